From an optimization exercise on the open Yosys and OpenROAD flow, aimed at a short achievable clock period and few clock cycles per item; shortcuts taken in it are not production practice.
Only simulation tests tie the RTL to the original design; equivalence was not proved.
Runs are listed by start time; runs that overlapped did not see each other's results, and the first one shown may already differ from the original design.
The series may have gaps, and a smaller design here may also do less where the tests do not look.
Power and IR drop assume default switching activity.

## design.v

```verilog
`timescale 1ns/1ps
package host_if_pkg;
  typedef enum logic [1:0] {
    TGT_NONE = 2'd0,
    TGT_MEM  = 2'd1,
    TGT_DMA  = 2'd2
  } target_e;
  typedef struct packed {
    target_e                  target;
    logic                     wr;
    logic                     rd;
    logic [32-1:0]  addr;    
    logic [32-1:0]  count;   
  } xfer_req_t;
  typedef struct packed {
    logic                         rdy;
    logic [24-1:0] size;
    logic [32-1:0]      data;
  } ing_src_t;
  typedef struct packed {
    logic act;
    logic stb;
  } ing_ctl_t;
  typedef struct packed {
    logic [2-1:0]      rdy;
    logic [24-1:0] size;
  } egr_sink_t;
  typedef struct packed {
    logic [2-1:0] act;
    logic                    stb;
    logic [32-1:0] data;
  } egr_src_t;
endpackage
`timescale 1ns/1ps
module host_target_router (
  input  host_if_pkg::xfer_req_t i_req,
  input  host_if_pkg::ing_src_t  i_host_ing,
  output host_if_pkg::ing_ctl_t  o_host_ing,
  input  host_if_pkg::egr_sink_t i_host_egr,
  output host_if_pkg::egr_src_t  o_host_egr,
  output host_if_pkg::ing_src_t  o_mem_ing,
  input  host_if_pkg::ing_ctl_t  i_mem_ing,
  output host_if_pkg::egr_sink_t o_mem_egr,
  input  host_if_pkg::egr_src_t  i_mem_egr,
  output host_if_pkg::ing_src_t  o_dma_ing,
  input  host_if_pkg::ing_ctl_t  i_dma_ing,
  output host_if_pkg::egr_sink_t o_dma_egr,
  input  host_if_pkg::egr_src_t  i_dma_egr,
  output logic                   o_mem_wr_en,
  output logic                   o_mem_rd_en,
  output logic                   o_dma_rd_en,
  input  logic                   i_mem_wr_fin,
  input  logic                   i_mem_rd_fin,
  input  logic                   i_dma_idle,
  input  logic                   i_dma_rd_fin,
  output logic                   o_write_fin,
  output logic                   o_read_fin
);
  logic mem_wr_sel;
  logic mem_rd_sel;
  logic dma_wr_sel;
  logic dma_rd_sel;
  assign mem_wr_sel = (i_req.target == host_if_pkg::TGT_MEM) && i_req.wr;
  assign mem_rd_sel = (i_req.target == host_if_pkg::TGT_MEM) && i_req.rd;
  assign dma_wr_sel = (i_req.target == host_if_pkg::TGT_DMA) && i_req.wr;
  assign dma_rd_sel = (i_req.target == host_if_pkg::TGT_DMA) && i_req.rd;
  assign o_mem_wr_en = mem_wr_sel;
  assign o_mem_rd_en = mem_rd_sel;
  assign o_dma_rd_en = dma_rd_sel;
  assign o_mem_ing = mem_wr_sel ? i_host_ing : '0;
  assign o_dma_ing = dma_wr_sel ? i_host_ing : '0;
  assign o_mem_egr = mem_rd_sel ? i_host_egr : '0;
  assign o_dma_egr = dma_rd_sel ? i_host_egr : '0;
  assign o_host_ing = mem_wr_sel ? i_mem_ing :
                      dma_wr_sel ? i_dma_ing : '0;
  assign o_host_egr = mem_rd_sel ? i_mem_egr :
                      dma_rd_sel ? i_dma_egr : '0;
  assign o_write_fin = mem_wr_sel ? i_mem_wr_fin :
                       dma_wr_sel ? i_dma_idle   : 1'b0;
  assign o_read_fin  = mem_rd_sel ? i_mem_rd_fin :
                       dma_rd_sel ? i_dma_rd_fin : 1'b0;
endmodule
`timescale 1ns/1ps
module ppfifo_mem_writer (
  input  logic                         clk,
  input  logic                         rst,
  input  logic                         i_en,
  input  logic [8-1:0]      i_base,
  input  logic [32-1:0]      i_count,
  input  host_if_pkg::ing_src_t        i_ing,
  output host_if_pkg::ing_ctl_t        o_ing,
  output logic                         o_wr_en,
  output logic [8-1:0]      o_wr_addr,
  output logic [32-1:0]      o_wr_data,
  output logic                         o_fin
);
  logic                         run;
  logic                         own;       
  logic                         more;      
  logic                         fin;
  logic [24-1:0] bcnt1;     
  logic [32-1:0]      total;     
  logic [32-1:0]      total1;    
  logic                         take;
  logic                         pop;
  logic [24-1:0] bcnt1_eff;
  logic                         buf_last;
  logic                         xfer_last;
  assign run       = i_en && !rst;
  assign take      = run && !own && more && i_ing.rdy;
  assign pop       = (run && own) || take;
  assign bcnt1_eff = own ? bcnt1 : {{(24-1){1'b0}}, 1'b1};
  assign buf_last  = (bcnt1_eff == i_ing.size);
  assign xfer_last = (total1 == i_count);
  assign o_ing.act = pop;
  assign o_ing.stb = pop;
  assign o_fin     = fin;
  always_ff @(posedge clk) begin
    if (!run) begin
      own    <= 1'b0;
      more   <= 1'b0;
      fin    <= 1'b0;
      bcnt1  <= '0;
      total  <= '0;
      total1 <= {{(32-1){1'b0}}, 1'b1};
    end else begin
      own   <= pop && !buf_last && !xfer_last;
      bcnt1 <= bcnt1_eff + 1'b1;
      if (pop) begin
        total  <= total1;
        total1 <= total1 + 1'b1;
        more   <= !xfer_last;
        fin    <= xfer_last;
      end else begin
        more   <= (total != i_count);
        fin    <= (total == i_count);
      end
    end
  end
  always_ff @(posedge clk) begin
    o_wr_en   <= pop;
    o_wr_addr <= i_base + total[8-1:0];
    o_wr_data <= i_ing.data;
  end
endmodule
`timescale 1ns/1ps
module ppfifo_mem_reader (
  input  logic                         clk,
  input  logic                         rst,
  input  logic                         i_en,
  input  logic [8-1:0]      i_base,
  input  logic [32-1:0]      i_count,
  input  host_if_pkg::egr_sink_t       i_egr,
  output host_if_pkg::egr_src_t        o_egr,
  output logic [8-1:0]      o_rd_addr,
  input  logic [32-1:0]      i_rd_data,
  output logic                         o_fin
);
  localparam int QD = 4;
  logic                         run;
  logic [8-1:0]      rd_addr;
  logic                         issued_any;
  logic                         rd_vld;      
  logic                         mem_vld;     
  logic [2:0]                   items;       
  logic                         issue;
  logic [32-1:0]      q_data [QD];
  logic [1:0]                   q_wp;
  logic [1:0]                   q_rp;
  logic [2:0]                   q_cnt;
  logic                         q_ne;
  logic                         hold;        
  logic                         cur;
  logic                         more;        
  logic                         fin;
  logic [24-1:0] bcnt1;       
  logic [32-1:0]      sent;
  logic [32-1:0]      sent1;
  logic                         take_ok;
  logic [2-1:0]      take;
  logic                         stb;
  logic [24-1:0] bcnt1_eff;
  logic                         buf_last;
  logic                         xfer_last;
  assign run = i_en && !rst;
  assign issue     = run && (items != QD);
  assign o_rd_addr = rd_addr;
  always_ff @(posedge clk) begin
    if (issue) begin
      rd_addr <= issued_any ? rd_addr + 1'b1 : i_base;
    end
  end
  always_ff @(posedge clk) begin
    if (!run) begin
      issued_any <= 1'b0;
      rd_vld     <= 1'b0;
      mem_vld    <= 1'b0;
      items      <= '0;
      q_wp       <= '0;
      q_rp       <= '0;
      q_cnt      <= '0;
      q_ne       <= 1'b0;
    end else begin
      issued_any <= issued_any || issue;
      rd_vld     <= issue;
      mem_vld    <= rd_vld;
      items      <= items + issue - stb;
      if (mem_vld) q_wp <= q_wp + 1'b1;
      if (stb)     q_rp <= q_rp + 1'b1;
      q_cnt      <= q_cnt + mem_vld - stb;
      q_ne       <= (q_cnt + mem_vld - stb) != '0;
    end
  end
  always_ff @(posedge clk) begin
    if (mem_vld) q_data[q_wp] <= i_rd_data;
  end
  assign take_ok   = run && !hold && more;
  assign take[0]   = take_ok && i_egr.rdy[0] && (cur  || !i_egr.rdy[1]);
  assign take[1]   = take_ok && i_egr.rdy[1] && (!cur || !i_egr.rdy[0]);
  assign stb       = ((run && hold) || (take != '0)) && q_ne;
  assign bcnt1_eff = hold ? bcnt1 : {{(24-1){1'b0}}, 1'b1};
  assign buf_last  = (bcnt1_eff == i_egr.size);
  assign xfer_last = (sent1 == i_count);
  assign o_egr.act  = (run && hold) ? (cur ? 2'b10 : 2'b01) : take;
  assign o_egr.stb  = stb;
  assign o_egr.data = q_data[q_rp];
  assign o_fin      = fin;
  always_ff @(posedge clk) begin
    if (!run) begin
      hold  <= 1'b0;
      cur   <= 1'b1;
      more  <= 1'b0;
      fin   <= 1'b0;
      bcnt1 <= '0;
      sent  <= '0;
      sent1 <= {{(32-1){1'b0}}, 1'b1};
    end else begin
      hold <= (hold || (take != '0)) && !(stb && (buf_last || xfer_last));
      if (take != '0) cur <= take[1];
      if (stb) bcnt1 <= bcnt1_eff + 1'b1;
      else     bcnt1 <= bcnt1_eff;
      if (stb) begin
        sent  <= sent1;
        sent1 <= sent1 + 1'b1;
        more  <= !xfer_last;
        fin   <= xfer_last;
      end else begin
        more  <= (sent != i_count);
        fin   <= (sent == i_count);
      end
    end
  end
endmodule
`timescale 1ns/1ps
module word_mem (
  input  logic                    clk,
  input  logic                    i_wr_en,
  input  logic [8-1:0] i_wr_addr,
  input  logic [32-1:0] i_wr_data,
  input  logic [8-1:0] i_rd_addr,
  output logic [32-1:0] o_rd_data
);
  localparam int DEPTH = 1 << 8;
  localparam int GRP   = 16;
  localparam int NGRP  = DEPTH / GRP;
  logic [NGRP-1:0][GRP-1:0][32-1:0] words;
  logic [NGRP-1:0][32-1:0]  cand;
  logic [8-5:0]            hi;
  for (genvar i = 0; i < DEPTH; i++) begin : g_word
    always_ff @(posedge clk) begin
      if (i_wr_en && (i_wr_addr == i)) begin
        words[i / GRP][i % GRP] <= i_wr_data;
      end
    end
  end
  for (genvar g = 0; g < NGRP; g++) begin : g_grp
    always_ff @(posedge clk) begin
      cand[g] <= words[g][i_rd_addr[3:0]];
    end
  end
  always_ff @(posedge clk) begin
    hi <= i_rd_addr[8-1:4];
  end
  assign o_rd_data = cand[hi];
endmodule
`timescale 1ns/1ps
module dma_read_tracker (
  input  logic                    clk,
  input  logic                    rst,
  input  logic                    i_en,
  input  logic [32-1:0] i_count,
  input  logic                    i_stb,
  output logic                    o_fin
);
  logic [32-1:0] cnt;
  logic [32-1:0] cnt1;
  logic                    below;
  logic                    adv;
  assign below = (cnt < i_count);
  assign adv   = i_stb && below;
  always_ff @(posedge clk) begin
    if (rst || !i_en) begin
      cnt   <= '0;
      cnt1  <= {{(32-1){1'b0}}, 1'b1};
      o_fin <= 1'b0;
    end else begin
      if (adv) begin
        cnt  <= cnt1;
        cnt1 <= cnt1 + 1'b1;
      end
      o_fin <= adv ? (cnt1 == i_count) : !below;
    end
  end
endmodule
`timescale 1ns/1ps
module pcie_host_interface (
  input  logic                   clk,
  input  logic                   rst,
  input  host_if_pkg::xfer_req_t i_req,
  input  host_if_pkg::ing_src_t  i_host_ing,
  output host_if_pkg::ing_ctl_t  o_host_ing,
  input  host_if_pkg::egr_sink_t i_host_egr,
  output host_if_pkg::egr_src_t  o_host_egr,
  output host_if_pkg::ing_src_t  o_dma_ing,
  input  host_if_pkg::ing_ctl_t  i_dma_ing,
  output host_if_pkg::egr_sink_t o_dma_egr,
  input  host_if_pkg::egr_src_t  i_dma_egr,
  input  logic                   i_dma_idle,
  output logic                   o_write_fin,
  output logic                   o_read_fin
);
  host_if_pkg::ing_src_t   mem_ing_src;
  host_if_pkg::ing_ctl_t   mem_ing_ctl;
  host_if_pkg::egr_sink_t  mem_egr_sink;
  host_if_pkg::egr_src_t   mem_egr_src;
  logic                    mem_wr_en;
  logic                    mem_rd_en;
  logic                    dma_rd_en;
  logic                    mem_wr_fin;
  logic                    mem_rd_fin;
  logic                    dma_rd_fin;
  logic                    ram_wr_en;
  logic [8-1:0] ram_wr_addr;
  logic [32-1:0] ram_wr_data;
  logic [8-1:0] ram_rd_addr;
  logic [32-1:0] ram_rd_data;
  host_target_router u_router (
    .i_req        (i_req),
    .i_host_ing   (i_host_ing),
    .o_host_ing   (o_host_ing),
    .i_host_egr   (i_host_egr),
    .o_host_egr   (o_host_egr),
    .o_mem_ing    (mem_ing_src),
    .i_mem_ing    (mem_ing_ctl),
    .o_mem_egr    (mem_egr_sink),
    .i_mem_egr    (mem_egr_src),
    .o_dma_ing    (o_dma_ing),
    .i_dma_ing    (i_dma_ing),
    .o_dma_egr    (o_dma_egr),
    .i_dma_egr    (i_dma_egr),
    .o_mem_wr_en  (mem_wr_en),
    .o_mem_rd_en  (mem_rd_en),
    .o_dma_rd_en  (dma_rd_en),
    .i_mem_wr_fin (mem_wr_fin),
    .i_mem_rd_fin (mem_rd_fin),
    .i_dma_idle   (i_dma_idle),
    .i_dma_rd_fin (dma_rd_fin),
    .o_write_fin  (o_write_fin),
    .o_read_fin   (o_read_fin)
  );
  ppfifo_mem_writer u_writer (
    .clk       (clk),
    .rst       (rst),
    .i_en      (mem_wr_en),
    .i_base    (i_req.addr[8-1:0]),
    .i_count   (i_req.count),
    .i_ing     (mem_ing_src),
    .o_ing     (mem_ing_ctl),
    .o_wr_en   (ram_wr_en),
    .o_wr_addr (ram_wr_addr),
    .o_wr_data (ram_wr_data),
    .o_fin     (mem_wr_fin)
  );
  ppfifo_mem_reader u_reader (
    .clk       (clk),
    .rst       (rst),
    .i_en      (mem_rd_en),
    .i_base    (i_req.addr[8-1:0]),
    .i_count   (i_req.count),
    .i_egr     (mem_egr_sink),
    .o_egr     (mem_egr_src),
    .o_rd_addr (ram_rd_addr),
    .i_rd_data (ram_rd_data),
    .o_fin     (mem_rd_fin)
  );
  word_mem u_mem (
    .clk       (clk),
    .i_wr_en   (ram_wr_en),
    .i_wr_addr (ram_wr_addr),
    .i_wr_data (ram_wr_data),
    .i_rd_addr (ram_rd_addr),
    .o_rd_data (ram_rd_data)
  );
  dma_read_tracker u_tracker (
    .clk     (clk),
    .rst     (rst),
    .i_en    (dma_rd_en),
    .i_count (i_req.count),
    .i_stb   (i_dma_egr.stb),
    .o_fin   (dma_rd_fin)
  );
endmodule
`timescale 1ns/1ps
module pcie_host_if_top (
  input  logic        clk,
  input  logic        rst,
  input  logic [1:0]  i_req_target,
  input  logic        i_req_wr,
  input  logic        i_req_rd,
  input  logic [31:0] i_req_addr,
  input  logic [31:0] i_req_count,
  input  logic        i_host_ing_rdy,
  input  logic [23:0] i_host_ing_size,
  input  logic [31:0] i_host_ing_data,
  output logic        o_host_ing_act,
  output logic        o_host_ing_stb,
  input  logic [1:0]  i_host_egr_rdy,
  input  logic [23:0] i_host_egr_size,
  output logic [1:0]  o_host_egr_act,
  output logic        o_host_egr_stb,
  output logic [31:0] o_host_egr_data,
  output logic        o_dma_ing_rdy,
  output logic [23:0] o_dma_ing_size,
  output logic [31:0] o_dma_ing_data,
  input  logic        i_dma_ing_act,
  input  logic        i_dma_ing_stb,
  output logic [1:0]  o_dma_egr_rdy,
  output logic [23:0] o_dma_egr_size,
  input  logic [1:0]  i_dma_egr_act,
  input  logic        i_dma_egr_stb,
  input  logic [31:0] i_dma_egr_data,
  input  logic        i_dma_idle,
  output logic        o_write_fin,
  output logic        o_read_fin
);
  host_if_pkg::xfer_req_t  req;
  host_if_pkg::ing_src_t   host_ing_src;
  host_if_pkg::ing_ctl_t   host_ing_ctl;
  host_if_pkg::egr_sink_t  host_egr_sink;
  host_if_pkg::egr_src_t   host_egr_src;
  host_if_pkg::ing_src_t   dma_ing_src;
  host_if_pkg::ing_ctl_t   dma_ing_ctl;
  host_if_pkg::egr_sink_t  dma_egr_sink;
  host_if_pkg::egr_src_t   dma_egr_src;
  assign req.target = host_if_pkg::target_e'(i_req_target);
  assign req.wr     = i_req_wr;
  assign req.rd     = i_req_rd;
  assign req.addr   = i_req_addr;
  assign req.count  = i_req_count;
  assign host_ing_src.rdy  = i_host_ing_rdy;
  assign host_ing_src.size = i_host_ing_size;
  assign host_ing_src.data = i_host_ing_data;
  assign o_host_ing_act    = host_ing_ctl.act;
  assign o_host_ing_stb    = host_ing_ctl.stb;
  assign host_egr_sink.rdy  = i_host_egr_rdy;
  assign host_egr_sink.size = i_host_egr_size;
  assign o_host_egr_act     = host_egr_src.act;
  assign o_host_egr_stb     = host_egr_src.stb;
  assign o_host_egr_data    = host_egr_src.data;
  assign o_dma_ing_rdy    = dma_ing_src.rdy;
  assign o_dma_ing_size   = dma_ing_src.size;
  assign o_dma_ing_data   = dma_ing_src.data;
  assign dma_ing_ctl.act  = i_dma_ing_act;
  assign dma_ing_ctl.stb  = i_dma_ing_stb;
  assign o_dma_egr_rdy    = dma_egr_sink.rdy;
  assign o_dma_egr_size   = dma_egr_sink.size;
  assign dma_egr_src.act  = i_dma_egr_act;
  assign dma_egr_src.stb  = i_dma_egr_stb;
  assign dma_egr_src.data = i_dma_egr_data;
  pcie_host_interface u_core (
    .clk         (clk),
    .rst         (rst),
    .i_req       (req),
    .i_host_ing  (host_ing_src),
    .o_host_ing  (host_ing_ctl),
    .i_host_egr  (host_egr_sink),
    .o_host_egr  (host_egr_src),
    .o_dma_ing   (dma_ing_src),
    .i_dma_ing   (dma_ing_ctl),
    .o_dma_egr   (dma_egr_sink),
    .i_dma_egr   (dma_egr_src),
    .i_dma_idle  (i_dma_idle),
    .o_write_fin (o_write_fin),
    .o_read_fin  (o_read_fin)
  );
endmodule
```

## run.sh

```bash
#!/bin/bash
# synth_recipe.tcl (not shown) runs the flow's synth.tcl, then flattens the netlist and writes it again
# the make line also repeats each setting of config.mk as NAME=value (left out here)
make -C /OpenROAD-flow-scripts/flow DESIGN_CONFIG=/design/flow/config.mk WORK_HOME=/design/flow/orfs CLKGATE_MAP_FILE= SYNTH_SCRIPT=/design/flow/synth_recipe.tcl finish
```

## config.mk

```make
export PLATFORM = sky130hd
export DESIGN_NAME = pcie_host_if_top
export DESIGN_NICKNAME = pcie_host_if_top
export VERILOG_FILES = /design/flow/design.v
export SDC_FILE = /design/flow/constraint.sdc
export NUM_CORES = 4
export LEC_CHECK = 0
export CAP_MARGIN = 20
export CORE_MARGIN = 2
export CORE_UTILIZATION = 25
export GPL_ROUTABILITY_DRIVEN = 1
export PLACE_DENSITY = 0.3
export SETUP_SLACK_MARGIN = 2.5
export SLEW_MARGIN = 20
export SYNTH_MEMORY_MAX_BITS = 16384
```

## constraint.sdc

```tcl
create_clock -name core_clock -period 6.5 [get_ports {clk}]
set_input_delay 1.3000 -clock core_clock [delete_from_list [all_inputs] [get_ports {clk}]]
set_output_delay 1.3000 -clock core_clock [all_outputs]
set_load 0.01 [all_outputs]
```

==> results of run 1 <==
## state kept, by name, summed over array words and instances, names as in the netlist, 2 cells and up, named ones only
| register | flops |
|---|---|
| u_core.u_mem.hi | 4 |
| u_core.u_reader.q_cnt | 3 |
| u_core.u_reader.sent | 32 |
| u_core.u_reader.rd_addr | 8 |
| u_core.u_reader.q_wp | 2 |
| u_core.u_writer.bcnt1 | 24 |
| u_core.u_tracker.cnt1 | 32 |
| u_core.u_mem.words | 8192 |
| u_core.u_writer.total | 32 |
| u_core.u_reader.sent1 | 32 |
| u_core.u_reader.bcnt1 | 24 |
| u_core.u_mem.cand | 512 |
| u_core.u_reader.q_data | 128 |
| u_core.u_writer.o_wr_addr | 8 |
| u_core.u_reader.items | 3 |
| u_core.u_writer.total1 | 32 |
| u_core.u_writer.o_wr_data | 32 |
| u_core.u_reader.q_rp | 2 |
| u_core.u_tracker.cnt | 32 |
## final timing paths
check | startpoint | endpoint | slack, ps | cells after the start
hold / removal | u_core.u_reader.rd_vld | u_core.u_reader.mem_vld | 430 | 1
setup reg to reg | u_core.u_writer.o_wr_addr[6] | u_core.u_mem.words[4068] | 2570 | 4
setup / recovery | flip-flop | o_host_egr_data[15] | 2040 | 7
hold reg to reg | u_core.u_reader.rd_vld | u_core.u_reader.mem_vld | 430 | 1
## final cells by class
type                       instances  area [sq um]  share of cell area [%]
clock inverter                   409          3316                  0.8002
antenna                           96         240.2                 0.05798
tap                            18140         22700                   5.479
clock buffer                    1642         32990                   7.962
multi-input combinational       4718         75960                   18.33
sequential                      9149        266700                   64.36
timing repair buffer            1220         12200                   2.945
inverter                          72         271.5                 0.06553
## routing by layer
metal / global-route usage (%) / vias up / share of wire, %
li1: - / 65860 / -
met1: 25.29 / 90760 / 45
met2: 30.18 / 4175 / 49
met3: 2.688 / 1355 / 4.5
met4: 3.062 / 22 / 1.6
met5: 0 / - / 0.012
## stage by stage
step	hold WS (ps)	util [%]	area (sq um)	setup slack [ps]	total power, mW
finish	432.7	30.24	414300	2040	128.9
global route	446.4	30.22	414200	1928	133.3
CTS	436.6	30.17	413500	1860	131.2
detailed placement	408.2	27.40	375500	1097	67.49
global placement	411.2	27.36	375000	1078	67.49
floorplan	367.7	-	343500	2401	66.08
## repair_timing
action	CTS	global route
pin swaps	76	43
cloned	11	2
endpoints found under the setup margin	3233	308
setup buffers	134	62
hold buffers	0	0
gates resized for setup	243	19
## cell families (layout without fill, tap and decap cells)
logic type | after synthesis | in the layout | synth area share [%]
flip-flops | 9149 | 9149 | 77.61
multiplexers | 2794 | 2794 | 18.17
AND/OR/NAND/NOR | 1235 | 1246 | 1.738
buffers and inverters | 866 | 3343 | 0.9589
AO/OA/AOI/OAI | 338 | 338 | 0.5913
XOR/XNOR | 285 | 285 | 0.7269
adder cells (fa/ha/maj) | 55 | 55 | 0.2069
other | 0 | 96 | 0
## report_power, final
part | switching (mW) | internal [mW] | total (mW)
clock | 25.3 | 37.4 | 62.7
combinational | 1.47 | 0.730 | 2.20
sequential | 0.235 | 63.7 | 64.0
## cells in the mapped netlist (6+ instances only)
master	count
edfxtp_1	8328
o211ai_1	6
dfxtp_1	821
nor4_1	42
nand3_1	88
clkbuf_1	585
nor2b_1	12
xor2_1	122
o21ai_0	81
nand2b_1	22
and4_1	9
buf_1	194
a21oi_1	143
mux4_2	2752
nor3_1	35
o2bb2ai_1	7
a22o_1	35
nor2_1	400
inv_1	71
ha_1	52
and3_1	36
or4_1	19
nand4_1	76
buf_2	9
and2_1	135
o31ai_1	12
and3b_1	6
or3_1	17
nand2_1	305
nor4bb_1	19
a31oi_1	21
xnor2_1	163
mux2i_1	42
==> metrics.yaml, run 1 <==
status: "complete, but fails checks"
violations: "antenna violations"
finClkSkew_ps: 79.11
ys_seq_elements: 9149
dpl.cell_count: 33090
gp_congestion: 0.7198
syn_nets: 14970
startpoint_type: "flip-flop"
drive_gt1_share_pct: 32.87
nFillCells: 131400
fin_tns_setup_ps: 0
crit_type: "reg2out"
fin_cells: 35450
hold_path_class: "reg2reg"
globalRoute.totalOverflow: 0
tightest_slew_ps: 1160
fin_crit_sh_pct: 68.62
placementRows: 430
setup_viol_count_final: 0
fin_crit_ps: 4460
post_drt_via_cell_ratio: 4.575
crit_path_end_kind: "output port"
drt-initial-drc-count: 15770
timing.final.hold_violations: 0
syn_area_sq_um: 343400
report.final.slew_viol_count: 0
grt_usage_pct: 18.05
grt_pass1_vias: 169000
rsz0062_at_grt: "true"
wire_per_inst_microns: 35.99
clockBufferDepth: 6
dr.pass1.iters: 6
synth_top_cell_area_share_pct: 72.82
synth_cell_types: 63
ant_nets: 1
nets: 16600
synthCells: 14720
antenna_found_initial: 208
yosysTopAreaCell: "edfxtp_1"
tritoncts: "built"
synth_area_per_cell_sq_um: 23.33
crit_required_ps: 5200
slowest_stage: "mux4_2"
maxCapViolCount: 0
syn_to_final_growth_pct: 20.65
start_util_pct: 25.06
yosysWarnings: 4
grt_max_degree: 129
synth_area_leaders: "edfxtp_1 (73%), mux4_2 (18%), dfxtp_1 (4.8%), clkbuf_1 (0.64%), nor2_1 (0.44%)"
vias: 162200
path_cells: "buf_12, buf_12, buf_12, buf_12, mux4_2, a22o_1, buf_2"
clkTransAtPathRegs_ps: 60
layout_commonest_cell: "edfxtp_1"
dp_hpwl_microns: 769200
die_width_microns: 1176
crit_path_frequent_cell: "buf_12"
core_sq_um: 1370000
async_reset_ff_share_pct: 0
htreeDepth: 7
max_freq_mhz: 224.2
cp_top_family: "buffers and inverters"
postRouteWirelength_microns: 1276000
portBuffers: 288
root_buffer: "clkbuf_16"
p_per_area_nw_per_um2: 311.1
dieArea_sq_um: 1383000
drc: 0
crit_path_max_incr_delay_ps: 640
ir_drop_v: 0.0001925
path_buf_inv: 5
insertion_delay_ps: 1270
power.leakage_nw: 113.1
cts_sinks: 9149
pin_count: 313
arrival_ps: 3160
synth-edff-count: 8328
slew_headroom_pct: 22.64
grt_pass1_wl_microns: 1681000
ys.flop_type: "edfxtp_1"
die_y_microns: 1176
cts_made_buffers: 1191
critPathMaxFanout: 6
ys_seq_area_share_pct: 77.61
layout_common_cells: "edfxtp_1 (8,328), mux4_2 (2,752), clkbuf_16 (1,218)"
Testbench counts, summed over its fixed seeds: cycles 18,303, words 17,350.
==> inputs of run 2 (changes only) <==
--- a/design.v
+++ b/design.v
@@ -96,18 +96,20 @@
 );
   logic                         run;
   logic                         own;       
+  logic                         tk;        
   logic                         more;      
   logic                         fin;
   logic [24-1:0] bcnt1;     
   logic [32-1:0]      total;     
   logic [32-1:0]      total1;    
+  logic [8-1:0]      waddr;     
   logic                         take;
   logic                         pop;
   logic [24-1:0] bcnt1_eff;
   logic                         buf_last;
   logic                         xfer_last;
   assign run       = i_en && !rst;
-  assign take      = run && !own && more && i_ing.rdy;
+  assign take      = run && tk && i_ing.rdy;
   assign pop       = (run && own) || take;
   assign bcnt1_eff = own ? bcnt1 : {{(24-1){1'b0}}, 1'b1};
   assign buf_last  = (bcnt1_eff == i_ing.size);
@@ -118,6 +120,7 @@
   always_ff @(posedge clk) begin
     if (!run) begin
       own    <= 1'b0;
+      tk     <= 1'b0;
       more   <= 1'b0;
       fin    <= 1'b0;
       bcnt1  <= '0;
@@ -131,17 +134,21 @@
         total1 <= total1 + 1'b1;
         more   <= !xfer_last;
         fin    <= xfer_last;
+        tk     <= (buf_last && !xfer_last);
       end else begin
         more   <= (total != i_count);
         fin    <= (total == i_count);
+        tk     <= (total != i_count);
       end
     end
   end
   always_ff @(posedge clk) begin
-    o_wr_en   <= pop;
-    o_wr_addr <= i_base + total[8-1:0];
-    o_wr_data <= i_ing.data;
+    if (!more && !fin) waddr <= i_base;
+    else if (pop)      waddr <= waddr + 1'b1;
   end
+  assign o_wr_en   = pop;
+  assign o_wr_addr = waddr;
+  assign o_wr_data = i_ing.data;
 endmodule
 `timescale 1ns/1ps
 module ppfifo_mem_reader (
@@ -152,101 +159,112 @@
   input  logic [32-1:0]      i_count,
   input  host_if_pkg::egr_sink_t       i_egr,
   output host_if_pkg::egr_src_t        o_egr,
-  output logic [8-1:0]      o_rd_addr,
+  output logic                         o_rd_first,
+  output logic                         o_rd_adv,
   input  logic [32-1:0]      i_rd_data,
   output logic                         o_fin
 );
   localparam int QD = 4;
   logic                         run;
-  logic [8-1:0]      rd_addr;
   logic                         issued_any;
-  logic                         rd_vld;      
   logic                         mem_vld;     
   logic [2:0]                   items;       
   logic                         issue;
-  logic [32-1:0]      q_data [QD];
-  logic [1:0]                   q_wp;
-  logic [1:0]                   q_rp;
+  logic [32-1:0]      q_data [QD];   
+  logic [QD-1:0]                q_wsel;
   logic [2:0]                   q_cnt;
-  logic                         q_ne;
-  logic                         hold;        
-  logic                         cur;
+  logic [2:0]                   q_cnt_nxt;
+  logic                         q_ne_nxt;
+  logic [2-1:0]      hold;        
+  logic [2-1:0]      tk;          
+  logic                         hq;          
+  logic [2-1:0]      tq;          
+  logic                         pref;        
   logic                         more;        
   logic                         fin;
   logic [24-1:0] bcnt1;       
   logic [32-1:0]      sent;
   logic [32-1:0]      sent1;
-  logic                         take_ok;
   logic [2-1:0]      take;
+  logic [2-1:0]      own;         
   logic                         stb;
   logic [24-1:0] bcnt1_eff;
   logic                         buf_last;
   logic                         xfer_last;
+  logic                         rel;
+  logic                         more_nxt;
+  logic [2-1:0]      hold_nxt;
+  logic                         pref_nxt;
+  logic [2-1:0]      tk_nxt;
   assign run = i_en && !rst;
-  assign issue     = run && (items != QD);
-  assign o_rd_addr = rd_addr;
-  always_ff @(posedge clk) begin
-    if (issue) begin
-      rd_addr <= issued_any ? rd_addr + 1'b1 : i_base;
-    end
-  end
+  assign issue      = run && (items != QD);
+  assign o_rd_first = !issued_any;
+  assign o_rd_adv   = issue;
+  assign q_cnt_nxt = q_cnt + mem_vld - stb;
+  assign q_ne_nxt  = (q_cnt_nxt != '0);
   always_ff @(posedge clk) begin
     if (!run) begin
       issued_any <= 1'b0;
-      rd_vld     <= 1'b0;
       mem_vld    <= 1'b0;
       items      <= '0;
-      q_wp       <= '0;
-      q_rp       <= '0;
       q_cnt      <= '0;
-      q_ne       <= 1'b0;
     end else begin
       issued_any <= issued_any || issue;
-      rd_vld     <= issue;
-      mem_vld    <= rd_vld;
+      mem_vld    <= issue;
       items      <= items + issue - stb;
-      if (mem_vld) q_wp <= q_wp + 1'b1;
-      if (stb)     q_rp <= q_rp + 1'b1;
-      q_cnt      <= q_cnt + mem_vld - stb;
-      q_ne       <= (q_cnt + mem_vld - stb) != '0;
+      q_cnt      <= q_cnt_nxt;
     end
   end
-  always_ff @(posedge clk) begin
-    if (mem_vld) q_data[q_wp] <= i_rd_data;
+  for (genvar i = 0; i < QD; i++) begin : g_q
+    assign q_wsel[i] = mem_vld && (stb ? (q_cnt == i + 1) : (q_cnt == i));
+    always_ff @(posedge clk) begin
+      if (q_wsel[i]) begin
+        q_data[i] <= i_rd_data;
+      end else if (stb) begin
+        q_data[i] <= (i + 1 < QD) ? q_data[(i + 1) % QD] : q_data[i];
+      end
+    end
   end
-  assign take_ok   = run && !hold && more;
-  assign take[0]   = take_ok && i_egr.rdy[0] && (cur  || !i_egr.rdy[1]);
-  assign take[1]   = take_ok && i_egr.rdy[1] && (!cur || !i_egr.rdy[0]);
-  assign stb       = ((run && hold) || (take != '0)) && q_ne;
-  assign bcnt1_eff = hold ? bcnt1 : {{(24-1){1'b0}}, 1'b1};
+  assign take      = {run && tk[1] && i_egr.rdy[1], run && tk[0] && i_egr.rdy[0]};
+  assign own       = (run ? hold : 2'b00) | take;
+  assign stb       = run && (hq || (tq[0] && i_egr.rdy[0]) || (tq[1] && i_egr.rdy[1]));
+  assign bcnt1_eff = (hold != '0) ? bcnt1 : {{(24-1){1'b0}}, 1'b1};
   assign buf_last  = (bcnt1_eff == i_egr.size);
   assign xfer_last = (sent1 == i_count);
-  assign o_egr.act  = (run && hold) ? (cur ? 2'b10 : 2'b01) : take;
+  assign rel       = stb && (buf_last || xfer_last);
+  assign more_nxt  = stb ? !xfer_last : (sent != i_count);
+  assign hold_nxt  = rel ? 2'b00 : own;
+  assign pref_nxt  = rel            ? !own[1] :
+                     (own == 2'b00) ? !pref   : pref;
+  assign tk_nxt    = ((hold_nxt == '0) && more_nxt) ? {pref_nxt, !pref_nxt} : 2'b00;
+  assign o_egr.act  = own;
   assign o_egr.stb  = stb;
-  assign o_egr.data = q_data[q_rp];
+  assign o_egr.data = q_data[0];
   assign o_fin      = fin;
   always_ff @(posedge clk) begin
     if (!run) begin
-      hold  <= 1'b0;
-      cur   <= 1'b1;
+      hold  <= '0;
+      tk    <= '0;
+      hq    <= 1'b0;
+      tq    <= '0;
+      pref  <= 1'b0;
       more  <= 1'b0;
       fin   <= 1'b0;
       bcnt1 <= '0;
       sent  <= '0;
       sent1 <= {{(32-1){1'b0}}, 1'b1};
     end else begin
-      hold <= (hold || (take != '0)) && !(stb && (buf_last || xfer_last));
-      if (take != '0) cur <= take[1];
-      if (stb) bcnt1 <= bcnt1_eff + 1'b1;
-      else     bcnt1 <= bcnt1_eff;
+      hold  <= hold_nxt;
+      tk    <= tk_nxt;
+      hq    <= (hold_nxt != '0) && q_ne_nxt;
+      tq    <= q_ne_nxt ? tk_nxt : 2'b00;
+      pref  <= pref_nxt;
+      more  <= more_nxt;
+      fin   <= stb ? xfer_last : (sent == i_count);
+      bcnt1 <= stb ? bcnt1_eff + 1'b1 : bcnt1_eff;
       if (stb) begin
         sent  <= sent1;
         sent1 <= sent1 + 1'b1;
-        more  <= !xfer_last;
-        fin   <= xfer_last;
-      end else begin
-        more  <= (sent != i_count);
-        fin   <= (sent == i_count);
       end
     end
   end
@@ -257,7 +275,9 @@
   input  logic                    i_wr_en,
   input  logic [8-1:0] i_wr_addr,
   input  logic [32-1:0] i_wr_data,
-  input  logic [8-1:0] i_rd_addr,
+  input  logic                    i_rd_first,
+  input  logic                    i_rd_adv,
+  input  logic [8-1:0] i_rd_base,
   output logic [32-1:0] o_rd_data
 );
   localparam int DEPTH = 1 << 8;
@@ -266,20 +286,50 @@
   logic [NGRP-1:0][GRP-1:0][32-1:0] words;
   logic [NGRP-1:0][32-1:0]  cand;
   logic [8-5:0]            hi;
+  localparam int WGRP  = 32;
+  localparam int NWGRP = DEPTH / WGRP;
+  logic [DEPTH-1:0]                    wr_line;
+  logic [NWGRP-1:0][32-1:0]  wr_data;
+  for (genvar i = 0; i < DEPTH; i++) begin : g_line
+    always_ff @(posedge clk) begin
+      wr_line[i] <= i_wr_en && (i_wr_addr == i);
+    end
+  end
+  for (genvar w = 0; w < NWGRP; w++) begin : g_wdata
+    always_ff @(posedge clk) begin
+      if (i_wr_en && (i_wr_addr[8-1:5] == w)) begin
+        wr_data[w] <= i_wr_data;
+      end
+    end
+  end
   for (genvar i = 0; i < DEPTH; i++) begin : g_word
     always_ff @(posedge clk) begin
-      if (i_wr_en && (i_wr_addr == i)) begin
-        words[i / GRP][i % GRP] <= i_wr_data;
+      if (wr_line[i]) begin
+        words[i / GRP][i % GRP] <= wr_data[i / WGRP];
       end
     end
   end
+  logic [8-1:0] rd_next;
+  logic [8-1:0] rd_cur;
+  logic [8-1:0] rd_inc;
+  assign rd_cur = i_rd_first ? i_rd_base : rd_next;
+  assign rd_inc = rd_cur + 1'b1;
+  always_ff @(posedge clk) begin
+    if (i_rd_adv) rd_next <= rd_inc;
+  end
   for (genvar g = 0; g < NGRP; g++) begin : g_grp
+    logic [3:0] lo_next;    
+    logic [3:0] lo;
+    always_ff @(posedge clk) begin
+      if (i_rd_adv && (rd_inc[8-1:4] == g)) lo_next <= rd_inc[3:0];
+    end
+    assign lo = i_rd_first ? i_rd_base[3:0] : lo_next;
     always_ff @(posedge clk) begin
-      cand[g] <= words[g][i_rd_addr[3:0]];
+      cand[g] <= words[g][lo];
     end
   end
   always_ff @(posedge clk) begin
-    hi <= i_rd_addr[8-1:4];
+    hi <= rd_cur[8-1:4];
   end
   assign o_rd_data = cand[hi];
 endmodule
@@ -342,7 +392,8 @@
   logic                    ram_wr_en;
   logic [8-1:0] ram_wr_addr;
   logic [32-1:0] ram_wr_data;
-  logic [8-1:0] ram_rd_addr;
+  logic                    ram_rd_first;
+  logic                    ram_rd_adv;
   logic [32-1:0] ram_rd_data;
   host_target_router u_router (
     .i_req        (i_req),
@@ -389,7 +440,8 @@
     .i_count   (i_req.count),
     .i_egr     (mem_egr_sink),
     .o_egr     (mem_egr_src),
-    .o_rd_addr (ram_rd_addr),
+    .o_rd_first(ram_rd_first),
+    .o_rd_adv  (ram_rd_adv),
     .i_rd_data (ram_rd_data),
     .o_fin     (mem_rd_fin)
   );
@@ -398,7 +450,9 @@
     .i_wr_en   (ram_wr_en),
     .i_wr_addr (ram_wr_addr),
     .i_wr_data (ram_wr_data),
-    .i_rd_addr (ram_rd_addr),
+    .i_rd_first(ram_rd_first),
+    .i_rd_adv  (ram_rd_adv),
+    .i_rd_base (i_req.addr[8-1:0]),
     .o_rd_data (ram_rd_data)
   );
   dma_read_tracker u_tracker (
==> flow/run.sh (new file) <==
#!/bin/bash
# Standard layout, with two changes:
# - the ports are constrained to one span of the top edge before IO
#   placement (flow/pins.tcl);
# - the port buffers are buf_4 rather than the slow delay buffer
#   buffer_ports picks by default.
set -euo pipefail
W=$(pwd)
bash standard.sh PRE_IO_PLACEMENT_TCL="$W/flow/pins.tcl" \
  BUFFER_PORTS_ARGS="-buffer_cell sky130_fd_sc_hd__buf_4" finish > "$W/orfs_make.log" 2>&1
==> flow/pins.tcl (new file) <==
# Place every signal port in one span in the middle of the top edge, so
# the short paths between ports (the DMA pass-through and the routed
# handshakes) stay short. The clock port goes in the middle of that span,
# nearer the middle of the die than a corner.
set block [ord::get_db_block]
set dbu [$block getDefUnits]
set die [$block getDieArea]
set w [expr {double([$die dx]) / $dbu}]
set span 460.0
set lo [expr {max(10.0, $w / 2.0 - $span / 2.0)}]
set hi [expr {min($w - 10.0, $w / 2.0 + $span / 2.0)}]
set names {}
foreach bt [$block getBTerms] {
  set n [$bt getName]
  if {$n ne "clk" && [$bt getSigType] ne "POWER" && [$bt getSigType] ne "GROUND"} {
    lappend names $n
  }
}
puts "pins.tcl: [llength $names] ports on top:[format %.1f $lo]-[format %.1f $hi]"
set_io_pin_constraint -pin_names $names -region top:[format %.1f $lo]-[format %.1f $hi]
set mid [expr {$w / 2.0}]
set_io_pin_constraint -pin_names {clk} -region top:[format %.1f [expr {$mid - 3.0}]]-[format %.1f [expr {$mid + 3.0}]]
==> standard.sh (new file) <==
#!/bin/bash
# synth_recipe.tcl (not shown) runs the flow's synth.tcl, then flattens the netlist and writes it again
# the make line also repeats each setting of config.mk as NAME=value (left out here)
make -C /OpenROAD-flow-scripts/flow DESIGN_CONFIG=/design/flow/config.mk WORK_HOME=/design/flow/orfs CLKGATE_MAP_FILE= SYNTH_SCRIPT=/design/flow/synth_recipe.tcl "${@:-finish}"
--- a/config.mk
+++ b/config.mk
@@ -7,9 +7,9 @@
 export LEC_CHECK = 0
 export CAP_MARGIN = 20
 export CORE_MARGIN = 2
-export CORE_UTILIZATION = 25
+export CORE_UTILIZATION = 40
 export GPL_ROUTABILITY_DRIVEN = 1
-export PLACE_DENSITY = 0.3
-export SETUP_SLACK_MARGIN = 2.5
+export PLACE_DENSITY = 0.5
+export SETUP_SLACK_MARGIN = 3.0
 export SLEW_MARGIN = 20
 export SYNTH_MEMORY_MAX_BITS = 16384
removed: run.sh
==> run 2 against run 1 <==
- the run now finishes clean
- clock-buffer cell count shrank 116
- sequential share of layout area up 2.5 points
- wire length down 15%
- area after synthesis increased by 5.3%
- final area up 1.5%
- global-route usage is 5.3 points higher
- worst hold slack improved by 6.8 ps
- critical path depth down 1
- final cell count fell by 10%
- clock power is 7.2% lower
- setup slack better by 720 ps
- largest cell class unchanged
- highest routed layer unchanged
==> metrics.yaml, run 2 <==
die_y_microns: 955.0
start_util_pct: 40.10
arrival_ps: 2440
clockBufferDepth: 5
hold_path_class: "reg2reg"
syn_to_final_growth_pct: 16.21
yosysWarnings: 5
cts_made_buffers: 1070
ys_seq_area_share_pct: 77.57
drc: 0
p_per_area_nw_per_um2: 315.3
ant_nets: 0
timing.final.hold_violations: 0
ys.flop_type: "edfxtp_1"
yosysTopAreaCell: "edfxtp_1"
maxCapViolCount: 0
synth-edff-count: 8656
status: "complete, no violations"
cts_sinks: 9690
tightest_slew_ps: 1239
layout_commonest_cell: "edfxtp_1"
syn_nets: 17810
synth_top_cell_area_share_pct: 71.85
ys_seq_elements: 9690
tritoncts: "built"
nets: 19020
report.final.slew_viol_count: 0
synthTopCellsByCount: "edfxtp_1 (8,656), mux4_2 (2,208), nand2_1 (1,239)"
postRouteWirelength_microns: 1090000
insertion_delay_ps: 1150
pin_count: 313
layout_common_cells: "edfxtp_1 (8,656), mux4_2 (2,208), nand2_1 (1,216)"
post_drt_via_cell_ratio: 5.734
syn_area_sq_um: 361800
root_buffer: "clkbuf_16"
grt_usage_pct: 23.39
critPathMaxFanout: 7
antenna_found_initial: 130
dp_hpwl_microns: 618700
synth_area_leaders: "edfxtp_1 (72%), mux4_2 (14%), dfxtp_1 (5.7%), nand2_1 (1.3%), a211oi_1 (1.1%)"
crit_required_ps: 5200
crit_path_end_kind: "output port"
portBuffers: 288
drt-initial-drc-count: 21000
yosysMostFrequentCell: "edfxtp_1"
grt_pass1_wl_microns: 1489000
largest_register_ffs: 8192
fin_tns_setup_ps: 0
hold_ws_ps: 439.5
placementRows: 349
grt_pass1_vias: 181900
ir_drop_v: 0.0002814
power.leakage_nw: 119.7
core_sq_um: 902200
max_freq_mhz: 267.3
grt_max_degree: 73
htreeDepth: 7
die_width_microns: 955.0
slew_headroom_pct: 16.99
async_reset_ff_share_pct: 0
fin_crit_sh_pct: 57.55
dr.pass1.iters: 6
synth_cell_types: 75
setup_viol_count_final: 0
vias: 182100
crit_type: "in2out"
gp_congestion: 0.8296
globalRoute.totalOverflow: 0
regMostFlops: "u_core.u_mem.words"
synthCells: 17570
startpoint_type: "input pin"
clkTransAtPathRegs_ps: 60
rsz0062_at_grt: "true"
finClkSkew_ps: 79.38
largest_registers: "u_core.u_mem.words: 8192 flops, u_core.u_mem.cand: 512 flops"
synth_area_per_cell_sq_um: 20.59
fin_crit_ps: 3741
wire_per_inst_microns: 34.33
drive_gt1_share_pct: 27.63
dieArea_sq_um: 912000
run 2: critical path, cell delays in order:
cell and delay [ps]:
buf_12 110, and3b_4 440, buf_12 160, buf_16 110, and2_4 190, buf_6 110
run 2: cells by family after synthesis:
kind of cell    after synthesis  synth area share, %
simple gates               2706                3.525
flops                      9690                77.57
mux                        2345                14.16
buf+inv                    1047                1.183
fa+ha+maj                    47               0.1667
compound gates             1437                2.675
xor+xnor                    296               0.7187
run 2: stage by stage:
stage	worst slack [ps]	instances	cell area, sq um	total power [mW]	utilization, %
6_report	2759	31760	420400	132.5	46.60
5_1_grt	2767	31670	420200	136.2	46.57
4_1_cts	2796	31400	417500	133.7	46.28
3_5_place_dp	1179	29390	381900	75.49	42.33
3_3_place_gp	1191	29390	381800	75.51	42.32
2_1_floorplan	2802	17570	362200	72.26	-
run 2: repair_timing:
| action | in CTS | in global routing |
|---|---|---|
| endpoints found under the setup margin | 807 | 183 |
| gates cloned | 21 | 5 |
| setup buffers | 103 | 28 |
| hold buffers | 0 | 0 |
| pin swaps | 67 | 33 |
| resized for setup | 238 | 67 |
run 2: path summary, 6_finish.rpt:
| kind | start | end | slack (ps) | cells past startpoint |
|---|---|---|---|---|
| setup / recovery | i_req_target[0] | o_dma_ing_size[1] | 2760 | 6 |
| hold / removal | u_core.u_mem.wr_line[55] | u_core.u_mem.words[1780] | 440 | 0 |
| setup reg to reg | u_core.u_reader.issued_any | u_core.u_mem.g_grp[13].lo_next[0] | 2930 | 8 |
| hold reg to reg | u_core.u_mem.wr_line[55] | u_core.u_mem.words[1780] | 440 | 0 |
run 2: report_power, final:
| part | internal (mW) | total [mW] | switching (mW) |
|---|---|---|---|
| registers | 67.2 | 67.9 | 0.698 |
| logic | 2.54 | 6.40 | 3.86 |
| clock network | 34.0 | 58.2 | 24.2 |
run 2: area by class of cell:
cell class	instances	area, sq um
diodes	229	573.1
clock buffers	1526	30260
clock inverters	359	2940
fillers	75530	481800
inverters	68	264.0
multi-input cells	6838	78640
flip-flops and latches	9690	281000
well taps	11930	14930
repair buffers	1114	11740
run 2: layer usage:
layer / vias to the layer above / share of wire, % / GRT usage, %
li1: 74430 / - / -
met1: 99300 / 42 / 32.70
met2: 6751 / 48 / 37.47
met3: 1597 / 6.5 / 3.787
met4: 24 / 3.5 / 8.318
met5: - / 0.026 / 0.3572
Testbench counts for the RTL of run 2, summed over its fixed seeds: cycles 18,247, words 17,350.
==> inputs of run 3 (changes only) <==
--- a/config.mk
+++ b/config.mk
@@ -7,9 +7,9 @@
 export LEC_CHECK = 0
 export CAP_MARGIN = 20
 export CORE_MARGIN = 2
-export CORE_UTILIZATION = 40
+export CORE_UTILIZATION = 30
 export GPL_ROUTABILITY_DRIVEN = 1
-export PLACE_DENSITY = 0.5
+export PLACE_DENSITY = 0.4
 export SETUP_SLACK_MARGIN = 3.0
 export SLEW_MARGIN = 20
 export SYNTH_MEMORY_MAX_BITS = 16384
==> run 3 against run 2 <==
- flip-flop and latch count is the same
- critical endpoint is now o_host_egr_data[31]
- die area grew 33%
- highest routed layer unchanged
- final cell count grew 13%
- sequential share of layout area shrank 1.3 points
==> metrics.yaml, run 3 <==
status: "complete, no violations"
die_y_microns: 1102
multi_input_area_sq_um: 78870
crit_path_end_kind: "output port"
ys_seq_area_share_pct: 77.57
vias: 181200
max_freq_mhz: 265.7
portBuffers: 288
clkTransAtPathRegs_ps: 60
postLayoutCoreUtil_pct: 35.63
drive_gt1_share_pct: 28.51
globalRoute.totalOverflow: 0
grt_max_degree: 83
htreeDepth: 7
power.leakage_nw: 121.4
root_buffer: "clkbuf_16"
regMostFlops: "u_core.u_mem.words"
synthCells: 17570
gp_congestion: 0.7570
p_comb_share_pct: 4.9
postRouteWirelength_microns: 1196000
setup_viol_count_final: 0
clockBufferDepth: 5
synthTopCellsByCount: "edfxtp_1 (8,656), mux4_2 (2,208), nand2_1 (1,239)"
startpoint_type: "input pin"
wire_per_inst_microns: 33.23
yosysMostFrequentCell: "edfxtp_1"
timing.final.hold_violations: 0
maxCapViolCount: 0
crit_path_start: "i_req_target[1]"
p_sw_mw: 30.30
rsz0062_at_grt: "true"
drc: 0
crit_type: "in2out"
largest_registers: "u_core.u_mem.words: 8192 flops, u_core.u_mem.cand: 512 flops"
ys.flop_type: "edfxtp_1"
hold_path_class: "reg2reg"
synth_area_per_cell_sq_um: 20.59
seq_area_sq_um: 281000
dieArea_sq_um: 1215000
drt-initial-drc-count: 18330
post_drt_via_cell_ratio: 5.033
swShare_pct: 22.50
r2r_start: "u_core.u_reader.issued_any"
p_int_mw: 104.4
syn_area_sq_um: 361800
layout_commonest_cell: "edfxtp_1"
yosysTopAreaCell: "edfxtp_1"
start_util_pct: 30.07
min_from: "u_core.u_mem.wr_line[198]"
dr.pass1.iters: 6
fin_crit_ps: 3764
synth_cell_types: 75
insertion_delay_ps: 1230
synth_top_cell_area_share_pct: 71.85
tightest_slew_ps: 1170
async_reset_ff_share_pct: 0
fin_tns_setup_ps: 0
syn_to_final_growth_pct: 18.50
grt_pass1_vias: 184700
crit_required_ps: 5200
yosysWarnings: 5
slew_headroom_pct: 21.97
largest_register_ffs: 8192
core_sq_um: 1203000
cts_made_buffers: 1078
synth_area_leaders: "edfxtp_1 (72%), mux4_2 (14%), dfxtp_1 (5.7%), nand2_1 (1.3%), a211oi_1 (1.1%)"
fin_crit_sh_pct: 57.91
p_seq_share_pct: 50.5
syn_nets: 17810
ir_drop_v: 0.0002553
synth-edff-count: 8656
nFillCells: 112000
power.clock.fraction_pct: 44.5
dp_hpwl_microns: 685000
ys_seq_elements: 9690
arrival_ps: 2460
grt_usage_pct: 19.17
antenna_found_initial: 137
p_per_area_nw_per_um2: 314.2
critPathMaxFanout: 6
pin_count: 313
tritoncts: "built"
finClkSkew_ps: 50.22
nets: 19190
grt_pass1_wl_microns: 1614000
holdBufCountCts: 0
ant_nets: 0
layout_common_cells: "edfxtp_1 (8,656), mux4_2 (2,208), nand2_1 (1,217)"
report.final.slew_viol_count: 0
die_width_microns: 1102
cts_sinks: 9690
placementRows: 403
run 3: per-layer routing:
metal | up-vias | global-route usage (%) | wire length, microns | part of all wire [%]
met1 | 99980 | 27.22 | 534300 | 45
met5 | - | 0 | 200 | 0.017
met4 | 34 | 5.066 | 32370 | 2.7
met2 | 4949 | 31.25 | 572900 | 48
li1 | 74790 | - | - | -
met3 | 1461 | 2.425 | 56660 | 4.7
run 3: power groups by stage:
| stage | Sequential, mW | Combinational (mW) | Clock, mW |
|---|---|---|---|
| 4_1_cts | 68.1 | 6.79 | 61.5 |
| 3_5_place_dp | 69.4 | 6.58 | 0 |
| 6_report | 68.0 | 6.66 | 60.0 |
| 2_1_floorplan | 68.6 | 3.64 | 0 |
| 3_3_place_gp | 69.4 | 6.61 | 0 |
| 5_1_grt | 68.0 | 7.03 | 63.7 |
run 3: timing repair:
| action | CTS | global route |
|---|---|---|
| setup endpoints to repair | 666 | 213 |
| pin swaps | 65 | 52 |
| gates resized for setup | 218 | 94 |
| gates cloned | 22 | 4 |
| setup buffers | 115 | 22 |
run 3: final cells by class:
| cell class | count | area share (%) |
|---|---|---|
| repair buffers | 1273 | 3.225 |
| clock buffers | 1569 | 7.082 |
| diodes | 162 | 0.09457 |
| inverters | 68 | 0.06188 |
| multi-input cells | 6840 | 18.40 |
| well taps | 16000 | 4.669 |
| flip-flops and latches | 9690 | 65.56 |
| clock inverters | 406 | 0.9103 |
run 3: per-stage QoR:
step | instance area (sq um) | instances | hold WS, ps | setup slack, ps | power (mW)
detailed placement | 388500 | 33560 | 428.9 | 1362 | 75.98
finish | 428700 | 36010 | 437.6 | 2736 | 134.7
floorplan | 362200 | 17570 | 443.6 | 2802 | 72.26
global placement | 388000 | 33530 | 428.2 | 1410 | 76.02
global route | 428500 | 35920 | 395.7 | 2739 | 138.7
CTS | 425300 | 35670 | 342.8 | 2739 | 136.3
run 3: logic make-up after synthesis:
logic type               synth area share (%)
AO/OA/AOI/OAI                           2.675
XOR/XNOR                               0.7187
adder cells (fa/ha/maj)                0.1667
buffers and inverters                   1.183
flip-flops                              77.57
multiplexers                            14.16
AND/OR/NAND/NOR                         3.525
run 3: critical path: stages:
cell and delay (ps):
buf_12 110, and3b_4 410, buf_4 160, buf_6 100
buf_16 120, a22o_1 150, buf_6 110
run 3: worst paths after layout:
kind                            depth (start not counted)                       end  slack, ps
worst min-delay path                                    0  u_core.u_mem.words[6364]        440
worst max register to register                          8    u_core.u_mem.cand[109]       2960
worst max-delay path                                    7       o_host_egr_data[31]       2740
worst min register to register                          0  u_core.u_mem.words[6364]        440
==> inputs of run 4 (changes only) <==
--- a/config.mk
+++ b/config.mk
@@ -7,9 +7,9 @@
 export LEC_CHECK = 0
 export CAP_MARGIN = 20
 export CORE_MARGIN = 2
-export CORE_UTILIZATION = 30
+export CORE_UTILIZATION = 25
 export GPL_ROUTABILITY_DRIVEN = 1
-export PLACE_DENSITY = 0.4
+export PLACE_DENSITY = 0.3
 export SETUP_SLACK_MARGIN = 3.0
 export SLEW_MARGIN = 20
 export SYNTH_MEMORY_MAX_BITS = 16384
==> run 4 against run 3 <==
- die area grew 20%
- final area grew 1.8%
- setup slack lost 17 ps
- combinational power grew 4.7%
- clock skew grew 23 ps
- flip-flop and latch count is the same
- register-to-register slack gained 100 ps
- via count grew 0.33%
- critical path type unchanged
- largest power group unchanged
==> metrics.yaml, run 4 <==
p_per_area_nw_per_um2: 321.7
root_buffer: "clkbuf_16"
yosysTopAreaCell: "edfxtp_1"
wire_per_inst_microns: 34.55
dieArea_sq_um: 1457000
cp_top_family: "buffers and inverters"
path_buf_inv: 5
yosysWarnings: 5
tightest_slew_ps: 1174
reg2reg_depth: 4
globalRoute.totalOverflow: 0
syn_to_final_growth_pct: 20.64
htreeDepth: 7
holdPathStages: 3
rsz0062_at_grt: "true"
min_from: "rst"
fin_crit_ps: 3781
slowest_stage: "a21o_1"
dr.pass1.iters: 5
nets: 19310
clockBufferDepth: 6
fin_tns_setup_ps: 0
portBuffers: 288
r2r_setup_slack_ps: 3060
core_sq_um: 1442000
crit_path_max_incr_delay_ps: 220
pin_count: 313
synth-edff-count: 8656
gp_congestion: 0.7776
finClkSkew_ps: 73.23
power.leakage_nw: 123.0
r2r_start: "u_core.u_mem.hi[0]"
insertion_delay_ps: 1270
crit_path_frequent_cell: "buf_6"
hold_path_class: "in2reg"
die_width_microns: 1207
grt_max_degree: 73
grt_usage_pct: 18.26
arrival_ps: 2480
maxCapViolCount: 0
drt-initial-drc-count: 16340
total_power_mw: 140.4
path_depth: 8
crit_type: "in2out"
path_cells: "buf_12, buf_4, buf_6, nand4bb_4, clkbuf_16, nor2_4, a21o_1, buf_6"
fin_crit_sh_pct: 58.17
hold_path_end: "u_core.u_tracker.cnt1[0]"
synth_area_per_cell_sq_um: 20.59
ys_seq_area_share_pct: 77.57
dpl.cell_count: 36860
yosysMostFrequentCell: "edfxtp_1"
synthTopCellsByCount: "edfxtp_1 (8,656), mux4_2 (2,208), nand2_1 (1,239)"
vias: 181800
synth_top_cell_area_share_pct: 71.85
syn_area_sq_um: 361800
fin_cells: 39490
drive_gt1_share_pct: 28.78
syn_nets: 17810
largest_registers: "u_core.u_mem.words: 8192 flops, u_core.u_mem.cand: 512 flops"
clkTransAtPathRegs_ps: 50
tritoncts: "built"
timing.rr.end: "u_core.u_reader.q_data[0][27]"
ys.flop_type: "edfxtp_1"
max_freq_mhz: 264.5
startpoint_type: "input pin"
synth_cell_types: 75
start_util_pct: 25.08
grt_pass1_wl_microns: 1803000
cts_made_buffers: 1228
synthCells: 17570
ir_drop_v: 0.0002163
grt_pass1_vias: 187800
critPathMaxFanout: 6
cts_sinks: 9690
regMostFlops: "u_core.u_mem.words"
antenna_found_initial: 151
drc: 0
setup_viol_count_final: 0
timing.final.hold_violations: 0
layout_common_cells: "edfxtp_1 (8,656), mux4_2 (2,208), clkbuf_16 (1,266)"
slew_headroom_pct: 21.71
post_drt_via_cell_ratio: 4.604
largest_register_ffs: 8192
synth_area_leaders: "edfxtp_1 (72%), mux4_2 (14%), dfxtp_1 (5.7%), nand2_1 (1.3%), a211oi_1 (1.1%)"
postRouteWirelength_microns: 1365000
ant_nets: 0
ys_seq_elements: 9690
die_y_microns: 1207
dp_hpwl_microns: 794100
crit_required_ps: 5200
crit_path_end_kind: "output port"
layout_commonest_cell: "edfxtp_1"
placementRows: 441
async_reset_ff_share_pct: 0
status: "complete, no violations"
report.final.slew_viol_count: 0
## run 4: changes by cell type in the layout (fill, tap and decap cells not counted), moves of 34 or more
cell	previous run	this run
buf_4	819	785
clkbuf_16	1103	1266
clkinv_1	121	172
dfxtp_2	231	170
dfxtp_4	32	94
diode_2	162	234
## run 4: routing by layer
metal  routed length [microns]  vias up  GRT usage [%]
li1                          -    75150              -
met1                    624500   100800          25.84
met2                    652700     4202          30.09
met3                     55040     1625          2.268
met4                     31770       32          4.002
met5                       580        -         0.1819
## run 4: worst max path at each step
stage,to,start
detailed placement,u_core.u_mem.g_grp[11].lo_next[3],i_req_addr[0]
global placement,u_core.u_mem.g_grp[11].lo_next[0],i_req_addr[0]
global route,o_host_egr_act[0],i_req_target[0]
finish,o_host_egr_act[0],i_req_target[0]
CTS,o_host_ing_act,u_core.u_writer.own
floorplan,u_core.u_mem.g_grp[11].lo_next[0],i_req_addr[0]
## run 4: logic make-up (layout without fill, tap and decap cells)
group	count (synthesis)	after routing	share of synthesized area, %
other	0	234	0
AO/OA/AOI/OAI	1437	1437	2.675
AND/OR/NAND/NOR	2706	2707	3.525
XOR/XNOR	296	296	0.7187
flip-flops	9690	9690	77.57
buffers and inverters	1047	3466	1.183
adder cells (fa/ha/maj)	47	47	0.1667
multiplexers	2345	2345	14.16
## run 4: metrics by stage
step	hold slack [ps]	cell area (sq um)	util (%)	worst slack [ps]
after floorplan	443.6	362200	-	2802
after global placement	454.7	392500	27.21	1148
after detailed placement	456.0	393300	27.27	1174
after CTS	291.8	433500	30.05	2728
after global routing	386.3	436200	30.24	2725
final	455.6	436500	30.26	2719
## run 4: power by group
part           internal, mW  leakage, nW  switching (mW)
sequential             67.2         73.5           0.821
combinational          2.60         31.0            4.37
clock                  38.8         18.5            26.5
## run 4: cell type report
| class | count | area (sq um) |
|---|---|---|
| Clock buffer | 1728 | 34390 |
| Antenna cell | 234 | 585.6 |
| Tap cell | 19270 | 24110 |
| Fill cell | 140100 | 1006000 |
| Clock inverter | 423 | 3385 |
| Multi-Input combinational cell | 6832 | 78810 |
| Inverter | 68 | 266.5 |
| Sequential cell | 9690 | 281200 |
| Timing Repair Buffer | 1247 | 13710 |
## run 4: timing repair
item	in CTS	in global routing
resized for setup	226	93
hold buffers	0	0
cloned	19	3
endpoints found under the setup margin	695	158
setup buffers	100	12
pin swaps	87	36
## run 4: worst reg2reg max path, cell delays in order, from the launching register on
cell and delay [ps]:
dfxtp_4 470, buf_12 350, mux4_2 1140, mux4_2 920
mux2_2 320
==> inputs of run 5 (changes only) <==
==> flow/run.sh (replaced) <==
#!/bin/bash
# Standard layout, with three changes:
# - the ports are constrained to one span of the top edge before IO
#   placement (flow/pins.tcl);
# - the port buffers are buf_4 rather than the slow delay buffer
#   buffer_ports picks by default;
# - up to 10 rounds of antenna repair after detailed routing, not 5.
set -euo pipefail
W=$(pwd)
bash standard.sh PRE_IO_PLACEMENT_TCL="$W/flow/pins.tcl" \
  BUFFER_PORTS_ARGS="-buffer_cell sky130_fd_sc_hd__buf_4" \
  MAX_REPAIR_ANTENNAS_ITER_DRT=10 finish > "$W/orfs_make.log" 2>&1
--- a/flow/pins.tcl
+++ b/flow/pins.tcl
@@ -6,7 +6,7 @@
 set dbu [$block getDefUnits]
 set die [$block getDieArea]
 set w [expr {double([$die dx]) / $dbu}]
-set span 460.0
+set span 320.0
 set lo [expr {max(10.0, $w / 2.0 - $span / 2.0)}]
 set hi [expr {min($w - 10.0, $w / 2.0 + $span / 2.0)}]
 set names {}
--- a/config.mk
+++ b/config.mk
@@ -7,9 +7,9 @@
 export LEC_CHECK = 0
 export CAP_MARGIN = 20
 export CORE_MARGIN = 2
-export CORE_UTILIZATION = 25
+export CORE_UTILIZATION = 30
 export GPL_ROUTABILITY_DRIVEN = 1
-export PLACE_DENSITY = 0.3
+export PLACE_DENSITY = 0.4
 export SETUP_SLACK_MARGIN = 3.0
 export SLEW_MARGIN = 20
 export SYNTH_MEMORY_MAX_BITS = 16384
==> run 5 against run 4 <==
- critical path type unchanged
- die area down 17%
- clock skew fell by 26 ps
- critical path depth is 1 lower
- area after synthesis unchanged
- highest routed layer unchanged
- critical endpoint is now o_dma_ing_data[25]
- non-clock buffer count increased by 33
- final cell count shrank 8.6%
- wire length fell by 11%
- global-route usage rose by 1.3 points
- combinational power down 4.0%
- synthesized cell count unchanged
- via count up 0.82%
- core utilization rose by 5.4 points
- still clean on timing, DRC and antenna
==> metrics.yaml, run 5 <==
grt_pass1_wl_microns: 1636000
post_dp_cell_area_sq_um: 388700
clkTransAtPathRegs_ps: 60
core_sq_um: 1203000
wire_per_inst_microns: 33.76
hold_path_class: "in2reg"
rsz0062_at_grt: "true"
ys_seq_area_share_pct: 77.57
syn_to_final_growth_pct: 18.64
postLayoutCoreUtil_pct: 35.67
crit_type: "in2out"
dr.pass1.iters: 5
cp_top_family: "buffers and inverters"
dieArea_sq_um: 1215000
htreeDepth: 7
timing.final.hold_violations: 0
globalRoute.totalOverflow: 0
crit_path_end_kind: "output port"
grt_pass1_vias: 184200
crit_path_max_incr_delay_ps: 300
synth_area_per_cell_sq_um: 20.59
gp_congestion: 0.8231
postRouteWirelength_microns: 1219000
ys.flop_type: "edfxtp_1"
vias: 183300
path_buf_inv: 5
cts_made_buffers: 1079
layout_commonest_cell: "edfxtp_1"
critPathMaxFanout: 8
dpl.cell_count: 33580
status: "complete, no violations"
grt_usage_pct: 19.52
tritoncts: "built"
die_y_microns: 1102
synth-edff-count: 8656
finClkSkew_ps: 47.35
hold_ws_ps: 364.5
fin_crit_ps: 3743
start_util_pct: 30.07
cts_sinks: 9690
async_reset_ff_share_pct: 0
maxCapViolCount: 0
tightest_slew_ps: 1201
pin_count: 313
arrival_ps: 2440
slew_headroom_pct: 19.92
post_drt_via_cell_ratio: 5.077
fin_crit_sh_pct: 57.59
synthCells: 17570
ir_drop_v: 0.0002844
largest_registers: "u_core.u_mem.words: 8192 flops, u_core.u_mem.cand: 512 flops"
fin_cells: 36100
drc: 0
fin_tns_setup_ps: 0
largest_register_ffs: 8192
synth_cell_types: 75
report.final.slew_viol_count: 0
insertion_delay_ps: 1240
grt_max_degree: 69
regMostFlops: "u_core.u_mem.words"
syn_area_sq_um: 361800
power.leakage_nw: 121.6
yosysTopAreaCell: "edfxtp_1"
p_per_area_nw_per_um2: 314.5
max_freq_mhz: 267.1
slowest_stage: "and3b_4"
synth_top_cell_area_share_pct: 71.85
die_width_microns: 1102
path_cells: "buf_12, and3b_4, buf_12, buf_6, buf_16, and2_4, buf_6"
drt-initial-drc-count: 19180
placementRows: 403
clockBufferDepth: 5
nets: 19200
crit_required_ps: 5200
drive_gt1_share_pct: 28.59
yosysWarnings: 5
setup_viol_count_final: 0
antenna_found_initial: 168
synthTopCellsByCount: "edfxtp_1 (8,656), mux4_2 (2,208), nand2_1 (1,239)"
root_buffer: "clkbuf_16"
yosysMostFrequentCell: "edfxtp_1"
startpoint_type: "input pin"
design_area_sq_um: 429200
layout_common_cells: "edfxtp_1 (8,656), mux4_2 (2,208), nand2_1 (1,217)"
syn_nets: 17810
synth_area_leaders: "edfxtp_1 (72%), mux4_2 (14%), dfxtp_1 (5.7%), nand2_1 (1.3%), a211oi_1 (1.1%)"
dp_hpwl_microns: 703400
ys_seq_elements: 9690
portBuffers: 288
ant_nets: 0
## run 5: changes by cell type in the layout (fill, tap and decap cells not counted), sizes merged
cell | before | now
bufinv | 54 | 43
clkbuf | 1732 | 1528
clkinvlp | 12 | 7
clkinv | 343 | 346
bufbuf | 4 | 6
diode | 234 | 253
buf | 1239 | 1268
and3b | 6 | 12
a31oi | 537 | 538
inv | 82 | 125
## run 5: power breakdown
group          internal [mW]  switching [mW]
clock                   34.5            25.7
sequential              67.2           0.843
combinational           2.61            4.09
## run 5: metrics by stage
stage	total power, mW	setup slack (ps)
final	135.0	2757
after global routing	139.0	2774
after CTS	136.6	2788
after detailed placement	76.00	1306
after global placement	76.03	1349
after floorplan	72.26	2802
## run 5: worst paths after layout
kind                                                   to                       start  cells after the start  slack, ps
worst max-delay path                   o_dma_ing_data[25]             i_req_target[0]                      7       2760
worst min register to register  u_core.u_writer.total[23]   u_core.u_writer.total[23]                      2        460
worst min-delay path             u_core.u_tracker.cnt1[0]                         rst                      3        360
worst max register to register       u_core.u_mem.cand[8]  u_core.u_reader.issued_any                      9       3020
## run 5: area by class of cell
class                       count  area, sq um
tap                         16000        20020
clock inverter                453         4274
timing repair buffer         1280        13870
sequential                   9690       281100
clock buffer                 1522        30290
multi-input combinational    6839        78700
inverter                       68        269.0
antenna                       253        633.1
fill                       111900       773900
## run 5: repair_timing
action	CTS	global route
gates resized for setup	138	112
pin swaps	49	44
setup buffers	93	33
hold buffers	0	0
setup endpoints to repair	881	184
gates cloned	18	10
## run 5: metal layers
metal | wire, microns | global-route usage, % | part of all wire (%) | up-vias
li1 | - | - | - | 74960
met1 | 542100 | 27.58 | 44 | 101200
met2 | 579100 | 31.61 | 48 | 5616
met3 | 65880 | 3.091 | 5.4 | 1519
met4 | 31370 | 4.883 | 2.6 | 25
met5 | 357 | 0.2227 | 0.029 | -
## run 5: cells by family (layout without fill, tap and decap cells)
logic type	after synthesis	count (layout)	synth area share, %
AND/OR/NAND/NOR	2706	2713	3.525
flip-flops	9690	9690	77.57
adder cells (fa/ha/maj)	47	47	0.1667
XOR/XNOR	296	296	0.7187
multiplexers	2345	2345	14.16
buffers and inverters	1047	3323	1.183
other	0	253	0
AO/OA/AOI/OAI	1437	1438	2.675
## run 5: worst register-to-register path: stages (launching register included)
cell and delay, ps:
dfxtp_4 410, nor2b_4 320, buf_4 630, a21oi_4 60, buf_4 260, buf_16 340, mux4_2 490, and2_1 170
a211oi_1 370, a31oi_1 210
==> inputs of run 6 (changes only) <==
--- a/config.mk
+++ b/config.mk
@@ -7,9 +7,9 @@
 export LEC_CHECK = 0
 export CAP_MARGIN = 20
 export CORE_MARGIN = 2
-export CORE_UTILIZATION = 30
+export CORE_UTILIZATION = 40
 export GPL_ROUTABILITY_DRIVEN = 1
-export PLACE_DENSITY = 0.4
+export PLACE_DENSITY = 0.5
 export SETUP_SLACK_MARGIN = 3.0
 export SLEW_MARGIN = 20
 export SYNTH_MEMORY_MAX_BITS = 16384
==> run 6 against run 5 <==
- total power shrank 1.3%
- first-iteration DRC count increased by 9.7%
- worst hold slack better by 79 ps
- still clean
- area after synthesis is the same
- final cell count shrank 12%
- combinational power down 4.0%
- critical path type unchanged
- wire length fell by 9.1%
- clock power fell by 2%
- clock skew increased by 2.8 ps
- flip-flop and latch count is the same
- largest cell class unchanged
==> metrics.yaml, run 6 <==
largest_register_ffs: 8192
power.leakage_nw: 120.3
cts_sinks: 9690
holdPathStages: 0
die_width_microns: 955.0
p_seq_share_pct: 51.1
postLayoutCoreUtil_pct: 46.73
yosysWarnings: 5
start_util_pct: 40.10
antenna_found_initial: 144
tightest_slew_ps: 1205
fin_crit_ps: 3777
vias: 182900
drc: 0
wire_per_inst_microns: 34.81
slew_headroom_pct: 19.67
drive_gt1_share_pct: 27.89
reg2reg_depth: 9
crit_required_ps: 5200
timing.final.hold_violations: 0
rsz0062_at_grt: "true"
fin_cells: 31840
synth_cell_types: 75
dr.pass1.iters: 6
grt_pass1_wl_microns: 1501000
syn_area_sq_um: 361800
report.final.slew_viol_count: 0
ys_seq_area_share_pct: 77.57
max_freq_mhz: 264.8
ir_drop_v: 0.0002965
fin_tns_setup_ps: 0
grt_max_degree: 97
post_dp_cell_area_sq_um: 382000
synth_area_leaders: "edfxtp_1 (72%), mux4_2 (14%), dfxtp_1 (5.7%), nand2_1 (1.3%), a211oi_1 (1.1%)"
clockBufferDepth: 5
nets: 19100
largest_registers: "u_core.u_mem.words: 8192 flops, u_core.u_mem.cand: 512 flops"
yosysMostFrequentCell: "edfxtp_1"
globalRoute.totalOverflow: 0
p_sw_mw: 28.81
synth_area_per_cell_sq_um: 20.59
hold_path_class: "reg2reg"
p_per_area_nw_per_um2: 315.9
power.clock.fraction_pct: 44.1
clkTransAtPathRegs_ps: 50
dpl.cell_count: 29400
portBuffers: 288
core_sq_um: 902200
die_y_microns: 955.0
design_area_sq_um: 421600
synthTopCellsByCount: "edfxtp_1 (8,656), mux4_2 (2,208), nand2_1 (1,239)"
tritoncts: "built"
synth_top_cell_area_share_pct: 71.85
postRouteWirelength_microns: 1108000
dieArea_sq_um: 912000
placementRows: 349
layout_common_cells: "edfxtp_1 (8,656), mux4_2 (2,208), nand2_1 (1,216)"
drt-initial-drc-count: 21050
total_power_mw: 133.2
yosysTopAreaCell: "edfxtp_1"
async_reset_ff_share_pct: 0
insertion_delay_ps: 1230
grt_usage_pct: 23.77
layout_commonest_cell: "edfxtp_1"
crit_path_end_kind: "output port"
dp_hpwl_microns: 626700
ant_nets: 0
post_drt_via_cell_ratio: 5.745
crit_type: "in2out"
regMostFlops: "u_core.u_mem.words"
setup_viol_count_final: 0
status: "complete, no violations"
syn_to_final_growth_pct: 16.54
finClkSkew_ps: 50.16
p_comb_share_pct: 4.8
htreeDepth: 7
cts_made_buffers: 1096
pin_count: 313
arrival_ps: 2480
startpoint_type: "input pin"
swShare_pct: 21.63
synthCells: 17570
ys.flop_type: "edfxtp_1"
syn_nets: 17810
grt_pass1_vias: 180400
critPathMaxFanout: 8
maxCapViolCount: 0
ys_seq_elements: 9690
fin_crit_sh_pct: 58.10
root_buffer: "clkbuf_16"
gp_congestion: 0.8766
p_int_mw: 104.4
synth-edff-count: 8656
==> run 6: area by class of cell <==
cell class                      count  area, sq um
Fill cell                       75380       480500
Clock buffer                     1539        30770
Timing Repair Buffer             1165        12480
Multi-Input combinational cell   6837        78720
Sequential cell                  9690       281000
Tap cell                        11930        14930
Clock inverter                    352         2775
Antenna cell                      259        648.1
Inverter                           68        264.0
==> run 6: through the flow <==
step                worst slack, ps  hold slack (ps)
finish                         2723            443.3
floorplan                      2802            443.6
detailed placement             1590            429.8
global placement               1636            428.5
global route                   2756            421.1
CTS                            2764            366.9
==> run 6: power groups by stage <==
stage | combinational [mW] | clock (mW) | sequential, mW
after floorplan | 3.64 | 0 | 68.6
after global placement | 6.20 | 0 | 69.4
after detailed placement | 6.19 | 0 | 69.4
after CTS | 6.41 | 59.9 | 68.0
after global routing | 6.72 | 62.1 | 68.0
final | 6.42 | 58.7 | 68.0
==> run 6: what timing repair did <==
| action | in CTS | in global routing |
|---|---|---|
| setup buffers | 103 | 26 |
| endpoints found under the setup margin | 862 | 257 |
| hold buffers | 0 | 0 |
| cloned | 25 | 8 |
| resized for setup | 206 | 135 |
| endpoints found under the hold margin | 0 | 0 |
| pin swaps | 56 | 51 |
==> run 6: path summary, 6_finish.rpt <==
kind | startpoint | end | slack, ps
max | i_req_target[0] | o_dma_ing_data[22] | 2720
min | u_core.u_mem.wr_line[152] | u_core.u_mem.words[4886] | 440
max reg2reg | u_core.u_reader.issued_any | u_core.u_mem.cand[136] | 2930
min reg2reg | u_core.u_mem.wr_line[152] | u_core.u_mem.words[4886] | 440
==> run 6: worst max-delay path: stages <==
cell and delay, ps:
buf_12 100, and3b_4 450, buf_6 190, buf_16 150, and2_4 140, buf_6 120
==> run 6: cells by family after synthesis <==
group,count (synthesis),share of synthesized area (%)
AO/OA/AOI/OAI,1437,2.675
XOR/XNOR,296,0.7187
adder cells (fa/ha/maj),47,0.1667
buffers and inverters,1047,1.183
flip-flops,9690,77.57
multiplexers,2345,14.16
AND/OR/NAND/NOR,2706,3.525
==> run 6: metal layers <==
layer	part of all wire, %	GRT usage (%)	wire [microns]	up-vias
li1	-	-	-	74600
met1	43	33.70	471500	99940
met2	47	36.95	517700	6733
met3	7.5	5.004	83450	1624
met4	3.2	7.874	35460	34
met5	0.034	0.4349	382	-

==> what the ideal ports hide <==
The results above use ideal ports. As a check the final layouts listed here were re-extracted and re-timed, cells and wires unchanged.
Step 1: set_driving_cell puts a clkbuf_16 on clk and a buf_2 on each other input, an assumption about the parent block.
Step 2 times the ports against the registers' clock, not the clock port: input delays grow and output delays shrink by t, the midpoint of the rising clock arrivals with the driver on.
a / b / c = no drivers / after step 1 / after step 2; a / b = the first two.
| run | shift t [ns] | setup slack, ns | hold WS [ns] | worst data-port slew with drivers (ns) |
|---|---|---|---|---|
| run 1 | 1.383 | 2.040 / 1.880 / 1.359 | 0.433 / 0.433 / 0.433 | 0.19 |
| run 2 | 1.200 | 2.759 / 2.697 / 1.923 | 0.439 / 0.439 / 0.439 | 0.38 |
| run 3 | 1.309 | 2.736 / 2.677 / 1.800 | 0.438 / 0.438 / 0.438 | 0.26 |
| run 4 | 1.357 | 2.719 / 2.638 / 1.792 | 0.456 / 0.462 / 0.462 | 0.30 |
| run 5 | 1.332 | 2.757 / 2.569 / 1.667 | 0.364 / 0.441 / 0.461 | 0.31 |
| run 6 | 1.290 | 2.723 / 2.631 / 1.852 | 0.443 / 0.443 / 0.443 | 0.30 |
The setup slack of run 5, which loses most, moves by -0.188 ns with the drivers and by -1.090 ns with both steps.
